What follows belongs to an exercise in optimizing a design on an open flow for small area, a short achievable clock period and few clock cycles per item; a production flow would make more cautious choices. In this exercise RTL edits were held to simulation tests only and were not proved equivalent to the original. Runs are listed by start time; runs that overlapped did not see each other's results, and the first one shown may already differ from the original design. Some runs may be left out. An edit can pass the tests and still lose a function that they never use.

==> design/flow/config.mk <==
export PLATFORM = sky130hd
export DESIGN_NAME = fetch_prefetch_buffer
export DESIGN_NICKNAME = fetch_prefetch_buffer
export VERILOG_FILES = /design/flow/design.v
export SDC_FILE = /design/flow/constraint.sdc
export NUM_CORES = 4
export LEC_CHECK = 0
export CAP_MARGIN = 20
export CORE_MARGIN = 2
export CORE_UTILIZATION = 25
export SLEW_MARGIN = 20
==> design/flow/constraint.sdc <==
create_clock -name core_clock -period 7.0 [get_ports {clock}]
set_input_delay 1.4000 -clock core_clock [delete_from_list [all_inputs] [get_ports {clock}]]
set_output_delay 1.4000 -clock core_clock [all_outputs]
set_load 0.01 [all_outputs]
==> design/flow/run.sh <==
#!/bin/bash
# synth_recipe.tcl (not shown) runs the flow's synth.tcl, then flattens the netlist and writes it again
# the make line also repeats each setting of config.mk as NAME=value (left out here)
make -C /OpenROAD-flow-scripts/flow DESIGN_CONFIG=/design/flow/config.mk WORK_HOME=/design/flow/orfs CLKGATE_MAP_FILE= SYNTH_SCRIPT=/design/flow/synth_recipe.tcl finish
==> design/flow/design.v <==
module fetch_prefetch_buffer #(
   parameter int BUF_BYTES = 24
) (
   input  logic        clock,
   input  logic        reset,
   input  logic        redirect,
   input  logic [63:0] redirect_pc,
   output logic        mem_req,
   output logic [63:0] mem_addr,
   input  logic        mem_gnt,
   input  logic        mem_resp_valid,
   input  logic [63:0] mem_resp_data,
   input  logic        mem_resp_error,
   output logic        out_valid,
   input  logic        out_ready,
   output logic [63:0] out_pc,
   output logic [7:0]  out_ibyte,
   output logic [71:0] out_ibytes,
   output logic [3:0]  out_len,
   output logic        out_imem_error
);
   localparam int CW = $clog2(BUF_BYTES + 1);
   localparam int IW = $clog2(BUF_BYTES);
   logic [BUF_BYTES-1:0][7:0] buf_q;
   logic [BUF_BYTES-1:0][7:0] buf_d;
   logic [CW-1:0] count_q, count_d;
   logic [63:0]   fetch_pc_q, fetch_pc_d;
   logic [63:0]   line_q, line_d;
   logic [2:0]    skip_q, skip_d;
   logic          outstanding_q, outstanding_d;
   logic          stale_q, stale_d;
   logic          err_q, err_d;
   logic          halted_q, halted_d;
   logic [3:0]    head_len;
   logic          normal_valid, err_valid, space_ok, req, grant, resp, xfer, append;
   logic [CW-1:0] pop_len, count_mid;
   logic [3:0]    append_len;
   int            pos;
   function automatic logic [3:0] decode_len(input logic [3:0] icode);
      case (icode)
         4'h0, 4'h1, 4'h9:       decode_len = 4'd1;
         4'h2, 4'h6, 4'hA, 4'hB: decode_len = 4'd2;
         4'h7, 4'h8:             decode_len = 4'd9;
         4'h3, 4'h4, 4'h5:       decode_len = 4'd10;
         default:                decode_len = 4'd1;
      endcase
   endfunction
   always_comb begin
      head_len     = decode_len(buf_q[0][7:4]);
      normal_valid = (count_q != '0) && (count_q >= CW'(head_len));
      err_valid    = err_q && !normal_valid;
      space_ok     = ({1'b0, count_q} + (CW+1)'(8)) <= (CW+1)'(BUF_BYTES);
      req          = !outstanding_q && space_ok && !err_q && !halted_q && !redirect;
      grant        = req && mem_gnt;
      resp         = outstanding_q && mem_resp_valid;
      xfer         = normal_valid && out_ready && !redirect;
      append       = resp && !stale_q && !mem_resp_error;
   end
   always_comb begin
      mem_req        = req && !reset;
      mem_addr       = reset ? 64'd0 : line_q;
      out_valid      = !reset && (normal_valid || err_valid);
      out_pc         = reset ? 64'd0 : fetch_pc_q;
      out_ibyte      = reset ? 8'd0 : buf_q[0];
      out_len        = reset ? 4'd0 : (err_valid ? 4'd1 : head_len);
      out_imem_error = !reset && err_valid;
      out_ibytes     = '0;
      for (int k = 1; k <= 9; k++) begin
         if (!reset) out_ibytes[8*(k-1) +: 8] = buf_q[k];
      end
   end
   always_comb begin
      pop_len    = xfer ? CW'(head_len) : '0;
      count_mid  = count_q - pop_len;
      append_len = 4'd8 - {1'b0, skip_q};
      pos        = 0;
      for (int i = 0; i < BUF_BYTES; i++) begin
         if (i + int'(pop_len) < BUF_BYTES) buf_d[i] = buf_q[IW'(i + int'(pop_len))];
         else                               buf_d[i] = '0;
      end
      for (int i = 0; i < BUF_BYTES; i++) begin
         for (int j = 0; j < 8; j++) begin
            pos = int'(count_mid) + j - int'(skip_q);
            if (append && j >= int'(skip_q) && pos == i)
               buf_d[i] = mem_resp_data[8*j +: 8];
         end
      end
      count_d       = count_mid + (append ? CW'(append_len) : '0);
      fetch_pc_d    = xfer ? fetch_pc_q + 64'(head_len) : fetch_pc_q;
      halted_d      = halted_q || (xfer && buf_q[0][7:4] == 4'h0);
      line_d        = grant ? line_q + 64'd8 : line_q;
      outstanding_d = grant ? 1'b1 : (resp ? 1'b0 : outstanding_q);
      stale_d       = resp ? 1'b0 : stale_q;
      err_d         = err_q || (resp && !stale_q && mem_resp_error);
      skip_d        = append ? 3'd0 : skip_q;
      if (redirect) begin
         count_d       = '0;
         fetch_pc_d    = redirect_pc;
         line_d        = {redirect_pc[63:3], 3'b000};
         skip_d        = redirect_pc[2:0];
         err_d         = 1'b0;
         halted_d      = 1'b0;
         outstanding_d = outstanding_q && !mem_resp_valid;
         stale_d       = outstanding_q && !mem_resp_valid;
      end
   end
   always_ff @(posedge clock) begin
      if (reset) begin
         for (int i = 0; i < BUF_BYTES; i++) buf_q[i] <= '0;
         count_q       <= '0;
         fetch_pc_q    <= '0;
         line_q        <= '0;
         skip_q        <= '0;
         outstanding_q <= 1'b0;
         stale_q       <= 1'b0;
         err_q         <= 1'b0;
         halted_q      <= 1'b0;
      end else begin
         buf_q         <= buf_d;
         count_q       <= count_d;
         fetch_pc_q    <= fetch_pc_d;
         line_q        <= line_d;
         skip_q        <= skip_d;
         outstanding_q <= outstanding_d;
         stale_q       <= stale_d;
         err_q         <= err_d;
         halted_q      <= halted_d;
      end
   end
endmodule
==> results of run 1 <==
==> layout by cell type, fill, tap and decap left out, types with 40 or more instances in the layout <==
cell / netlist / routed
sky130_fd_sc_hd__ha_1: 53 / 47
sky130_fd_sc_hd__xnor2_1: 51 / 50
sky130_fd_sc_hd__mux4_2: 101 / 101
sky130_fd_sc_hd__or3_1: 45 / 43
sky130_fd_sc_hd__inv_1: 82 / 80
sky130_fd_sc_hd__buf_12: 0 / 67
sky130_fd_sc_hd__nand4_1: 40 / 40
sky130_fd_sc_hd__o22ai_1: 122 / 122
sky130_fd_sc_hd__nand2_1: 632 / 628
sky130_fd_sc_hd__dfxtp_1: 332 / 330
sky130_fd_sc_hd__a31oi_1: 78 / 77
sky130_fd_sc_hd__buf_4: 19 / 1079
sky130_fd_sc_hd__a22oi_1: 86 / 86
sky130_fd_sc_hd__mux2i_1: 337 / 337
sky130_fd_sc_hd__o221ai_1: 93 / 93
sky130_fd_sc_hd__o211ai_1: 130 / 130
sky130_fd_sc_hd__a21oi_1: 416 / 415
sky130_fd_sc_hd__nor2b_1: 213 / 212
sky130_fd_sc_hd__nor4_1: 61 / 46
sky130_fd_sc_hd__clkbuf_16: 0 / 49
sky130_fd_sc_hd__nor2_1: 604 / 602
sky130_fd_sc_hd__clkdlybuf4s50_1: 0 / 335
sky130_fd_sc_hd__and2_1: 45 / 45
sky130_fd_sc_hd__a221oi_1: 81 / 81
sky130_fd_sc_hd__nand3_1: 131 / 128
sky130_fd_sc_hd__nor3_1: 170 / 165
sky130_fd_sc_hd__a211oi_1: 190 / 190
sky130_fd_sc_hd__and3_1: 65 / 65
sky130_fd_sc_hd__o21ai_0: 276 / 276
sky130_fd_sc_hd__xor2_1: 44 / 44
==> worst max-delay path, delay by kind of cell <==
family,cells,cell delay (ns)
fa+ha+maj,4,1.48
buf+inv,5,1.26
simple gates,4,1.03
compound gates,8,2.10
mux,1,0.09
==> metal layers <==
layer	track usage [%]	part of all wire [%]	vias up
li1	-	-	23500
met1	48.1	36	27400
met2	58.7	39	5153
met3	18.7	15	1493
met4	33.4	10	24
met5	0	0.076	-
==> worst paths after layout <==
path	start	end	slack, ns
hold / removal	line_q[59]	line_q[59]	0.49
setup reg to reg	count_q[3]	buf_q[172]	0.51
setup / recovery	out_ready	buf_q[59]	0.17
hold reg to reg	line_q[59]	line_q[59]	0.49
==> per-stage QoR <==
stage	worst slack, ns	instance area [um2]
2_1_floorplan	0.000398	40600
3_3_place_gp	-0.537	54100
3_5_place_dp	-0.452	54100
4_1_cts	0.232	55900
5_1_grt	0.0218	55900
6_report	0.169	56000
==> state kept, by name (all words and copies together) (netlist names), named ones only <==
| signal | count |
|---|---|
| buf_q | 184 |
| fetch_pc_q | 64 |
| line_q | 61 |
| count_q | 5 |
| head_len | 3 |
| skip_q | 3 |
| err_q | 1 |
| halted_q | 1 |
| outstanding_q | 1 |
| stale_q | 1 |
==> cell families (layout without fill, tap and decap cells) <==
logic type	count (synthesis)	count (layout)	share of synthesized area (%)
adder cells (fa/ha/maj)	60	60	1.99
other	1	19	0.00929
AND/OR/NAND/NOR	2135	2135	25.1
buffers and inverters	639	1678	6.32
AO/OA/AOI/OAI	1898	1898	32.3
XOR/XNOR	108	108	2.78
multiplexers	473	473	15.0
flip-flops	332	332	16.5
==> area by class of cell <==
type / instances / area [um2]
fill: 17100 / 104000
multi-input combinational: 4678 / 31500
timing repair buffer: 1490 / 12800
sequential: 332 / 6650
tap: 2160 / 2700
clock buffer: 66 / 1400
clock inverter: 25 / 437
inverter: 97 / 378
antenna: 15 / 37.5
==> results.cfg, run 1 <==
[outcome]
status = complete, no violations

[placed_design]
place.gp.congestion = 1.13
place_inst = 8757
portBuffers = 345
dp_hpwl_um = 265000

[yosys]
post_synth_num_cell_types = 109
synth_area_um2 = 40400
synth_most_common_cell = sky130_fd_sc_hd__nand2_1
ys_dominant_reg_cell = sky130_fd_sc_hd__dfxtp_1
synthesis.area_per_instance_um2 = 7.15
synthesis.yosys.warnings = 1
post_synth_inst_count = 5646
synth-seq-cells = 332
synth-seq-area-share_pct = 16.5
synth-edff-count = 0
synth.largest_area_cell = sky130_fd_sc_hd__dfxtp_1
ranking_of_synthesized_cells_by_area = sky130_fd_sc_hd__dfxtp_1 (16%), sky130_fd_sc_hd__mux2i_1 (8.4%), sky130_fd_sc_hd__nand2_1 (5.9%)
async_reset_ff_share_pct = 0
synth.top_cells.by_count = sky130_fd_sc_hd__nand2_1 (632), sky130_fd_sc_hd__nor2_1 (604), sky130_fd_sc_hd__clkbuf_1 (431)
synth_top_cell_area_share_pct = 16.5

[detailed_routing]
drc_errors = 0
drtAntennaViolNets = 0
drt_iter0_markers = 10000
dr.pass1.iters = 12
detailroute.via_count = 57600
detail_route.wirelength_um = 357000
drt-wirelength-per-cell_um = 40.2
avgViaCountPerCell = 6.50

[setup_path]
timing.critical_path.fanout_max = 9
reg2regPathDepth = 24
required_ns = 7.56
timing.critical_path.arrival_ns = 7.40
critical_path.endpoint_type = register
critical_path.max_stage_delay_ns = 0.54
critical_path.slowest_cell = sky130_fd_sc_hd__clkdlybuf4s50_1
critical_path_class = in2reg
critical-path-top-cell-by-count = sky130_fd_sc_hd__nor2b_1
start_kind = input pin
worstPathCellList = clkdlybuf4s50_1, nor2b_1, o21a_2, nand3_4, inv_8, ha_2, fa_2, ha_1, inv_1, fa_1, nor2b_1, o21ai_0, a2111o_1, o31a_1, a2111oi_1, buf_4, nor2b_1, buf_4, mux2i_1, o21ai_0, o211ai_1, a21oi_1

[clocking]
cts_root_buffer = sky130_fd_sc_hd__clkbuf_16
total_of_cells_resized_after_clock_tree_synthesis = 0
number_of_clock_buffers_inserted_by_tritoncts = 49
clock_sinks = 332
cts-htree-levels = 2
post-cts-setup-buffers = 0
cts_tree = done
cts.hold.buffers_added = 0
cts_max_path_buffers = 3
clkTransAtPathRegs_ns = 0.06
clk_latency_ns = 0.72

[timing]
maxClockFrequency_mhz = 146
timing.max_slew.rel_slack_pct = 9.62
final_hold_viol_count = 0
setup_tns_ns = 0
finalCritPeriodShare_pct = 97.6
rsz0062_at_grt = no
maxSlewViolCount = 0
finClkSkew_ns = 0.0503
post-route-min-period_ns = 6.83
setup_viol_count_final = 0
worst-slew-pin-transition_ns = 1.35
hold-worst-slack_ns = 0.485

[floorplanning]
starting_density_pct = 25.2
num_io_pins = 350
core_um2 = 160000
floorplan.rows = 147
dieArea_um2 = 165000
width_of_the_die_um = 406
dieHeight_um = 406

[global_routing]
grt_remaining_overflow = 0
first_pass_grt_wire_length_um = 469000
grt_antenna_before_repair = 35
overall_routing_resource_usage_pct = 41.5
first_global_vias = 53100
grt_max_degree = 130

[worst_hold_path]
min_path_type = reg2reg
hold_depth = 2

[cells_and_area]
final_layout_size_suffix_gt1_share_pct = 22.5
final_cell_count_no_fill = 8863
core_occupancy_in_the_finished_layout_pct = 34.9
layout-area-overhead-vs-synth_pct = 38.7
design.final.nets = 6843

[flow_run]
max_cap_violations = 0
Testbench counts, summed over its fixed seeds: cycles 36,251, items 12,000.
Power of run 1 is not shown: the default activity estimate is doubtful for this run.
==> run 2, diff against run 1 <==
==> design/flow/design.v (replaced) <==
module fetch_prefetch_buffer (
   input  logic        clock,
   input  logic        reset,
   input  logic        redirect,
   input  logic [63:0] redirect_pc,
   output logic        mem_req,
   output logic [63:0] mem_addr,
   input  logic        mem_gnt,
   input  logic        mem_resp_valid,
   input  logic [63:0] mem_resp_data,
   input  logic        mem_resp_error,
   output logic        out_valid,
   input  logic        out_ready,
   output logic [63:0] out_pc,
   output logic [7:0]  out_ibyte,
   output logic [71:0] out_ibytes,
   output logic [3:0]  out_len,
   output logic        out_imem_error
);
   logic [63:0] pc_q;             
   logic [60:0] fl_q;             
   logic [63:0] s0_q, s1_q, s2_q;  
   logic [1:0]  nv_q;             
   logic        err_q;            
   logic        pend_q;           
   logic        stale_q;          
   logic        halted_q;
   logic [2:0]   off;
   logic [135:0] win;
   logic [79:0]  ibytes;
   logic [3:0]   len;
   logic [4:0]   endp;
   logic [1:0]   need;
   logic [1:0]   nv_ok;
   logic         normal_valid, fault_valid, xfer, resp, append, free, req, grant;
   logic [1:0]   used;
   logic [4:0]   offlen;
   logic [1:0]   cons;
   logic [1:0]   wpos;
   function automatic logic [3:0] decode_len(input logic [3:0] icode);
      case (icode)
         4'h2, 4'h6, 4'hA, 4'hB: decode_len = 4'd2;
         4'h7, 4'h8:             decode_len = 4'd9;
         4'h3, 4'h4, 4'h5:       decode_len = 4'd10;
         default:                decode_len = 4'd1;
      endcase
   endfunction
   always_comb begin
      off    = pc_q[2:0];
      win    = {s2_q[7:0], s1_q, s0_q};
      ibytes = win[8*off +: 80];
      len    = decode_len(ibytes[7:4]);
      endp   = {2'b00, off} + {1'b0, len} - 5'd1;
      need   = endp[4:3];
      nv_ok  = nv_q - {1'b0, err_q};
      normal_valid = nv_ok > need;
      fault_valid  = err_q && !normal_valid;
      xfer   = normal_valid && out_ready && !redirect;
      offlen = {2'b00, off} + {1'b0, len};
      cons   = xfer ? offlen[4:3] : 2'd0;
      resp   = pend_q && mem_resp_valid;
      append = resp && !stale_q;
      free   = !pend_q || mem_resp_valid;
      used   = nv_q - cons + {1'b0, pend_q && !stale_q};
      if (redirect) req = free;
      else          req = free && !err_q && !halted_q && !(append && mem_resp_error) && used != 2'd3;
      grant  = req && mem_gnt;
      wpos   = nv_q - cons;
   end
   always_comb begin
      mem_req        = req && !reset;
      mem_addr       = redirect ? {redirect_pc[63:3], 3'b000} : {fl_q, 3'b000};
      out_valid      = !reset && (nv_q != 2'd0) && (normal_valid || fault_valid);
      out_pc         = pc_q;
      out_ibyte      = ibytes[7:0];
      out_ibytes     = ibytes[79:8];
      out_len        = fault_valid ? 4'd1 : len;
      out_imem_error = fault_valid;
   end
   always_ff @(posedge clock) begin
      case (cons)
         2'd0: begin end
         2'd1: begin s0_q <= s1_q; s1_q <= s2_q; end
         default: s0_q <= s2_q;
      endcase
      if (append) begin
         case (wpos)
            2'd0:    s0_q <= mem_resp_data;
            2'd1:    s1_q <= mem_resp_data;
            default: s2_q <= mem_resp_data;
         endcase
      end
   end
   always_ff @(posedge clock) begin
      if (reset) begin
         pc_q     <= '0;
         fl_q     <= '0;
         nv_q     <= '0;
         err_q    <= 1'b0;
         pend_q   <= 1'b0;
         stale_q  <= 1'b0;
         halted_q <= 1'b0;
      end else if (redirect) begin
         pc_q     <= redirect_pc;
         fl_q     <= redirect_pc[63:3] + {60'd0, grant};
         nv_q     <= '0;
         err_q    <= 1'b0;
         pend_q   <= grant || (pend_q && !mem_resp_valid);
         stale_q  <= pend_q && !mem_resp_valid;
         halted_q <= 1'b0;
      end else begin
         if (xfer) pc_q <= pc_q + {60'd0, len};
         if (grant) fl_q <= fl_q + 61'd1;
         nv_q     <= wpos + {1'b0, append};
         err_q    <= err_q || (append && mem_resp_error);
         pend_q   <= grant || (pend_q && !mem_resp_valid);
         stale_q  <= stale_q && !resp;
         halted_q <= halted_q || (xfer && ibytes[7:4] == 4'h0);
      end
   end
endmodule
==> run 2 against run 1 <==
  * The layout now fails its checks (setup timing)
  * Register-to-register slack got worse by 0.63 ns
  * Sequential share of layout area up 15 points
  * Critical path depth grew 6
  * Setup slack worse by 0.42 ns
  * Sequential cell count decreased by 9
  * Synthesized area shrank 50%
  * Cell count is 56% lower
  * Highest routed layer unchanged
==> results.cfg, run 2 <==
[outcome]
status = finished with violations
failed_checks = setup timing

[cells_and_area]
layout.area.seq_um2 = 7120
layout.cells.most_common = sky130_fd_sc_hd__nand2_1
layout.cells.most_common_list = sky130_fd_sc_hd__nand2_1 (386), sky130_fd_sc_hd__clkdlybuf4s50_1 (342), sky130_fd_sc_hd__dfxtp_1 (256), sky130_fd_sc_hd__nor2_1 (240), sky130_fd_sc_hd__a31oi_1 (131)
layout-area-overhead-vs-synth_pct = 33.7
stdcell_area_um2 = 26900
final_layout_size_suffix_gt1_share_pct = 14.3
total_area_of_multi_input_combinational_cells_um2 = 12400
final.fill_count = 8423
design.final.nets = 2919
core_occupancy_in_the_finished_layout_pct = 33.6

[yosys]
synthesis.area_per_instance_um2 = 8.20
synth_top_cell_area_share_pct = 25.8
synth-seq-cells = 323
post_synth_num_cell_types = 71
ranking_of_synthesized_cells_by_area = sky130_fd_sc_hd__dfxtp_1 (26%), sky130_fd_sc_hd__edfxtp_1 (9.5%), sky130_fd_sc_hd__nand2_1 (7.3%)
ys_dominant_reg_cell = sky130_fd_sc_hd__dfxtp_1
synth-seq-area-share_pct = 35.3
synth.largest_area_cell = sky130_fd_sc_hd__dfxtp_1
synth_most_common_cell = sky130_fd_sc_hd__nand2_1
synth_area_um2 = 20100
synthesis.yosys.warnings = 1
synth.top_cells.by_count = sky130_fd_sc_hd__nand2_1 (393), sky130_fd_sc_hd__dfxtp_1 (259), sky130_fd_sc_hd__nor2_1 (245)
synth-edff-count = 64
async_reset_ff_share_pct = 0
post_synth_inst_count = 2456

[timing]
finClkSkew_ns = 0.0439
timing.max_slew.rel_slack_pct = 26.9
rsz0062_at_grt = yes
worst-slew-pin-transition_ns = 1.09
maxSlewViolCount = 0
finalCritPeriodShare_pct = 104
post-route-min-period_ns = 7.25
final_hold_viol_count = 0
worst_slack_ns = -0.252
hold-worst-slack_ns = 0.491
setup_viol_count_final = 7
maxClockFrequency_mhz = 138

[clocking]
number_of_clock_buffers_inserted_by_tritoncts = 43
clk_latency_ns = 0.59
clkTransAtPathRegs_ns = 0.06
cts_root_buffer = sky130_fd_sc_hd__clkbuf_16
cts_tree = done
cts_max_path_buffers = 3
cts.hold.buffers_added = 0
clock_sinks = 323
cts-htree-levels = 2

[floorplanning]
core_um2 = 80200
dieHeight_um = 288
starting_density_pct = 25.1
width_of_the_die_um = 288
num_io_pins = 350
dieArea_um2 = 82800
floorplan.rows = 104

[setup_path]
critical_path_class = reg2out
critical_path.endpoint_type = primary output
timing.critical_path.fanout_max = 7
timing.critical_path.arrival_ns = 5.85
start_kind = register
critical_path.max_stage_delay_ns = 0.60
required_ns = 5.60
critical_path.slowest_cell = sky130_fd_sc_hd__fa_2

[detailed_routing]
drtAntennaViolNets = 0
detail_route.wirelength_um = 81300
dr.pass1.iters = 5
drc_errors = 0
drt_iter0_markers = 1899
avgViaCountPerCell = 5.23
drt-wirelength-per-cell_um = 21.0
detailroute.via_count = 20200

[global_routing]
grt_max_degree = 129
overall_routing_resource_usage_pct = 18.7
grt_remaining_overflow = 0
grt_antenna_before_repair = 15
first_pass_grt_wire_length_um = 119000
first_global_vias = 18600

[placed_design]
dpl_cell_area_um2 = 25000
portBuffers = 345
dp_hpwl_um = 58200
place.gp.congestion = 0.887

[flow_run]
max_cap_violations = 0

[worst_hold_path]
min_path_type = reg2reg
==> run 2: cell types whose count changed after synthesis, moves of 149 or more <==
cell / before / now
sky130_fd_sc_hd__o21ai_0: 276 / 105
sky130_fd_sc_hd__a211oi_1: 190 / 16
sky130_fd_sc_hd__mux2i_1: 337 / 108
sky130_fd_sc_hd__nor3_1: 170 / 21
sky130_fd_sc_hd__clkbuf_1: 431 / 128
sky130_fd_sc_hd__nor2_1: 604 / 245
sky130_fd_sc_hd__nand2_1: 632 / 393
sky130_fd_sc_hd__nor2b_1: 213 / 11
sky130_fd_sc_hd__a21oi_1: 416 / 110
==> run 2: worst paths after layout <==
kind | startpoint | end | slack [ns] | depth (start not counted)
worst max-delay path | pc_q[0] | mem_req | -0.25 | 28
worst min-delay path | pend_q | stale_q | 0.49 | 1
worst max register to register | pc_q[0] | fl_q[60] | -0.12 | 42
worst min register to register | pend_q | stale_q | 0.49 | 1
==> run 2: kinds of logic (layout without fill, tap and decap cells) <==
group,count (synthesis),count (layout),share of synthesized area (%)
buffers and inverters,244,588,5.36
DFF,323,323,35.3
xor gates and xnor gates,171,171,7.48
AOI/OAI and AO/OA,518,518,16.4
other,1,8,0.0186
adders and majority gates,13,13,0.845
and+or+nand+nor,976,976,22.2
muxes,210,210,12.4
==> run 2: worst max-delay path, delay by kind of cell (launching register included) <==
kind	cells	cell delay [ns]
flip-flops	1	0.42
XOR/XNOR	2	0.32
AO/OA/AOI/OAI	4	0.67
adder cells (fa/ha/maj)	5	1.44
buffers and inverters	7	0.71
multiplexers	1	0.53
AND/OR/NAND/NOR	9	1.14
==> run 2: layout make-up <==
| type | count | area share (%) |
|---|---|---|
| Inverter | 49 | 0.702 |
| Multi-Input combinational cell | 1892 | 46.1 |
| Clock buffer | 58 | 4.51 |
| Sequential cell | 323 | 26.5 |
| Antenna cell | 4 | 0.0372 |
| Tap cell | 1060 | 4.93 |
| Clock inverter | 19 | 0.758 |
| Timing Repair Buffer | 462 | 16.5 |
==> run 2: what timing repair did <==
action,in CTS,in global routing
setup endpoints to repair,7,38
gates resized for setup,18,55
pin swaps,13,26
setup buffers,8,14
==> run 2: routing by layer <==
| layer | GRT usage (%) | vias up | part of all wire (%) |
|---|---|---|---|
| li1 | - | 9463 | - |
| met3 | 4.22 | 149 | 8.9 |
| met4 | 5.61 | 24 | 3.0 |
| met5 | 0 | - | 0.19 |
| met1 | 24.6 | 9663 | 42 |
| met2 | 30.4 | 935 | 46 |
==> run 2: stage by stage <==
| step | worst slack (ns) | setup TNS (ns) | cells |
|---|---|---|---|
| 5_1_grt | -0.478 | -7.37 | 3864 |
| 6_report | -0.252 | -0.579 | 3867 |
| 4_1_cts | -0.135 | -0.135 | 3851 |
| 3_5_place_dp | -0.137 | -0.260 | 3766 |
| 3_3_place_gp | -0.0915 | -0.0915 | 3766 |
| 2_1_floorplan | -0.575 | -6.41 | 2459 |
Testbench counts for the RTL of run 2, summed over its fixed seeds: cycles 27,317, items 12,000.
Power of run 2 is not shown: the default activity estimate is doubtful for this run.
==> run 3, diff against run 2 <==
==> design/flow/design.v (replaced) <==
module fetch_prefetch_buffer (
   input  logic        clock,
   input  logic        reset,
   input  logic        redirect,
   input  logic [63:0] redirect_pc,
   output logic        mem_req,
   output logic [63:0] mem_addr,
   input  logic        mem_gnt,
   input  logic        mem_resp_valid,
   input  logic [63:0] mem_resp_data,
   input  logic        mem_resp_error,
   output logic        out_valid,
   input  logic        out_ready,
   output logic [63:0] out_pc,
   output logic [7:0]  out_ibyte,
   output logic [71:0] out_ibytes,
   output logic [3:0]  out_len,
   output logic        out_imem_error
);
   logic [60:0] line_q;            
   logic [2:0]  off_q;             
   logic [60:0] fl_q;              
   logic [63:0] s0_q, s1_q, s2_q;  
   logic [2:0]  g_q;               
   logic        f_q;               
   logic        pend_q;            
   logic        stale_q;           
   logic        halted_q;
   logic [135:0] win;
   logic [79:0]  ibytes;
   logic [3:0]   icode;
   logic         l2, l9, l10, last;
   logic         need1, need2, fr1, fr2, fr0;
   logic         normal_valid, xfer, c1, c2, resp, append, free, req, grant, room;
   logic [2:0]   gs;
   logic         we0, we1, we2;
   logic [2:0]   off_n;
   logic [60:0]  fl_inc;
   always_comb begin
      win    = {s2_q[7:0], s1_q, s0_q};
      ibytes = win[8*off_q +: 80];
      icode  = ibytes[7:4];
      l2     = icode == 4'h2 || icode == 4'h6 || icode == 4'hA || icode == 4'hB;
      l9     = icode == 4'h7 || icode == 4'h8;
      l10    = icode == 4'h3 || icode == 4'h4 || icode == 4'h5;
      last   = off_q == 3'd7;
      need2  = l10 && last;
      need1  = l9 || l10 || (l2 && last);
      normal_valid = need2 ? g_q[2] : (need1 ? g_q[1] : g_q[0]);
      xfer   = normal_valid && out_ready && !redirect;
      fr2    = (l9 && last) || (l10 && off_q[2] && off_q[1]);
      fr1    = !fr2 && ((l9 || l10) || (l2 && off_q[2] && off_q[1]) || last);
      fr0    = !fr2 && !fr1;
      c1     = xfer && fr1;
      c2     = xfer && fr2;
      gs     = c2 ? {2'b00, g_q[2]} : (c1 ? {1'b0, g_q[2:1]} : g_q);
      off_n  = off_q + ((l2 || l10) ? 3'd2 : 3'd1);
      resp   = pend_q && mem_resp_valid;
      append = resp && !stale_q;
      free   = !pend_q || mem_resp_valid;
      room   = (pend_q && !stale_q) ? !g_q[1] : !g_q[2];
      if (redirect) req = free;
      else          req = free && !f_q && !halted_q && !(append && mem_resp_error) && (room || c1 || c2);
      grant  = req && mem_gnt;
      fl_inc = (redirect ? redirect_pc[63:3] : fl_q) + 61'd1;
      we0    = append && !gs[0];
      we1    = append && gs[0] && !gs[1];
      we2    = append && gs[1];
   end
   always_comb begin
      mem_req        = req && !reset;
      mem_addr       = redirect ? {redirect_pc[63:3], 3'b000} : {fl_q, 3'b000};
      out_valid      = !reset && (normal_valid || f_q);
      out_pc         = {line_q, off_q};
      out_ibyte      = ibytes[7:0];
      out_ibytes     = ibytes[79:8];
      out_len        = normal_valid ? (l10 ? 4'd10 : l9 ? 4'd9 : l2 ? 4'd2 : 4'd1) : 4'd1;
      out_imem_error = !normal_valid && f_q;
   end
   always_ff @(posedge clock) begin
      if (we0)     s0_q <= mem_resp_data;
      else if (c1) s0_q <= s1_q;
      else if (c2) s0_q <= s2_q;
      if (we1)     s1_q <= mem_resp_data;
      else if (c1) s1_q <= s2_q;
      if (we2)     s2_q <= mem_resp_data;
   end
   always_ff @(posedge clock) begin
      if (reset) begin
         line_q   <= '0;
         off_q    <= '0;
         fl_q     <= '0;
         g_q      <= '0;
         f_q      <= 1'b0;
         pend_q   <= 1'b0;
         stale_q  <= 1'b0;
         halted_q <= 1'b0;
      end else if (redirect) begin
         line_q   <= redirect_pc[63:3];
         off_q    <= redirect_pc[2:0];
         fl_q     <= grant ? fl_inc : redirect_pc[63:3];
         g_q      <= '0;
         f_q      <= 1'b0;
         pend_q   <= grant || (pend_q && !mem_resp_valid);
         stale_q  <= pend_q && !mem_resp_valid;
         halted_q <= 1'b0;
      end else begin
         if (xfer) begin
            line_q <= line_q + {59'd0, fr2, fr1};
            off_q  <= off_n;
         end
         if (grant) fl_q <= fl_inc;
         g_q      <= (append && !mem_resp_error) ? {gs[1:0], 1'b1} : gs;
         f_q      <= f_q || (append && mem_resp_error);
         pend_q   <= grant || (pend_q && !mem_resp_valid);
         stale_q  <= stale_q && !resp;
         halted_q <= halted_q || (xfer && icode == 4'h0);
      end
   end
endmodule
--- a/design/flow/config.mk
+++ b/design/flow/config.mk
@@ -10,2 +10,3 @@
 export CORE_UTILIZATION = 25
+export SETUP_SLACK_MARGIN = 3
 export SLEW_MARGIN = 20
==> run 3 against run 2 <==
  * Now clean on timing, DRC and antenna
  * Synthesized cell count is 19% lower
  * Register-to-register slack improved by 2.5 ns
  * Count of clock-buffer cells in the layout decreased by 7
  * Sequential share of layout area rose by 2.4 points
==> results.cfg, run 3 <==
[outcome]
status = complete, no violations

[setup_path]
critical_path.slowest_cell = sky130_fd_sc_hd__dfxtp_4
start_kind = register
reg2regPathDepth = 21
required_ns = 5.60
critical-path-top-cell-by-count = sky130_fd_sc_hd__buf_4
timing.critical_path.fanout_max = 7
worstPathCellList = buf_8, mux2i_4, buf_4, o22ai_4, o2111ai_1, o31ai_1, a222oi_1, o211ai_1, buf_4, a211oi_4, nor3_4, buf_2
critical_path.n_buffers_inverters = 4
timing.critical_path.arrival_ns = 3.45
cp_num_cells = 12
critical_path.endpoint_type = primary output
cpLargestDelayFamily = compound AO/OA/AOI/OAI gates
critical_path.max_stage_delay_ns = 0.47
critical_path_class = reg2out

[cells_and_area]
layout.area.seq_um2 = 8420
total_area_of_multi_input_combinational_cells_um2 = 12400
top_regs = s0_q x64, s1_q x64, s2_q x64
layout-area-overhead-vs-synth_pct = 45.5
layout.cells.most_common_list = sky130_fd_sc_hd__nand2_1 (192), sky130_fd_sc_hd__edfxtp_1 (192), sky130_fd_sc_hd__clkdlybuf4s50_1 (187), sky130_fd_sc_hd__mux2_2 (172), sky130_fd_sc_hd__dfxtp_1 (129)
design.final.nets = 2554
final_layout_size_suffix_gt1_share_pct = 33.2
final.fill_count = 7662

[yosys]
ranking_of_synthesized_cells_by_area = sky130_fd_sc_hd__edfxtp_1 (29%), sky130_fd_sc_hd__dfxtp_1 (13%), sky130_fd_sc_hd__mux2_2 (12%)
synth.largest_area_cell = sky130_fd_sc_hd__edfxtp_1
synth-edff-count = 192
synth-seq-area-share_pct = 41.9
synthesis.area_per_instance_um2 = 10.1
async_reset_ff_share_pct = 0
synth_area_um2 = 20100
ys_dominant_reg_cell = sky130_fd_sc_hd__edfxtp_1
synthesis.yosys.warnings = 1
synth-simple-area-share_pct = 15.0
post_synth_num_cell_types = 85
synth_compound_gate_area_share_pct = 12.3
yosys.area_share.adder_pct = 0.449
synth.top_cells.by_count = sky130_fd_sc_hd__mux2_2 (212), sky130_fd_sc_hd__nand2_1 (203), sky130_fd_sc_hd__edfxtp_1 (192)
synth-seq-cells = 324
synth_top_cell_area_share_pct = 28.7
synth.mux.area_fraction_pct = 23.7
synth_most_common_cell = sky130_fd_sc_hd__mux2_2
synth_comb_area_leader = multiplexers
post_synth_xor_area_fraction_pct = 2.31
post_synth_inst_count = 1982

[detailed_routing]
drt_iter0_markers = 1874
drt-wirelength-per-cell_um = 24.3
drc_errors = 0
drtAntennaViolNets = 0
dr.pass1.iters = 6
detailroute.via_count = 18700
avgViaCountPerCell = 5.33
detail_route.wirelength_um = 85200

[worst_hold_path]
min_path_type = reg2reg
hold_depth = 2

[clocking]
number_of_clock_buffers_inserted_by_tritoncts = 39
cts_tree = done
clock_sinks = 324
clk_latency_ns = 0.59
cts-htree-levels = 2
cts_max_path_buffers = 3
clkTransAtPathRegs_ns = 0.06
cts.hold.buffers_added = 0
cts_root_buffer = sky130_fd_sc_hd__clkbuf_16

[floorplanning]
core_um2 = 79300
dieHeight_um = 287
floorplan.rows = 103
width_of_the_die_um = 287
num_io_pins = 350
starting_density_pct = 25.3
dieArea_um2 = 82600

[global_routing]
first_global_vias = 17100
grt_max_degree = 93
first_pass_grt_wire_length_um = 118000
grt_remaining_overflow = 0
grt_antenna_before_repair = 14
overall_routing_resource_usage_pct = 18.9

[timing]
timing.max_slew.rel_slack_pct = 37.0
finalCritPeriodShare_pct = 69.4
final_hold_viol_count = 0
setup_viol_count_final = 0
setup_tns_ns = 0
rsz0062_at_grt = yes
post-route-min-period_ns = 4.85
maxSlewViolCount = 0
finClkSkew_ns = 0.0397
maxClockFrequency_mhz = 206
worst-slew-pin-transition_ns = 0.945

[placed_design]
place.gp.congestion = 0.873
dp_hpwl_um = 53000
portBuffers = 345

[flow_run]
max_cap_violations = 0
-- run 3: cell types whose count changed in the layout (fill, tap and decap cells not counted), sizes merged, moves of 68 or more --
| cell | change |
|---|---|
| a31oi | -116 |
| clkdlybuf4s50 | -155 |
| dfxtp | -127 |
| mux2 | +202 |
| xor2 | -68 |
| dlygate4sd2 | +68 |
| buf | +136 |
| nand2 | -191 |
| nor2 | -122 |
| edfxtp | +128 |
-- run 3: final cells by class --
| class | instances | share of cell area (%) |
|---|---|---|
| well taps | 1050 | 4.50 |
| repair buffers | 530 | 18.8 |
| clock inverters | 20 | 0.767 |
| inverters | 56 | 0.788 |
| clock buffers | 51 | 3.67 |
| diodes | 11 | 0.0942 |
| flip-flops and latches | 324 | 28.8 |
| multi-input cells | 1462 | 42.5 |
-- run 3: metal layers --
| metal | share of wire [%] | vias to the layer above | track usage (%) |
|---|---|---|---|
| li1 | - | 8351 | - |
| met1 | 43 | 9228 | 26.4 |
| met2 | 45 | 894 | 28.4 |
| met3 | 7.3 | 204 | 3.06 |
| met4 | 4.6 | 4 | 8.50 |
| met5 | 0.026 | - | 0 |
-- run 3: cell families after synthesis --
logic type | count (synthesis)
and+or+nand+nor | 616
muxes | 422
AOI/OAI and AO/OA | 357
DFF | 324
buffers and inverters | 203
xor gates and xnor gates | 53
adders and majority gates | 6
other | 1
-- run 3: what timing repair did --
action                     in CTS  in global routing
gates resized for setup       664                251
setup endpoints to repair     587                476
pin swaps                      36                 44
cloned                         19                  6
setup buffers                  87                 50
-- run 3: final timing paths --
check	startpoint	end	slack, ns
max reg2reg	off_q[1]	line_q[59]	2.39
min	halted_q	halted_q	0.52
min reg2reg	halted_q	halted_q	0.52
max	off_q[1]	mem_req	2.15
-- run 3: tightest hold or removal path, delay by kind of cell (launching register included) --
family          cells  cell delay, ns
compound gates      1            0.11
flops               1            0.30
buf+inv             1            0.07
-- run 3: stage by stage --
| step | worst slack [ns] | std cells | hold slack (ns) | instance area, um2 | util [%] |
|---|---|---|---|---|---|
| floorplan | 2.35 | 1985 | 0.452 | 20400 | - |
| global placement | 1.59 | 3259 | 0.509 | 24600 | 31.1 |
| detailed placement | 1.50 | 3260 | 0.512 | 24600 | 31.1 |
| CTS | 2.29 | 3437 | 0.522 | 27800 | 35.0 |
| global route | 2.10 | 3503 | 0.562 | 29200 | 36.9 |
| finish | 2.15 | 3504 | 0.521 | 29200 | 36.9 |
Testbench counts for the RTL of run 3, summed over its fixed seeds: cycles 27,317, items 12,000.
Power of run 3 is not shown: the default activity estimate is doubtful for this run.
==> run 4, diff against run 3 <==
==> design/flow/design.v (replaced) <==
module fetch_prefetch_buffer (
   input  logic        clock,
   input  logic        reset,
   input  logic        redirect,
   input  logic [63:0] redirect_pc,
   output logic        mem_req,
   output logic [63:0] mem_addr,
   input  logic        mem_gnt,
   input  logic        mem_resp_valid,
   input  logic [63:0] mem_resp_data,
   input  logic        mem_resp_error,
   output logic        out_valid,
   input  logic        out_ready,
   output logic [63:0] out_pc,
   output logic [7:0]  out_ibyte,
   output logic [71:0] out_ibytes,
   output logic [3:0]  out_len,
   output logic        out_imem_error
);
   logic [60:0] line_q;            
   logic [2:0]  off_q;             
   logic [63:0] s0_q, s1_q, s2_q;  
   logic [2:0]  g_q;               
   logic        f_q;               
   logic        pend_q;            
   logic        stale_q;           
   logic        halted_q;
   logic [1:0]  ahead_q;           
   logic        l2_q, l9_q, l10_q, halt_q;    
   logic        need1_q, need2_q;            
   logic        fr1_q, fr2_q;                
   logic [135:0] win;
   logic [191:0] wfull;
   logic [79:0]  ibytes;
   logic [4:0]   pos;
   logic [71:0]  nwin;
   logic [3:0]   nib_next, nib_resp, nib;
   logic         normal_valid, xfer, c1, c2, resp, append, free, req, grant, room;
   logic [2:0]   gs, g_d;
   logic         we0, we1, we2;
   logic [2:0]   off_n;
   logic         load_cls;
   logic         pend_d, stale_d;
   logic         d2, d9, d10, dlast, dhi;
   always_comb begin
      win    = {s2_q[7:0], s1_q, s0_q};
      wfull  = {s2_q, s1_q, s0_q};
      ibytes = win[8*off_q +: 80];
      normal_valid = need2_q ? g_q[2] : (need1_q ? g_q[1] : g_q[0]);
      xfer   = normal_valid && out_ready && !redirect;
      c1     = xfer && fr1_q;
      c2     = xfer && fr2_q;
      gs     = c2 ? {2'b00, g_q[2]} : (c1 ? {1'b0, g_q[2:1]} : g_q);
      resp   = pend_q && mem_resp_valid;
      append = resp && !stale_q;
      free   = !pend_q || mem_resp_valid;
      room   = (pend_q && !stale_q) ? !g_q[1] : !g_q[2];
      if (redirect) req = free;
      else          req = free && !f_q && !halted_q && !(append && mem_resp_error) && (room || c1 || c2);
      grant  = req && mem_gnt;
      we0    = append && !gs[0];
      we1    = append && gs[0] && !gs[1];
      we2    = append && gs[1];
      g_d    = (append && !mem_resp_error) ? {gs[1:0], 1'b1} : gs;
      pos    = {2'b00, off_q} + ((l2_q || l10_q) ? 5'd2 : 5'd1) + ((l9_q || l10_q) ? 5'd8 : 5'd0);
      off_n  = xfer ? pos[2:0] : off_q;
      for (int i = 0; i < 18; i++) nwin[4*i +: 4] = wfull[8*i + 4 +: 4];
      nib_next = nwin[4*pos +: 4];
      nib_resp = mem_resp_data[8*off_n + 4 +: 4];
      load_cls = (xfer && gs[0]) || we0;
      nib      = (xfer && gs[0]) ? nib_next : nib_resp;
      d2     = nib == 4'h2 || nib == 4'h6 || nib == 4'hA || nib == 4'hB;
      d9     = nib == 4'h7 || nib == 4'h8;
      d10    = nib == 4'h3 || nib == 4'h4 || nib == 4'h5;
      dlast  = off_n == 3'd7;
      dhi    = off_n[2] && off_n[1];
      pend_d  = grant || (pend_q && !mem_resp_valid);
      stale_d = redirect ? (pend_q && !mem_resp_valid) : (stale_q && !resp);
   end
   always_comb begin
      mem_req        = req && !reset;
      mem_addr       = redirect ? {redirect_pc[63:3], 3'b000} : {line_q + {59'd0, ahead_q}, 3'b000};
      out_valid      = !reset && (normal_valid || f_q);
      out_pc         = {line_q, off_q};
      out_ibyte      = ibytes[7:0];
      out_ibytes     = ibytes[79:8];
      out_len        = normal_valid ? (l10_q ? 4'd10 : l9_q ? 4'd9 : l2_q ? 4'd2 : 4'd1) : 4'd1;
      out_imem_error = !normal_valid && f_q;
   end
   always_ff @(posedge clock) begin
      if (we0)     s0_q <= mem_resp_data;
      else if (c1) s0_q <= s1_q;
      else if (c2) s0_q <= s2_q;
      if (we1)     s1_q <= mem_resp_data;
      else if (c1) s1_q <= s2_q;
      if (we2)     s2_q <= mem_resp_data;
      if (load_cls) begin
         l2_q    <= d2;
         l9_q    <= d9;
         l10_q   <= d10;
         halt_q  <= nib == 4'h0;
         need2_q <= d10 && dlast;
         need1_q <= d9 || d10 || (d2 && dlast);
         fr2_q   <= (d9 && dlast) || (d10 && dhi);
         fr1_q   <= !((d9 && dlast) || (d10 && dhi)) && (d9 || d10 || (d2 && dhi) || dlast);
      end
   end
   always_ff @(posedge clock) begin
      if (reset) begin
         line_q   <= '0;
         off_q    <= '0;
         g_q      <= '0;
         f_q      <= 1'b0;
         pend_q   <= 1'b0;
         stale_q  <= 1'b0;
         halted_q <= 1'b0;
         ahead_q  <= '0;
      end else if (redirect) begin
         line_q   <= redirect_pc[63:3];
         off_q    <= redirect_pc[2:0];
         g_q      <= '0;
         f_q      <= 1'b0;
         pend_q   <= pend_d;
         stale_q  <= stale_d;
         halted_q <= 1'b0;
         ahead_q  <= {1'b0, grant};
      end else begin
         if (xfer) begin
            line_q <= line_q + {59'd0, c2, c1};
            off_q  <= pos[2:0];
         end
         g_q      <= g_d;
         f_q      <= f_q || (append && mem_resp_error);
         pend_q   <= pend_d;
         stale_q  <= stale_d;
         halted_q <= halted_q || (xfer && halt_q);
         ahead_q  <= {1'b0, g_d[0]} + {1'b0, g_d[1]} + {1'b0, g_d[2]} + {1'b0, pend_d && !stale_d};
      end
   end
endmodule
--- a/design/flow/config.mk
+++ b/design/flow/config.mk
@@ -10,3 +10,3 @@
 export CORE_UTILIZATION = 25
-export SETUP_SLACK_MARGIN = 3
+export SETUP_SLACK_MARGIN = 3.5
 export SLEW_MARGIN = 20
==> run 4 against run 3 <==
  * Still clean on timing, DRC and antenna
  * Fmax is 8.1% higher
  * Global-route usage is 2.5 points higher
  * Setup slack better by 0.36 ns
  * Sequential share of layout area is 3.8 points lower
  * Final area is 3.7% higher
  * Via count is 2.8% higher
  * Synthesized cell count is 2.6% lower
==> results.cfg, run 4 <==
[worst_hold_path]
hold_depth = 2
hold_path.startpoint = halted_q
min_path_type = reg2reg

[yosys]
synth-seq-area-share_pct = 40.7
post_synth_inst_count = 1930
async_reset_ff_share_pct = 0
synth.largest_area_cell = sky130_fd_sc_hd__edfxtp_1
synth-edff-count = 200
synthesis.area_per_instance_um2 = 9.50
synth_top_cell_area_share_pct = 32.7
synth.top_cells.by_count = sky130_fd_sc_hd__nand2_1 (305), sky130_fd_sc_hd__edfxtp_1 (200), sky130_fd_sc_hd__mux2i_1 (197)
synthesis.yosys.warnings = 1
post_synth_num_cell_types = 70
synth-seq-cells = 273
synth_area_um2 = 18300
ys_dominant_reg_cell = sky130_fd_sc_hd__edfxtp_1
synth_most_common_cell = sky130_fd_sc_hd__nand2_1
ranking_of_synthesized_cells_by_area = sky130_fd_sc_hd__edfxtp_1 (33%), sky130_fd_sc_hd__mux2i_1 (11%), sky130_fd_sc_hd__dfxtp_1 (8.0%)

[floorplanning]
dieHeight_um = 275
floorplan.rows = 99
starting_density_pct = 25.2
dieArea_um2 = 75600
core_um2 = 72800
width_of_the_die_um = 275
num_io_pins = 350

[global_routing]
first_global_vias = 18600
grt_remaining_overflow = 0
grt_max_degree = 79
overall_routing_resource_usage_pct = 21.4
grt_antenna_before_repair = 15
first_pass_grt_wire_length_um = 122000

[detailed_routing]
drc_errors = 0
detail_route.wirelength_um = 87500
drt_iter0_markers = 1818
avgViaCountPerCell = 5.44
detailroute.via_count = 19200
drt-wirelength-per-cell_um = 24.8
drtAntennaViolNets = 0
dr.pass1.iters = 5

[clocking]
cts-htree-levels = 2
cts_root_buffer = sky130_fd_sc_hd__clkbuf_16
number_of_clock_buffers_inserted_by_tritoncts = 36
clk_latency_ns = 0.56
cts_max_path_buffers = 3
clkTransAtPathRegs_ns = 0.06
cts_tree = done
cts.hold.buffers_added = 0
clock_sinks = 273

[cells_and_area]
top_regs = s0_q x64, s1_q x64, s2_q x64
stdcell_area_um2 = 30300
total_area_of_multi_input_combinational_cells_um2 = 13000
final_layout_size_suffix_gt1_share_pct = 46.1
design.final.nets = 2690
layout.area.seq_um2 = 7590
layout.cells.most_common = sky130_fd_sc_hd__nand2_1
final.fill_count = 6735
layout.cells.most_common_list = sky130_fd_sc_hd__nand2_1 (254), sky130_fd_sc_hd__edfxtp_1 (200), sky130_fd_sc_hd__buf_4 (185), sky130_fd_sc_hd__clkdlybuf4s50_1 (184), sky130_fd_sc_hd__mux2i_1 (130)
layout-area-overhead-vs-synth_pct = 65.2

[outcome]
status = complete, no violations

[setup_path]
critical_path.max_stage_delay_ns = 0.38
start_kind = register
timing.reg2reg.setup_slack_ns = 2.99
critical_path.slowest_cell = sky130_fd_sc_hd__fa_2
worstSetupStartpoint = ahead_q[0]
timing.critical_path.arrival_ns = 3.09
required_ns = 5.60
reg2regPathDepth = 17
rr_endpoint = fr2_q
crit_end = mem_addr[49]
critical_path_class = reg2out
critical-path-top-cell-by-count = sky130_fd_sc_hd__nor2_4
worstPathCellList = ha_4, inv_2, fa_2, nor2_4, nand3_4, nor3_4, nand4_1, buf_4, nor2_4, buf_6, nand2_4, nor2_4, xnor2_1, mux2i_1, buf_2
critical_path.endpoint_type = primary output
worstReg2RegStart = l10_q
timing.critical_path.fanout_max = 3

[placed_design]
dp_hpwl_um = 52600
place.gp.congestion = 0.931
dpl_cell_area_um2 = 22800
portBuffers = 345

[timing]
rsz0062_at_grt = yes
hold-worst-slack_ns = 0.481
maxSlewViolCount = 0
setup_tns_ns = 0
final_hold_viol_count = 0
maxClockFrequency_mhz = 223
timing.max_slew.rel_slack_pct = 45.7
finClkSkew_ns = 0.0180
post-route-min-period_ns = 4.49
finalCritPeriodShare_pct = 64.2
setup_viol_count_final = 0
worst-slew-pin-transition_ns = 0.815

[flow_run]
max_cap_violations = 0
==> run 4: cells by family (layout without fill, tap and decap cells) <==
kind of cell / Yosys count / after routing / share of synthesized area (%)
XOR/XNOR: 112 / 112 / 5.49
AND/OR/NAND/NOR: 669 / 672 / 16.1
buffers and inverters: 164 / 798 / 3.64
multiplexers: 327 / 327 / 20.5
flip-flops: 273 / 273 / 40.7
AO/OA/AOI/OAI: 372 / 372 / 12.5
adder cells (fa/ha/maj): 12 / 12 / 0.982
other: 1 / 8 / 0.0204
==> run 4: routing by layer <==
metal	vias up	share of wire, %	GRT usage [%]
li1	8266	-	-
met1	9411	38	27.3
met2	1261	46	34.3
met3	248	12	6.77
met4	16	3.9	6.66
met5	-	0.12	0
==> run 4: how the worst min path moves through the flow <==
stage               slack, ns        to
global route             0.51  halted_q
floorplan                0.44  halted_q
detailed placement       0.46  halted_q
CTS                      0.48  halted_q
finish                   0.48  halted_q
global placement         0.46  halted_q
==> run 4: final cells by class <==
cell class,count,share of cell area [%]
Antenna cell,4,0.0330
Clock buffer,46,3.34
Clock inverter,19,0.442
Inverter,26,0.454
Multi-Input combinational cell,1499,42.9
Sequential cell,273,25.1
Tap cell,959,3.96
Timing Repair Buffer,702,23.7
Timing Repair inverter,5,0.145
==> run 4: metrics by stage <==
| step | utilization (%) | setup WS (ns) | std cells |
|---|---|---|---|
| final | 41.6 | 2.51 | 3533 |
| after global routing | 41.6 | 2.37 | 3531 |
| after CTS | 38.7 | 2.60 | 3431 |
| after detailed placement | 31.3 | 1.68 | 3125 |
| after global placement | 31.3 | 1.80 | 3125 |
| after floorplan | - | 2.59 | 1933 |
==> run 4: what timing repair did <==
action / 4_1_cts / 5_1_grt
gates cloned: 27 / 4
pin swaps: 172 / 166
endpoints found under the setup margin: 544 / 405
setup buffers: 214 / 94
resized for setup: 1245 / 321
==> run 4: worst max-delay path, delay by kind of cell, from the launching register on <==
kind | cells | cell delay (ns)
buf+inv | 4 | 0.57
flops | 1 | 0.35
mux | 1 | 0.10
xor+xnor | 1 | 0.12
fa+ha+maj | 2 | 0.53
simple gates | 7 | 0.87
Testbench counts for the RTL of run 4, summed over its fixed seeds: cycles 27,317, items 12,000.
Power of run 4 is not shown: the default activity estimate is doubtful for this run.
==> run 5, diff against run 4 <==
--- a/design/flow/design.v
+++ b/design/flow/design.v
@@ -44,2 +44,4 @@
    logic         d2, d9, d10, dlast, dhi;
+   logic [57:0]  hi_inc, pre;
+   logic [3:0]   lo_pc, lo_fl;
    always_comb begin
@@ -76,2 +78,8 @@
       dhi    = off_n[2] && off_n[1];
+      pre = line_q[60:3];
+      for (int k = 1; k < 58; k = k * 2)
+         for (int i = 57; i >= k; i--) pre[i] = pre[i] & pre[i-k];
+      hi_inc  = line_q[60:3] ^ {pre[56:0], 1'b1};
+      lo_pc   = {1'b0, line_q[2:0]} + {2'b00, c2, c1};
+      lo_fl   = {1'b0, line_q[2:0]} + {2'b00, ahead_q};
       pend_d  = grant || (pend_q && !mem_resp_valid);
@@ -81,3 +89,3 @@
       mem_req        = req && !reset;
-      mem_addr       = redirect ? {redirect_pc[63:3], 3'b000} : {line_q + {59'd0, ahead_q}, 3'b000};
+      mem_addr       = redirect ? {redirect_pc[63:3], 3'b000} : {lo_fl[3] ? hi_inc : line_q[60:3], lo_fl[2:0], 3'b000};
       out_valid      = !reset && (normal_valid || f_q);
@@ -128,3 +136,3 @@
          if (xfer) begin
-            line_q <= line_q + {59'd0, c2, c1};
+            line_q <= {lo_pc[3] ? hi_inc : line_q[60:3], lo_pc[2:0]};
             off_q  <= pos[2:0];
==> design/flow/flow/run.sh (new file) <==
#!/bin/bash
# The standard layout (standard.sh: the standard flow's own ORFS run, unchanged synthesis), with one
# change: the buffers placed on the input and output ports are plain buf_2 cells instead of
# the delay cells that buffer_ports picks by default. Every port still gets its buffer.
set -euo pipefail
export BUFFER_PORTS_ARGS="-buffer_cell sky130_fd_sc_hd__buf_2"
bash standard.sh finish > standard_flow.log 2>&1
==> design/flow/standard.sh (new file) <==
#!/bin/bash
# synth_recipe.tcl (not shown) runs the flow's synth.tcl, then flattens the netlist and writes it again
# the make line also repeats each setting of config.mk as NAME=value (left out here)
make -C /OpenROAD-flow-scripts/flow DESIGN_CONFIG=/design/flow/config.mk WORK_HOME=/design/flow/orfs CLKGATE_MAP_FILE= SYNTH_SCRIPT=/design/flow/synth_recipe.tcl "${@:-finish}"
--- a/design/flow/config.mk
+++ b/design/flow/config.mk
@@ -9,4 +9,4 @@
 export CORE_MARGIN = 2
-export CORE_UTILIZATION = 25
-export SETUP_SLACK_MARGIN = 3.5
+export CORE_UTILIZATION = 45
+export SETUP_SLACK_MARGIN = 3.0
 export SLEW_MARGIN = 20
removed: design/flow/run.sh
==> run 5 against run 4 <==
  * Highest routed layer unchanged
  * Setup slack improved by 0.25 ns
  * Non-clock buffer count decreased by 242
  * Fmax grew 5.9%
  * Global-route usage increased by 7.0 points
  * Via count is 11% lower
  * Core utilization grew 16 points
  * Final area decreased by 23%
==> results.cfg, run 5 <==
[clocking]
clkTransAtPathRegs_ns = 0.06
cts-htree-levels = 1
cts_tree = done
cts_root_buffer = sky130_fd_sc_hd__clkbuf_16
cts.hold.buffers_added = 0
clk_latency_ns = 0.59
clock_sinks = 273
number_of_clock_buffers_inserted_by_tritoncts = 31
cts_max_path_buffers = 3

[timing]
worst-slew-pin-transition_ns = 0.990
maxClockFrequency_mhz = 236
timing.max_slew.rel_slack_pct = 34.0
final_hold_viol_count = 0
rsz0062_at_grt = yes
post-route-min-period_ns = 4.24
setup_viol_count_final = 0
maxSlewViolCount = 0
finalCritPeriodShare_pct = 60.6
hold-worst-slack_ns = 0.530
setup_tns_ns = 0
finClkSkew_ns = 0.0160

[detailed_routing]
drt_iter0_markers = 1533
detail_route.wirelength_um = 64900
drtAntennaViolNets = 0
detailroute.via_count = 17000
drt-wirelength-per-cell_um = 22.4
dr.pass1.iters = 6
drc_errors = 0
avgViaCountPerCell = 5.88

[cells_and_area]
final_layout_size_suffix_gt1_share_pct = 35.6
final_cell_count_no_fill = 2895
core_occupancy_in_the_finished_layout_pct = 57.6
layout.cells.most_common = sky130_fd_sc_hd__buf_2
layout-area-overhead-vs-synth_pct = 26.4
top_regs = s0_q x64, s1_q x64, s2_q x64
design.final.nets = 2479
layout.cells.most_common_list = sky130_fd_sc_hd__buf_2 (341), sky130_fd_sc_hd__nand2_1 (258), sky130_fd_sc_hd__mux2i_1 (206), sky130_fd_sc_hd__edfxtp_1 (200), sky130_fd_sc_hd__nor2_1 (183)

[yosys]
synth.largest_area_cell = sky130_fd_sc_hd__edfxtp_1
ranking_of_synthesized_cells_by_area = sky130_fd_sc_hd__edfxtp_1 (32%), sky130_fd_sc_hd__mux2i_1 (11%), sky130_fd_sc_hd__dfxtp_1 (7.9%)
synth_most_common_cell = sky130_fd_sc_hd__nand2_1
synth-seq-cells = 273
synth_area_um2 = 18600
synth.top_cells.by_count = sky130_fd_sc_hd__nand2_1 (270), sky130_fd_sc_hd__mux2i_1 (208), sky130_fd_sc_hd__nor2_1 (207)
synthesis.yosys.warnings = 1
synth_top_cell_area_share_pct = 32.4
synth-edff-count = 200
synth-seq-area-share_pct = 40.2
ys_dominant_reg_cell = sky130_fd_sc_hd__edfxtp_1
post_synth_num_cell_types = 75
synthesis.area_per_instance_um2 = 9.38
async_reset_ff_share_pct = 0
post_synth_inst_count = 1978

[setup_path]
critical_path_class = reg2out
reg2regPathDepth = 15
timing.critical_path.fanout_max = 5
required_ns = 5.60
start_kind = register
timing.critical_path.arrival_ns = 2.84
critical_path.endpoint_type = primary output

[global_routing]
overall_routing_resource_usage_pct = 28.4
grt_max_degree = 113
first_pass_grt_wire_length_um = 96300
grt_antenna_before_repair = 10
first_global_vias = 16000
grt_remaining_overflow = 0

[worst_hold_path]
min_path_type = reg2reg
hold_depth = 2

[floorplanning]
dieArea_um2 = 42900
core_um2 = 40700
width_of_the_die_um = 207
floorplan.rows = 74
num_io_pins = 350
dieHeight_um = 207
starting_density_pct = 45.5

[flow_run]
max_cap_violations = 0

[outcome]
status = complete, no violations

[placed_design]
portBuffers = 345
place.gp.congestion = 0.875
dp_hpwl_um = 42100
place_inst = 2730
-- run 5: cell types whose count changed after synthesis, moves of 11 or more --
| cell | previous run | this run |
|---|---|---|
| sky130_fd_sc_hd__or2_2 | 17 | 5 |
| sky130_fd_sc_hd__a31o_2 | 17 | 1 |
| sky130_fd_sc_hd__buf_1 | 19 | 38 |
| sky130_fd_sc_hd__clkbuf_1 | 95 | 78 |
| sky130_fd_sc_hd__a21oi_1 | 114 | 102 |
| sky130_fd_sc_hd__nor2_1 | 164 | 207 |
| sky130_fd_sc_hd__nand2_1 | 305 | 270 |
| sky130_fd_sc_hd__o21ai_0 | 136 | 168 |
| sky130_fd_sc_hd__mux4_2 | 28 | 16 |
| sky130_fd_sc_hd__mux2_2 | 100 | 129 |
| sky130_fd_sc_hd__mux2i_1 | 197 | 208 |
| sky130_fd_sc_hd__nand3_1 | 50 | 72 |
-- run 5: cell type report --
type / instances / area [um2]
inverter: 24 / 119
antenna: 7 / 17.5
clock inverter: 13 / 70.1
tap: 532 / 666
multi-input combinational: 1541 / 11200
sequential: 273 / 7610
fill: 3533 / 17300
clock buffer: 44 / 845
timing repair buffer: 460 / 2950
timing repair inverter: 1 / 11.3
-- run 5: worst paths after layout --
| kind | startpoint | end | slack (ns) |
|---|---|---|---|
| min | halted_q | halted_q | 0.53 |
| max | line_q[25] | mem_addr[61] | 2.76 |
| max reg2reg | l10_q | fr1_q | 3.15 |
| min reg2reg | halted_q | halted_q | 0.53 |
-- run 5: per-layer routing --
layer  GRT usage (%)  vias to the layer above  wire [um]
met5               0                        -         49
met4            7.44                        8       1590
met3            5.46                      112       6100
met2            44.4                      801      29500
met1            40.3                     8224      27700
li1                -                     7890          -
-- run 5: through the flow --
stage | cell area [um2] | setup WS (ns)
floorplan | 18600 | 2.39
global placement | 20500 | 1.62
detailed placement | 20500 | 1.60
CTS | 22800 | 2.76
global route | 23500 | 2.61
finish | 23500 | 2.76
-- run 5: critical path, cell delays in order, from the launching register on --
cell and delay (ns):
sky130_fd_sc_hd__dfxtp_4 0.36, sky130_fd_sc_hd__nand3_4 0.08, sky130_fd_sc_hd__or3_4 0.43, sky130_fd_sc_hd__nor4_4 0.15, sky130_fd_sc_hd__buf_6 0.18, sky130_fd_sc_hd__nand3_4 0.08, sky130_fd_sc_hd__nor2_4 0.14, sky130_fd_sc_hd__buf_4 0.14
sky130_fd_sc_hd__nand3_4 0.11, sky130_fd_sc_hd__nor3_4 0.16, sky130_fd_sc_hd__xnor2_1 0.10, sky130_fd_sc_hd__a21oi_2 0.17, sky130_fd_sc_hd__buf_2 0.16
-- run 5: what timing repair did --
item / in CTS / in global routing
setup buffers: 66 / 24
endpoints found under the setup margin: 283 / 183
gates resized for setup: 212 / 101
gates cloned: 8 / 3
pin swaps: 53 / 62
-- run 5: logic make-up after synthesis --
kind of cell	after synthesis	share of synthesized area [%]
buffers and inverters	172	3.96
and+or+nand+nor	680	16.4
other	1	0.0202
adders and majority gates	12	0.971
xor gates and xnor gates	106	5.10
AOI/OAI and AO/OA	378	12.1
muxes	356	21.2
DFF	273	40.2
Testbench counts for the RTL of run 5, summed over its fixed seeds: cycles 27,317, items 12,000.
Power of run 5 is not shown: the default activity estimate is doubtful for this run.
==> run 6, diff against run 5 <==
--- a/design/flow/design.v
+++ b/design/flow/design.v
@@ -29,2 +29,3 @@
    logic        l2_q, l9_q, l10_q, halt_q;    
+   logic        uc_q;                        
    logic        need1_q, need2_q;            
@@ -60,3 +61,3 @@
       if (redirect) req = free;
-      else          req = free && !f_q && !halted_q && !(append && mem_resp_error) && (room || c1 || c2);
+      else          req = free && !f_q && !halted_q && !(normal_valid && uc_q) && !(append && mem_resp_error) && (room || c1 || c2);
       grant  = req && mem_gnt;
@@ -109,2 +110,3 @@
          halt_q  <= nib == 4'h0;
+         uc_q    <= nib == 4'h0 || nib == 4'h8 || nib == 4'h9;
          need2_q <= d10 && dlast;
==> run 6 against run 5 <==
  * Final area is 1.2% higher
  * Via count is 2.4% higher
  * Highest routed layer unchanged
  * Die area is 1.9% lower
  * Largest cell class unchanged
  * Still clean
  * Critical path type unchanged
  * Non-clock buffer count is 25 higher
==> results.cfg, run 6 <==
[flow_run]
max_cap_violations = 0

[global_routing]
grt_antenna_before_repair = 10
grt_max_degree = 102
overall_routing_resource_usage_pct = 31.0
grt_remaining_overflow = 0
first_pass_grt_wire_length_um = 98400
first_global_vias = 16000

[detailed_routing]
drt_iter0_markers = 1827
drc_errors = 0
avgViaCountPerCell = 5.87
dr.pass1.iters = 8
drt-wirelength-per-cell_um = 23.3
detail_route.wirelength_um = 69100
detailroute.via_count = 17400
drtAntennaViolNets = 0

[yosys]
post_synth_num_cell_types = 59
synth-edff-count = 201
synth.top_cells.by_count = sky130_fd_sc_hd__nand2_1 (374), sky130_fd_sc_hd__nor2_1 (238), sky130_fd_sc_hd__mux2i_1 (204)
synth_most_common_cell = sky130_fd_sc_hd__nand2_1
synth_top_cell_area_share_pct = 33.2
synth_area_um2 = 18200
synthesis.area_per_instance_um2 = 8.94
ranking_of_synthesized_cells_by_area = sky130_fd_sc_hd__edfxtp_1 (33%), sky130_fd_sc_hd__mux2i_1 (11%), sky130_fd_sc_hd__dfxtp_1 (8.0%)
synthesis.yosys.warnings = 1
synth.largest_area_cell = sky130_fd_sc_hd__edfxtp_1
post_synth_inst_count = 2037
synth-seq-area-share_pct = 41.2
ys_dominant_reg_cell = sky130_fd_sc_hd__edfxtp_1
synth-seq-cells = 274
async_reset_ff_share_pct = 0

[cells_and_area]
layout.cells.most_common_list = sky130_fd_sc_hd__nand2_1 (364), sky130_fd_sc_hd__buf_2 (342), sky130_fd_sc_hd__nor2_1 (215), sky130_fd_sc_hd__edfxtp_1 (201), sky130_fd_sc_hd__mux2i_1 (199)
design.final.nets = 2563
layout.cells.most_common = sky130_fd_sc_hd__nand2_1
top_regs = s0_q x64, s1_q x64, s2_q x64
final_layout_size_suffix_gt1_share_pct = 33.6
layout-area-overhead-vs-synth_pct = 30.5

[clocking]
cts_max_path_buffers = 3
clkTransAtPathRegs_ns = 0.06
clk_latency_ns = 0.55
clock_sinks = 274
cts_root_buffer = sky130_fd_sc_hd__clkbuf_16
cts.hold.buffers_added = 0
number_of_clock_buffers_inserted_by_tritoncts = 34
cts_tree = done
cts-htree-levels = 2

[timing]
setup_viol_count_final = 0
final_hold_viol_count = 0
timing.max_slew.rel_slack_pct = 32.0
rsz0062_at_grt = yes
finalCritPeriodShare_pct = 59.7
post-route-min-period_ns = 4.18
worst-slew-pin-transition_ns = 1.02
maxSlewViolCount = 0
maxClockFrequency_mhz = 239
setup_tns_ns = 0
finClkSkew_ns = 0.0239

[floorplanning]
width_of_the_die_um = 205
dieHeight_um = 205
core_um2 = 39800
dieArea_um2 = 42100
starting_density_pct = 45.7
floorplan.rows = 73
num_io_pins = 350

[setup_path]
critical_path_class = reg2out
worstReg2RegStart = l2_q
start_kind = register
timing.critical_path.arrival_ns = 2.78
critical_path.endpoint_type = primary output
timing.critical_path.fanout_max = 8
worstSetupStartpoint = line_q[32]
required_ns = 5.60

[worst_hold_path]
min_path_type = reg2reg
hold_path.startpoint = halted_q

[placed_design]
place.gp.congestion = 0.959
portBuffers = 345
dp_hpwl_um = 46100

[outcome]
status = complete, no violations
run 6: changes by cell type after synthesis, sizes merged, moves of 10 or more:
cell | before | now
clkbuf | 78 | 109
xor2 | 50 | 62
nand3 | 75 | 87
o211ai | 10 | 0
nand2 | 270 | 374
or3 | 22 | 10
a211oi | 45 | 23
mux2 | 132 | 91
buf | 70 | 39
xnor2 | 56 | 44
nor2 | 212 | 238
run 6: worst paths after layout:
path	endpoint	slack (ns)	cells past startpoint
max	mem_addr[58]	2.82	10
max reg2reg	fr1_q	2.99	16
min	halted_q	0.47	2
min reg2reg	halted_q	0.47	2
run 6: layer usage:
metal | vias up | track usage (%) | routed length [um]
li1 | 8011 | - | -
met1 | 8319 | 41.9 | 28300
met2 | 953 | 48.4 | 31600
met3 | 151 | 6.67 | 6410
met4 | 4 | 12.2 | 2830
met5 | - | 0 | 25
run 6: cell families (layout without fill, tap and decap cells):
family / Yosys count / after routing / synth area share (%)
adder cells (fa/ha/maj): 12 / 12 / 0.990
other: 1 / 10 / 0.0206
flip-flops: 274 / 274 / 41.2
AO/OA/AOI/OAI: 354 / 354 / 11.2
buffers and inverters: 170 / 565 / 3.65
XOR/XNOR: 106 / 106 / 5.14
multiplexers: 315 / 315 / 19.3
AND/OR/NAND/NOR: 805 / 808 / 18.5
run 6: worst max-delay path, cell delays in order, from the launching register on:
cell                      delay, ns
sky130_fd_sc_hd__dfxtp_4       0.44
sky130_fd_sc_hd__nand4_1       0.16
sky130_fd_sc_hd__nor2_1        0.20
sky130_fd_sc_hd__and2_2        0.24
sky130_fd_sc_hd__nand3_2       0.19
sky130_fd_sc_hd__nor4_4        0.25
sky130_fd_sc_hd__buf_6         0.19
sky130_fd_sc_hd__nand3_2       0.08
sky130_fd_sc_hd__xor2_1        0.17
sky130_fd_sc_hd__a21oi_2       0.16
sky130_fd_sc_hd__buf_2         0.15
run 6: repair_timing:
item / 4_1_cts / 5_1_grt
endpoints found under the setup margin: 311 / 162
resized for setup: 217 / 89
setup buffers: 69 / 39
endpoints found under the hold margin: 0 / 0
pin swaps: 44 / 67
gates cloned: 6 / 4
run 6: cell type report:
class / instances / area [um2]
clock inverter: 10 / 154
fill: 3506 / 16100
inverter: 22 / 123
clock buffer: 48 / 975
antenna: 6 / 15.0
sequential: 274 / 7610
multi-input combinational: 1599 / 10900
timing repair buffer: 485 / 3270
tap: 525 / 657
run 6: through the flow:
step	utilization, %	hold slack [ns]	std cells	area [um2]	worst slack, ns
floorplan	-	0.428	2040	18300	2.51
global placement	51.0	0.453	2787	20300	1.82
detailed placement	51.0	0.463	2787	20300	1.81
CTS	57.7	0.478	2920	23000	2.77
global route	59.6	0.535	2966	23700	2.71
finish	59.6	0.468	2969	23800	2.82
Testbench counts for the RTL of run 6, summed over its fixed seeds: cycles 26,875, items 12,000.
Power of run 6 is not shown: the default activity estimate is doubtful for this run.
==> run 7, diff against run 6 <==
--- a/design/flow/design.v
+++ b/design/flow/design.v
@@ -29,2 +29,3 @@
    logic        l2_q, l9_q, l10_q, halt_q;    
+   logic        tv_q;              
    logic        uc_q;                        
@@ -45,4 +46,7 @@
    logic         d2, d9, d10, dlast, dhi;
-   logic [57:0]  hi_inc, pre;
-   logic [3:0]   lo_pc, lo_fl;
+   localparam int K  = 8;
+   localparam int TW = 61 - K;
+   logic [TW-1:0] top_inc, pre;
+   logic [K:0]    lo_pc, lo_fl;
+   logic          xblk, load_t, req_ok;
    always_comb begin
@@ -60,4 +64,7 @@
       room   = (pend_q && !stale_q) ? !g_q[1] : !g_q[2];
-      if (redirect) req = free;
-      else          req = free && !f_q && !halted_q && !(normal_valid && uc_q) && !(append && mem_resp_error) && (room || c1 || c2);
+      lo_fl   = {1'b0, line_q[K-1:0]} + {{(K-1){1'b0}}, ahead_q};
+      xblk   = lo_fl[K];
+      req_ok = !f_q && !halted_q && !(normal_valid && uc_q) && (!xblk || tv_q);
+      req    = free && (redirect || (req_ok && !(append && mem_resp_error) &&
+                                     (room || (normal_valid && out_ready && (fr1_q || fr2_q)))));
       grant  = req && mem_gnt;
@@ -79,8 +86,8 @@
       dhi    = off_n[2] && off_n[1];
-      pre = line_q[60:3];
-      for (int k = 1; k < 58; k = k * 2)
-         for (int i = 57; i >= k; i--) pre[i] = pre[i] & pre[i-k];
-      hi_inc  = line_q[60:3] ^ {pre[56:0], 1'b1};
-      lo_pc   = {1'b0, line_q[2:0]} + {2'b00, c2, c1};
-      lo_fl   = {1'b0, line_q[2:0]} + {2'b00, ahead_q};
+      pre = line_q[60:K];
+      for (int k = 1; k < TW; k = k * 2)
+         for (int i = TW - 1; i >= k; i--) pre[i] = pre[i] & pre[i-k];
+      top_inc = line_q[60:K] ^ {pre[TW-2:0], 1'b1};
+      lo_pc   = {1'b0, line_q[K-1:0]} + {{(K-1){1'b0}}, c2, c1};
+      load_t  = (xblk || &line_q[K-1:2]) && !tv_q && !g_q[2] && !we2;
       pend_d  = grant || (pend_q && !mem_resp_valid);
@@ -90,3 +97,3 @@
       mem_req        = req && !reset;
-      mem_addr       = redirect ? {redirect_pc[63:3], 3'b000} : {lo_fl[3] ? hi_inc : line_q[60:3], lo_fl[2:0], 3'b000};
+      mem_addr       = redirect ? {redirect_pc[63:3], 3'b000} : {xblk ? s2_q[TW-1:0] : line_q[60:K], lo_fl[K-1:0], 3'b000};
       out_valid      = !reset && (normal_valid || f_q);
@@ -104,3 +111,4 @@
       else if (c1) s1_q <= s2_q;
-      if (we2)     s2_q <= mem_resp_data;
+      if (we2)         s2_q <= mem_resp_data;
+      else if (load_t) s2_q[TW-1:0] <= top_inc;
       if (load_cls) begin
@@ -126,2 +134,3 @@
          halted_q <= 1'b0;
+         tv_q     <= 1'b0;
          ahead_q  <= '0;
@@ -135,2 +144,3 @@
          halted_q <= 1'b0;
+         tv_q     <= 1'b0;
          ahead_q  <= {1'b0, grant};
@@ -138,3 +148,3 @@
          if (xfer) begin
-            line_q <= {lo_pc[3] ? hi_inc : line_q[60:3], lo_pc[2:0]};
+            line_q <= {lo_pc[K] ? top_inc : line_q[60:K], lo_pc[K-1:0]};
             off_q  <= pos[2:0];
@@ -146,2 +156,3 @@
          halted_q <= halted_q || (xfer && halt_q);
+         tv_q     <= (tv_q || load_t) && !we2 && !(xfer && lo_pc[K]);
          ahead_q  <= {1'b0, g_d[0]} + {1'b0, g_d[1]} + {1'b0, g_d[2]} + {1'b0, pend_d && !stale_d};
==> run 7 against run 6 <==
  * Via count up 1.9%
  * Hold slack better by 0.062 ns
  * Synthesized area up 4.3%
  * Still clean on timing, DRC and antenna
  * Highest routed layer is now met4
  * Non-clock buffer count down 67
  * Cell count down 2.2%
  * Count of clock-buffer cells in the layout down 1
  * Wire length up 7.1%
  * Register-to-register slack worse by 0.05 ns
  * Synthesized cell count up 1.1%
  * First-iteration DRC count up 16%
  * Global-route usage up 1.3 points
  * Setup slack better by 0.12 ns
==> results.cfg, run 7 <==
[placed_design]
dp_hpwl_um = 52700
portBuffers = 345
dp_worst_setup_slack_ns = 1.73
dpl_cell_area_um2 = 21000
place.gp.congestion = 0.967

[yosys]
synth-seq-cells = 275
synth-seq-area-share_pct = 39.6
synth_most_common_cell = sky130_fd_sc_hd__nand2_1
synthesis.area_per_instance_um2 = 9.22
ranking_of_synthesized_cells_by_area = sky130_fd_sc_hd__edfxtp_1 (32%), sky130_fd_sc_hd__mux2i_1 (9.6%), sky130_fd_sc_hd__dfxtp_1 (7.8%)
synth_top_cell_area_share_pct = 31.8
synth.largest_area_cell = sky130_fd_sc_hd__edfxtp_1
synth_area_um2 = 19000
ys_dominant_reg_cell = sky130_fd_sc_hd__edfxtp_1
synth-edff-count = 201
post_synth_inst_count = 2060
post_synth_num_cell_types = 63
synth.top_cells.by_count = sky130_fd_sc_hd__nand2_1 (386), sky130_fd_sc_hd__edfxtp_1 (201), sky130_fd_sc_hd__o21ai_0 (184)
synthesis.yosys.warnings = 1
async_reset_ff_share_pct = 0

[setup_path]
worstPathCellList = or2_4, inv_4, ha_4, inv_1, fa_2, buf_6, buf_6, mux4_2, mux2_4, o211ai_1, a21oi_2, a31oi_4, nor2b_1, a32o_1, a2111o_1
reg2regPathDepth = 15
critical_path.slowest_cell = sky130_fd_sc_hd__fa_2
required_ns = 7.32
critical_path_class = reg2reg
worstReg2RegStart = l2_q
timing.critical_path.arrival_ns = 4.38
critical_path.endpoint_type = register
critical-path-top-cell-by-count = sky130_fd_sc_hd__buf_6
start_kind = register
critical_path.max_stage_delay_ns = 0.59
rr_endpoint = fr1_q
timing.reg2reg.setup_slack_ns = 2.94
timing.critical_path.fanout_max = 7

[floorplanning]
starting_density_pct = 45.5
dieHeight_um = 209
floorplan.rows = 75
dieArea_um2 = 43900
width_of_the_die_um = 209
num_io_pins = 350
core_um2 = 41800

[clocking]
cts_max_path_buffers = 3
clk_latency_ns = 0.57
clock_sinks = 275
cts_tree = done
clkTransAtPathRegs_ns = 0.07
cts_root_buffer = sky130_fd_sc_hd__clkbuf_16
cts-htree-levels = 1
number_of_clock_buffers_inserted_by_tritoncts = 30

[global_routing]
grt_remaining_overflow = 0
grt_max_degree = 118
first_global_vias = 16500
first_pass_grt_wire_length_um = 107000
overall_routing_resource_usage_pct = 32.2
grt_antenna_before_repair = 1

[detailed_routing]
dr.pass1.iters = 5
drt-wirelength-per-cell_um = 25.5
drc_errors = 0
avgViaCountPerCell = 6.12
detailroute.via_count = 17800
met2RoutedLength_um = 32100
drt-met1-wl_um = 31900
drt_iter0_markers = 2116
detail_route.wirelength_um = 74100
wl_met3_um = 7830
highest_signal_layer_in_the_routed_design = met4
drtAntennaViolNets = 0

[flow_run]
max_cap_violations = 0

[timing]
final_hold_viol_count = 0
rsz0062_at_grt = yes
setup_viol_count_final = 0
hold-worst-slack_ns = 0.530
post-route-min-period_ns = 4.06
setup_tns_ns = 0
maxClockFrequency_mhz = 246
maxSlewViolCount = 0
timing.max_slew.rel_slack_pct = 38.6
worst-slew-pin-transition_ns = 0.920
finClkSkew_ns = 0.0103
worst_slack_ns = 2.94
finalCritPeriodShare_pct = 58.0

[cells_and_area]
final_layout_size_suffix_gt1_share_pct = 30.2
design.final.nets = 2487
top_regs = s0_q x64, s1_q x64, s2_q x64
layout.cells.most_common_list = sky130_fd_sc_hd__nand2_1 (383), sky130_fd_sc_hd__buf_2 (344), sky130_fd_sc_hd__edfxtp_1 (201), sky130_fd_sc_hd__o21ai_0 (184), sky130_fd_sc_hd__mux2i_1 (181)
stdcell_area_um2 = 23100
layout.cells.most_common = sky130_fd_sc_hd__nand2_1
layout-area-overhead-vs-synth_pct = 21.4

[worst_hold_path]
hold_depth = 2
worstHoldEndpoint = halted_q
min_path_type = reg2reg
hold_path.startpoint = halt_q

[outcome]
status = complete, no violations
-- run 7: cell count changes after synthesis, moves of 13 or more --
cell	before	now
sky130_fd_sc_hd__clkbuf_1	109	135
sky130_fd_sc_hd__o21ai_0	164	184
sky130_fd_sc_hd__a31oi_1	11	58
sky130_fd_sc_hd__mux2_2	91	123
sky130_fd_sc_hd__nand3_1	87	54
sky130_fd_sc_hd__a211oi_1	21	49
sky130_fd_sc_hd__mux4_2	19	32
sky130_fd_sc_hd__mux2i_1	204	182
sky130_fd_sc_hd__nor2_1	238	137
sky130_fd_sc_hd__a21oi_1	108	69
-- run 7: final cells by class --
class,count,area (um2)
fill,3872,18700
multi-input combinational,1593,11100
sequential,275,7540
timing repair buffer,418,2600
clock buffer,47,907
tap,539,674
clock inverter,9,144
inverter,21,104
timing repair inverter,1,8.76
antenna,1,2.50
-- run 7: stage by stage --
stage,instances,utilization (%)
after floorplan,2063,-
after global placement,2795,50.4
after detailed placement,2795,50.4
after CTS,2885,54.5
after global routing,2904,55.2
final,2904,55.2
-- run 7: logic make-up (layout without fill, tap and decap cells) --
kind of cell	Yosys count	after routing	synth area share [%]
AO/OA/AOI/OAI	429	429	13.7
XOR/XNOR	110	110	5.17
adder cells (fa/ha/maj)	12	12	0.949
buffers and inverters	198	496	4.17
flip-flops	275	275	39.6
multiplexers	338	338	20.8
other	1	5	0.0197
AND/OR/NAND/NOR	697	700	15.7
-- run 7: worst max path at each step --
stage / start / to / slack, ns / cells after the start
after floorplan: redirect / s0_q[0] / 2.96 / 8
after global placement: off_q[1] / fr1_q / 1.80 / 10
after detailed placement: off_q[1] / fr1_q / 1.73 / 10
after CTS: l10_q / fr1_q / 2.96 / 15
after global routing: l2_q / fr1_q / 2.80 / 15
final: l2_q / fr1_q / 2.94 / 15
-- run 7: layer usage --
layer  track usage, %  vias to the layer above
met1             48.3                     8556
met5                0                        -
met2             48.4                     1062
met3             5.13                      126
li1                 -                     8034
met4             8.40                        0
-- run 7: what timing repair did --
| item | in CTS | in global routing |
|---|---|---|
| gates resized for setup | 66 | 30 |
| hold buffers | 0 | 0 |
| setup endpoints to repair | 377 | 192 |
| pin swaps | 11 | 15 |
| setup buffers | 30 | 13 |
| gates cloned | 4 | 5 |
-- run 7: critical path, delay by kind of cell, from the launching register on --
family | cells | cell delay, ns
multiplexers | 2 | 0.78
adder cells (fa/ha/maj) | 2 | 0.71
flip-flops | 1 | 0.38
AND/OR/NAND/NOR | 2 | 0.39
buffers and inverters | 4 | 0.35
AO/OA/AOI/OAI | 5 | 1.20
Testbench counts for the RTL of run 7, summed over its fixed seeds: cycles 27,023, items 12,000.
Power of run 7 is not shown: the default activity estimate is doubtful for this run.
==> run 8, diff against run 7 <==
--- a/design/flow/design.v
+++ b/design/flow/design.v
@@ -33,7 +33,5 @@
    logic        fr1_q, fr2_q;                
-   logic [135:0] win;
-   logic [191:0] wfull;
-   logic [79:0]  ibytes;
-   logic [4:0]   pos;
-   logic [71:0]  nwin;
+   logic [143:0] win;
+   logic [87:0]  ibytes;
+   logic [2:0]   pos;
    logic [3:0]   nib_next, nib_resp, nib;
@@ -49,8 +47,7 @@
    logic [TW-1:0] top_inc, pre;
-   logic [K:0]    lo_pc, lo_fl;
+   logic [K:0]    lo_pc, lo_fl, lo_p1, lo_p2;
    logic          xblk, load_t, req_ok;
    always_comb begin
-      win    = {s2_q[7:0], s1_q, s0_q};
-      wfull  = {s2_q, s1_q, s0_q};
-      ibytes = win[8*off_q +: 80];
+      win    = {s2_q[15:0], s1_q, s0_q};
+      ibytes = win[8*off_q +: 88];
       normal_valid = need2_q ? g_q[2] : (need1_q ? g_q[1] : g_q[0]);
@@ -74,6 +71,5 @@
       g_d    = (append && !mem_resp_error) ? {gs[1:0], 1'b1} : gs;
-      pos    = {2'b00, off_q} + ((l2_q || l10_q) ? 5'd2 : 5'd1) + ((l9_q || l10_q) ? 5'd8 : 5'd0);
-      off_n  = xfer ? pos[2:0] : off_q;
-      for (int i = 0; i < 18; i++) nwin[4*i +: 4] = wfull[8*i + 4 +: 4];
-      nib_next = nwin[4*pos +: 4];
+      pos    = off_q + ((l2_q || l10_q) ? 3'd2 : 3'd1);
+      off_n  = xfer ? pos : off_q;
+      nib_next = l10_q ? ibytes[87:84] : l9_q ? ibytes[79:76] : l2_q ? ibytes[23:20] : ibytes[15:12];
       nib_resp = mem_resp_data[8*off_n + 4 +: 4];
@@ -90,3 +86,5 @@
       top_inc = line_q[60:K] ^ {pre[TW-2:0], 1'b1};
-      lo_pc   = {1'b0, line_q[K-1:0]} + {{(K-1){1'b0}}, c2, c1};
+      lo_p1   = {1'b0, line_q[K-1:0]} + 1'b1;
+      lo_p2   = {1'b0, line_q[K-1:0]} + 2'd2;
+      lo_pc   = c2 ? lo_p2 : lo_p1;
       load_t  = (xblk || &line_q[K-1:2]) && !tv_q && !g_q[2] && !we2;
@@ -147,6 +145,4 @@
       end else begin
-         if (xfer) begin
-            line_q <= {lo_pc[K] ? top_inc : line_q[60:K], lo_pc[K-1:0]};
-            off_q  <= pos[2:0];
-         end
+         if (xfer) off_q <= pos;
+         if (c1 || c2) line_q <= {lo_pc[K] ? top_inc : line_q[60:K], lo_pc[K-1:0]};
          g_q      <= g_d;
@@ -156,3 +152,3 @@
          halted_q <= halted_q || (xfer && halt_q);
-         tv_q     <= (tv_q || load_t) && !we2 && !(xfer && lo_pc[K]);
+         tv_q     <= (tv_q || load_t) && !we2 && !((c1 || c2) && lo_pc[K]);
          ahead_q  <= {1'b0, g_d[0]} + {1'b0, g_d[1]} + {1'b0, g_d[2]} + {1'b0, pend_d && !stale_d};
==> run 8 against run 7 <==
  * Largest cell class unchanged
  * Wire length shrank 1.2%
  * Global-route usage down 0.21 points
  * Final area fell by 1.7%
  * Non-clock buffer count down 27
  * Still clean on timing, DRC and antenna
  * Critical path depth down 10
  * Setup slack gained 0.072 ns
  * Sequential share of layout area up 0.58 points
  * Die area up 0.26%
  * Via count up 0.61%
  * Count of clock-buffer cells in the layout decreased by 7
==> results.cfg, run 8 <==
[outcome]
status = complete, no violations

[cells_and_area]
layout-area-overhead-vs-synth_pct = 19.0
final_layout_size_suffix_gt1_share_pct = 26.8
top_regs = s0_q x64, s1_q x64, s2_q x64
design.final.nets = 2514
layout.cells.most_common_list = sky130_fd_sc_hd__nand2_1 (371), sky130_fd_sc_hd__buf_2 (343), sky130_fd_sc_hd__o21ai_0 (275), sky130_fd_sc_hd__mux2i_1 (221), sky130_fd_sc_hd__edfxtp_1 (201)
final.fill_count = 3921
layout.cells.most_common = sky130_fd_sc_hd__nand2_1

[yosys]
synth.top_cells.by_count = sky130_fd_sc_hd__nand2_1 (376), sky130_fd_sc_hd__o21ai_0 (285), sky130_fd_sc_hd__mux2i_1 (221)
ys_dominant_reg_cell = sky130_fd_sc_hd__edfxtp_1
post_synth_num_cell_types = 70
synthesis.yosys.warnings = 1
synthesis.area_per_instance_um2 = 9.03
synth-edff-count = 201
async_reset_ff_share_pct = 0
ranking_of_synthesized_cells_by_area = sky130_fd_sc_hd__edfxtp_1 (32%), sky130_fd_sc_hd__mux2i_1 (12%), sky130_fd_sc_hd__dfxtp_1 (7.8%)
synth-seq-area-share_pct = 39.5
synth_area_um2 = 19000
synth_most_common_cell = sky130_fd_sc_hd__nand2_1
synth-seq-cells = 275
synth.largest_area_cell = sky130_fd_sc_hd__edfxtp_1
post_synth_inst_count = 2110
synth_top_cell_area_share_pct = 31.7

[worst_hold_path]
min_path_type = reg2reg
hold_depth = 2

[placed_design]
dp_worst_setup_slack_ns = 1.69
place.gp.congestion = 0.994
dp_hpwl_um = 52900
portBuffers = 345

[floorplanning]
width_of_the_die_um = 210
floorplan.rows = 75
dieArea_um2 = 44000
starting_density_pct = 45.5
num_io_pins = 350
dieHeight_um = 210
core_um2 = 41900

[detailed_routing]
wl_met3_um = 7400
met2RoutedLength_um = 32200
avgViaCountPerCell = 6.10
highest_signal_layer_in_the_routed_design = met4
drtAntennaViolNets = 0
detail_route.wirelength_um = 73100
dr.pass1.iters = 7
drt_iter0_markers = 1772
drt-met1-wl_um = 31400
drt-wirelength-per-cell_um = 24.9
detailroute.via_count = 17900
drc_errors = 0

[setup_path]
timing.critical_path.arrival_ns = 2.59
critical_path.slowest_cell = sky130_fd_sc_hd__buf_8
cpLargestDelayFamily = buffers and inverters
critical_path.n_buffers_inverters = 3
critical_path.max_stage_delay_ns = 0.29
crit_end = mem_addr[56]
timing.critical_path.fanout_max = 55
critical_path_class = in2out
start_kind = input pin
required_ns = 5.60
reg2regPathDepth = 12
worstSetupStartpoint = redirect
rr_endpoint = fr1_q
timing.reg2reg.setup_slack_ns = 3.16
worstReg2RegStart = l10_q
cp_num_cells = 5
worstPathCellList = buf_8, buf_16, nand2_1, o21ai_1, buf_2
critical_path.endpoint_type = primary output

[global_routing]
first_global_vias = 16400
first_pass_grt_wire_length_um = 106000
grt_max_degree = 129
grt_remaining_overflow = 0
overall_routing_resource_usage_pct = 32.0
grt_antenna_before_repair = 2

[timing]
post-route-min-period_ns = 3.99
finClkSkew_ns = 0.0197
worst_slack_ns = 3.01
maxSlewViolCount = 0
rsz0062_at_grt = yes
setup_viol_count_final = 0
maxClockFrequency_mhz = 251
finalCritPeriodShare_pct = 57.0
final_hold_viol_count = 0
hold-worst-slack_ns = 0.481
worst-slew-pin-transition_ns = 1.03
timing.max_slew.rel_slack_pct = 31.0
setup_tns_ns = 0

[clocking]
cts-htree-levels = 1
cts_max_path_buffers = 3
clock_sinks = 275
clkTransAtPathRegs_ns = 0.06
clk_latency_ns = 0.58
cts_tree = done
cts_root_buffer = sky130_fd_sc_hd__clkbuf_16
cts.hold.buffers_added = 0
number_of_clock_buffers_inserted_by_tritoncts = 30

[flow_run]
max_cap_violations = 0
run 8: how the worst min path moves through the flow:
stage,to,start
floorplan,halted_q,halted_q
global placement,halted_q,halted_q
detailed placement,halted_q,halted_q
CTS,halted_q,halted_q
global route,halted_q,halted_q
finish,halted_q,halted_q
run 8: logic make-up after synthesis:
kind of cell / synth area share [%]
buffers and inverters: 4.13
other: 0.0197
flip-flops: 39.5
adder cells (fa/ha/maj): 0.775
AO/OA/AOI/OAI: 14.2
multiplexers: 21.9
AND/OR/NAND/NOR: 16.7
XOR/XNOR: 2.90
run 8: worst reg2reg max path: stages, from the launching register on:
cell and delay [ns]:
sky130_fd_sc_hd__edfxtp_1 0.56, sky130_fd_sc_hd__or2_2 0.22, sky130_fd_sc_hd__inv_1 0.05, sky130_fd_sc_hd__ha_1 0.19, sky130_fd_sc_hd__fa_1 0.67, sky130_fd_sc_hd__nor2_1 0.09
sky130_fd_sc_hd__mux2_4 0.27, sky130_fd_sc_hd__a21o_1 0.23, sky130_fd_sc_hd__a32o_1 0.26, sky130_fd_sc_hd__o31ai_4 0.48, sky130_fd_sc_hd__nor3_1 0.13, sky130_fd_sc_hd__o311ai_1 0.27
sky130_fd_sc_hd__o211ai_1 0.16
run 8: final cells by class:
class | instances | area, um2 | area share [%]
clock buffer | 40 | 841 | 3.71
timing repair buffer | 391 | 2300 | 10.1
antenna | 1 | 2.50 | 0.0110
tap | 539 | 674 | 2.98
timing repair inverter | 1 | 7.51 | 0.0331
clock inverter | 16 | 216 | 0.955
sequential | 275 | 7540 | 33.3
multi-input combinational | 1654 | 11000 | 48.6
inverter | 16 | 78.8 | 0.348
run 8: per-layer routing:
layer | vias up | track usage [%]
li1 | 8188 | -
met1 | 8618 | 47.5
met2 | 968 | 48.9
met3 | 113 | 4.47
met4 | 0 | 8.76
met5 | - | 0
run 8: repair_timing:
action / 4_1_cts / 5_1_grt
gates resized for setup: 46 / 26
pin swaps: 7 / 6
endpoints found under the setup margin: 456 / 346
cloned: 6 / 2
setup buffers: 14 / 10
run 8: stage by stage:
| step | utilization (%) | instance area, um2 | std cells |
|---|---|---|---|
| after floorplan | - | 19100 | 2113 |
| after global placement | 50.1 | 21000 | 2844 |
| after detailed placement | 50.1 | 21000 | 2844 |
| after CTS | 53.7 | 22500 | 2920 |
| after global routing | 54.1 | 22700 | 2933 |
| final | 54.1 | 22700 | 2933 |
Testbench counts for the RTL of run 8, summed over its fixed seeds: cycles 27,023, items 12,000.
Power of run 8 is not shown: the default activity estimate is doubtful for this run.
==> run 9, diff against run 8 <==
--- a/design/flow/config.mk
+++ b/design/flow/config.mk
@@ -9,3 +9,3 @@
 export CORE_MARGIN = 2
-export CORE_UTILIZATION = 45
+export CORE_UTILIZATION = 60
 export SETUP_SLACK_MARGIN = 3.0
==> run 9 against run 8 <==
  * Clock skew up 0.0081 ns
  * Sequential share of layout area rose by 0.41 points
  * Cell count down 4.3%
  * Critical endpoint is now mem_addr[38]
==> results.cfg, run 9 <==
[yosys]
async_reset_ff_share_pct = 0
ys_dominant_reg_cell = sky130_fd_sc_hd__edfxtp_1
synth.top_cells.by_count = sky130_fd_sc_hd__nand2_1 (376), sky130_fd_sc_hd__o21ai_0 (285), sky130_fd_sc_hd__mux2i_1 (221)
post_synth_inst_count = 2110
post_synth_num_cell_types = 70
synth-edff-count = 201
ranking_of_synthesized_cells_by_area = sky130_fd_sc_hd__edfxtp_1 (32%), sky130_fd_sc_hd__mux2i_1 (12%), sky130_fd_sc_hd__dfxtp_1 (7.8%)
synth-seq-cells = 275
synth_area_um2 = 19000
synth_most_common_cell = sky130_fd_sc_hd__nand2_1
synth.mux.area_fraction_pct = 21.9
synthesis.yosys.warnings = 1
synth_comb_area_leader = multiplexers
synth.largest_area_cell = sky130_fd_sc_hd__edfxtp_1
synth_compound_gate_area_share_pct = 14.2
yosys.area_share.adder_pct = 0.775
post_synth_xor_area_fraction_pct = 2.90
synth-simple-area-share_pct = 16.7
synth_top_cell_area_share_pct = 31.7
synthesis.area_per_instance_um2 = 9.03
synth-seq-area-share_pct = 39.5

[global_routing]
first_pass_grt_wire_length_um = 100000
grt_remaining_overflow = 0
first_global_vias = 16400
overall_routing_resource_usage_pct = 39.4
grt_max_degree = 106
grt_antenna_before_repair = 1

[detailed_routing]
drc_errors = 0
avgViaCountPerCell = 6.45
highest_signal_layer_in_the_routed_design = met4
dr.pass1.iters = 6
drt-wirelength-per-cell_um = 24.3
drt-met1-wl_um = 27500
drtAntennaViolNets = 0
met2RoutedLength_um = 30000
wl_met3_um = 9010
detail_route.wirelength_um = 68100
detailroute.via_count = 18100
drt_iter0_markers = 2514

[clocking]
cts.hold.buffers_added = 0
cts_root_buffer = sky130_fd_sc_hd__clkbuf_16
clk_latency_ns = 0.59
cts_tree = done
clkTransAtPathRegs_ns = 0.06
clock_sinks = 275
cts_max_path_buffers = 3
number_of_clock_buffers_inserted_by_tritoncts = 31
cts-htree-levels = 1

[timing]
setup_viol_count_final = 0
worst-slew-pin-transition_ns = 1.02
rsz0062_at_grt = yes
timing.max_slew.rel_slack_pct = 32.2
final_hold_viol_count = 0
post-route-min-period_ns = 4.00
maxClockFrequency_mhz = 250
setup_tns_ns = 0
finalCritPeriodShare_pct = 57.1
finClkSkew_ns = 0.0278
maxSlewViolCount = 0

[cells_and_area]
layout.cells.most_common_list = sky130_fd_sc_hd__nand2_1 (371), sky130_fd_sc_hd__buf_2 (343), sky130_fd_sc_hd__o21ai_0 (278), sky130_fd_sc_hd__mux2i_1 (221), sky130_fd_sc_hd__edfxtp_1 (201)
design.final.nets = 2526
final_layout_size_suffix_gt1_share_pct = 26.6
final.fill_count = 2536
top_regs = s0_q x64, s1_q x64, s2_q x64
layout.cells.most_common = sky130_fd_sc_hd__nand2_1
layout-area-overhead-vs-synth_pct = 17.5

[outcome]
status = complete, no violations

[setup_path]
critical_path.max_stage_delay_ns = 0.32
worstReg2RegStart = l2_q
timing.critical_path.arrival_ns = 2.60
critical_path.slowest_cell = sky130_fd_sc_hd__buf_16
reg2regPathDepth = 12
worstSetupStartpoint = redirect
required_ns = 5.60
critical_path.endpoint_type = primary output
timing.reg2reg.setup_slack_ns = 3.19
critical_path_class = in2out
crit_end = mem_addr[38]
worstPathCellList = buf_8, buf_16, nand2_1, o21ai_0, buf_2
start_kind = input pin
rr_endpoint = fr2_q
timing.critical_path.fanout_max = 82

[placed_design]
dp_hpwl_um = 48900
place.gp.congestion = 0.943
portBuffers = 345

[worst_hold_path]
min_path_type = reg2reg

[floorplanning]
width_of_the_die_um = 182
dieHeight_um = 182
core_um2 = 31400
dieArea_um2 = 33200
floorplan.rows = 65
starting_density_pct = 60.7
num_io_pins = 350

[flow_run]
max_cap_violations = 0
## run 9: cell counts after synthesis
No cell type changed its count.
## run 9: cell type report
cell class	count	area (um2)	share of cell area, %
Timing Repair inverter	1	7.51	0.0336
Timing Repair Buffer	402	2340	10.5
Clock inverter	13	115	0.515
Tap cell	402	503	2.25
Multi-Input combinational cell	1654	11000	49.0
Antenna cell	1	2.50	0.0112
Sequential cell	275	7530	33.7
Inverter	16	70.1	0.313
Clock buffer	43	841	3.76
## run 9: worst min-delay path by stage
stage | from | end | slack, ns | cells after the start
after global routing | halted_q | halted_q | 0.52 | 2
after CTS | halted_q | halted_q | 0.47 | 2
after detailed placement | halted_q | halted_q | 0.46 | 2
final | halted_q | halted_q | 0.47 | 2
after floorplan | halted_q | halted_q | 0.44 | 2
after global placement | halted_q | halted_q | 0.47 | 2
## run 9: stage by stage
step                std cells  setup WS [ns]  area, um2  hold WS [ns]  util (%)
floorplan                2113           3.01      19100         0.437         -
global placement         2711           2.04      20800         0.466      66.3
detailed placement       2711           1.92      20800         0.456      66.3
CTS                      2775           3.00      22000         0.470      70.2
global route             2807           2.97      22400         0.519      71.3
finish                   2807           3.00      22400         0.473      71.3
## run 9: what timing repair did
item,CTS,global route
pin swaps,3,8
setup endpoints to repair,182,251
gates resized for setup,45,23
setup buffers,4,29
cloned,4,2
## run 9: metal layers
metal | GRT usage, % | vias up
li1 | - | 8200
met1 | 58.5 | 8538
met2 | 60.4 | 1238
met3 | 6.90 | 124
met4 | 9.10 | 0
met5 | 0 | -
## run 9: kinds of logic after synthesis
| logic type | Yosys count |
|---|---|
| xor+xnor | 63 |
| mux | 366 |
| flops | 275 |
| fa+ha+maj | 10 |
| simple gates | 729 |
| compound gates | 478 |
| other cells | 1 |
| buf+inv | 188 |
## run 9: critical path: cells and delay by family
kind | cells | cell delay, ns
compound gates | 1 | 0.16
simple gates | 1 | 0.19
buf+inv | 3 | 0.78
Power of run 9 is not shown: the default activity estimate is doubtful for this run.

[re-timing with driven ports]
How much do the figures lean on ideal ports? The routed layouts below were timed once more, with nothing changed but the port constraints. Step 1 assumes that a clkbuf_16 drives the clock port and a buf_2 every other input. Step 2, shift: input delay + t, output delay - t, t = (earliest + latest rising clock arrival at the registers) / 2. This alone moves slack from input paths to output paths. Slacks: no drivers / after step 1 / after step 2; pairs: no drivers / after step 1.
run | t (ns) | setup slack, ns | pins driven straight from the clock port
run 1 | 0.768 | 0.169 / 0.213 / -0.556 | 1
run 2 | 0.628 | -0.252 / -0.307 / -0.118 | 1
run 3 | 0.626 | 2.145 / 2.087 / 2.394 | 1
run 4 | 0.595 | 2.509 / 2.456 / 2.409 | 1
run 5 | 0.636 | 2.758 / 2.705 / 2.493 | 1
run 6 | 0.592 | 2.819 / 2.764 / 2.482 | 1
run 7 | 0.619 | 2.937 / 2.937 / 2.397 | 1
run 8 | 0.626 | 3.009 / 2.956 / 2.516 | 1
run 9 | 0.626 | 3.001 / 2.951 / 2.511 | 1
Met with ideal ports but missed after step 2: setup timing in run 1. The setup slack of run 1, which loses most, moves by +0.044 ns with the drivers and by -0.725 ns with both steps.
